Source: an optimization exercise on an open RTL-to-GDS flow (aim: small area). Production flows keep margins and buffers that such runs may drop.
At most, simulation tests tie the RTL to the original design; equivalence was not proved.
The runs stand in the order in which they began. Some may have run side by side, so a run need not build on the results above it, and the first need not be the original design.
Not every run is shown, and edits may drop behaviour that the tests do not exercise.
The RTL of run 3 was laid out without a check of its function.
No activity file was given, so power comes from the tool's default toggle rates.

File: config.mk
export PLATFORM = sky130hd
export DESIGN_NAME = keccak_squeeze_buf
export DESIGN_NICKNAME = keccak_squeeze_buf
export VERILOG_FILES = /design/flow/design.v
export SDC_FILE = /design/flow/constraint.sdc
export NUM_CORES = 4
export LEC_CHECK = 0
export CAP_MARGIN = 20
export CORE_AREA = 10 10 630 630
export DIE_AREA = 0 0 640 640
export SLEW_MARGIN = 20
File: constraint.sdc
create_clock -name core_clock -period 7.0 [get_ports {clk_i}]
set_input_delay 1.4000 -clock core_clock [delete_from_list [all_inputs] [get_ports {clk_i}]]
set_output_delay 1.4000 -clock core_clock [all_outputs]
set_load 0.01 [all_outputs]
File: design.v
module keccak_squeeze_buf #(
    parameter  int MAX_RATE_LANES = 21,
    localparam int OUT_BUF_SIZE   = 64
) (
    input  logic                         clk_i,
    input  logic                         rst_ni,
    input  logic [4:0][4:0][63:0]        state_i,
    input  logic                         state_valid_i,
    output logic                         state_ready_o,
    input  logic [4:0]                   rate_lanes_i,
    input  logic                         abort_i,
    output logic [OUT_BUF_SIZE-1:0]      dout_o,
    output logic                         dout_valid_o,
    input  logic                         dout_ready_i,
    output logic                         dout_last_o,
    output logic                         busy_o
);
    localparam int NL = MAX_RATE_LANES;
    logic                stream_q;
    logic [NL-1:0]       sel_q;      
    logic [4:0]          rem_q;      
    logic [4:0]          rem_eff;
    logic [NL-1:0][63:0] held_q;
    logic [NL-1:0][63:0] state_lanes;
    logic                load;
    logic                xfer;
    logic                is_last;
    always_comb begin
        rem_eff = rate_lanes_i - 5'd1;
        if (rate_lanes_i == 5'd0)
            rem_eff = 5'd0;
        else if (rate_lanes_i > 5'(NL))
            rem_eff = 5'(NL - 1);
    end
    assign state_lanes = state_i[NL-1:0];
    assign is_last = (rem_q == 5'd0);
    assign load    = !stream_q && state_valid_i && !abort_i;
    assign xfer    = stream_q && dout_ready_i;
    always_ff @(posedge clk_i or negedge rst_ni) begin
        if (!rst_ni) begin
            stream_q <= 1'b0;
            sel_q    <= '0;
            rem_q    <= '0;
        end else if (abort_i || (xfer && is_last)) begin
            stream_q <= 1'b0;
            sel_q    <= '0;
            rem_q    <= '0;
        end else if (load) begin
            stream_q <= 1'b1;
            sel_q    <= NL'(1);
            rem_q    <= rem_eff;
        end else if (xfer) begin
            sel_q    <= {sel_q[NL-2:0], 1'b0};
            rem_q    <= rem_q - 5'd1;
        end
    end
    always_ff @(posedge clk_i) begin
        for (int i = 0; i < NL; i++)
            held_q[i] <= (state_lanes[i] & {64{load}}) | (held_q[i] & {64{stream_q}});
    end
    always_comb begin
        dout_o = '0;
        for (int i = 0; i < NL; i++)
            dout_o = dout_o | (held_q[i] & {64{sel_q[i]}});
    end
    assign state_ready_o = !stream_q;
    assign dout_valid_o  = stream_q;
    assign busy_o        = stream_q;
    assign dout_last_o   = stream_q && is_last;
endmodule
File: run.sh
#!/bin/bash
# synth_recipe.tcl (not shown) runs the flow's synth.tcl, then flattens the netlist and writes it again
# the make line also repeats each setting of config.mk as NAME=value (left out here)
make -C /OpenROAD-flow-scripts/flow DESIGN_CONFIG=/design/flow/config.mk WORK_HOME=/design/flow/orfs CLKGATE_MAP_FILE= SYNTH_SCRIPT=/design/flow/synth_recipe.tcl finish
==> results of run 1 <==
## area by class of cell
cell class	count	area share (%)
flip-flops and latches	1371	37.2
diodes	82	0.276
multi-input cells	2352	25.3
well taps	5038	8.48
repair buffers	1552	20.9
inverters	8	0.0404
clock inverters	71	1.22
clock buffers	237	6.63
## logic make-up after synthesis
kind of cell,Yosys count,synth area share [%]
xor+xnor,1,0.0180
fa+ha+maj,3,0.0770
compound gates,2024,35.0
simple gates,323,3.43
buf+inv,462,4.94
mux,1,0.0205
flops,1371,56.6
## final timing paths
kind | start | to | slack (ns) | cells past startpoint
hold / removal | held_q[371] | held_q[371] | 0.48 | 1
setup reg to reg | stream_q | held_q[1297] | 3.29 | 4
min in group asynchronous | rst_ni | rem_q[3] | 0.94 | 2
setup / recovery | sel_q[12] | dout_o[43] | 1.53 | 6
max in group asynchronous | rst_ni | sel_q[13] | 5.66 | 2
hold reg to reg | held_q[371] | held_q[371] | 0.48 | 1
## power by group through the flow
stage | Sequential, mW | Clock (mW) | Combinational [mW]
floorplan | 8.69 | 0 | 0.837
global placement | 8.85 | 0 | 1.80
detailed placement | 8.86 | 0 | 1.81
CTS | 8.69 | 9.61 | 1.83
global route | 8.75 | 9.87 | 1.94
finish | 8.70 | 9.39 | 1.83
## placed cells by master, fill, tap and decap left out, types with 5 or more instances in the layout
cell and count:
nor2_1 69, clkinv_2 27, bufinv_16 13, clkbuf_1 29, a222oi_1 64, nand2_1 45, nand3_1 66, clkdlybuf4s50_1 1421
buf_4 106, a21oi_2 20, clkinvlp_4 6, nand4_1 128, inv_1 8, a21oi_1 7, buf_12 24, a22o_1 1344
clkinv_4 7, dfrtp_1 5, dfrtp_4 22, clkbuf_8 34, dfxtp_1 1344, inv_6 7, clkbuf_16 174, diode_2 82
a22oi_1 575
## routing by layer
metal  global-route usage, %  part of all wire [%]  vias up
li1                        -                     -    19576
met1                    20.3                    40    23175
met2                    27.3                    46     2724
met3                    6.52                    11      772
met4                    5.19                   3.6      136
met5                       0                  0.25        -
## worst reg2reg max path: stages, from the launching register on
cell,delay [ns]
dfrtp_4,0.94
buf_4,0.74
buf_12,0.50
buf_4,1.10
a22o_1,0.37
## flip-flops by register name (all words and copies together), names as in the netlist
name,flops
held_q,1344
rem_q,5
sel_q,21
stream_q,1
## per-stage QoR
stage	area, um2	util [%]	hold WS, ns
CTS	74100	19.4	0.486
finish	74300	19.4	0.483
detailed placement	68300	17.9	0.470
global placement	68300	17.8	0.466
global route	74200	19.4	0.493
floorplan	48800	-	0.455
==> impl_results.md, run 1 <==
- Final setup margin: 1.53 ns
- Slew HR: 21.1%
- Post_cts resized: 0
- Max-cap violations: 0
- Largest net degree at the start of global routing: a little over 200
- Post-synth top cells: 1,344 x a22o_1, 1,344 x dfxtp_1, 576 x a22oi_1
- DR DRC count: 0
- Post-DP HPWL: around 290 mm
- Asr flop ratio synth: approximately 2.0%
- Number of antenna violations at the first check in global routing: approximately 280
- DR iter-0 viols: 5,103
- Fin. Hold Viols: 0
- 1st-pass router iterations: 7
- Cts hold-fix bufs: 0
- Period utilisation layout: 78.1%
- CTS tree: done
- IO Count: roughly 1,700
- Area of the multi-input gates: 18,800 um2
- Max stage delay cell, worst path: a22oi_1
- First-pass GRT wire length: 461 mm
- Share of cells above drive strength 1: 8.23%
- Clock latency on the worst-skew pair: roughly 0.87 ns
- Max Fclk: 0.183 GHz
- Total power: 19.9 mW
- Final setup fails: 0
- Crit. End Element: output port
- Fill cell count: 41,597
- Lkg Pwr: 27.0 nW
- Synth unique cells: 40
- Worst path bufs/invs: 2
- Skew final: 0.0493 ns
- Die Ht: about 640 um
- Area grow syn2layout: 52.4%
- Pre-CTS WS: 2.35 ns
- Syn Nets: just under 6,000
- Vias/cell: 4.33
- Status: no timing/DRC/antenna violations
- # Post-CTS Setup Buffers: 0
- I/O Buffers: between 1,000 and 1,500
- Vias in the first global route: about 44,000
- Num CTS Buffers: 171
- Antenna-violating nets left: 0
- Post-Route WL: 367 mm
- Cells along the critical path: buf_12 -> a22oi_1 -> nand4_1 -> nor2_1 -> nand4_1 -> clkdlybuf4s50_1
- CTS Buffer Depth: 4
- PwrDens: 268 nW/um2
- Worst Hold Class: reg -> reg
- Switching share of total power: 25.2%
- CP startpoint kind: register
- Synth warn: 2
- CP top delay family: buffers and inverters
- Psw: approximately 5 mW
- Ys flop type: dfxtp_1
- Critical setup path kind: reg -> out
- Mapped Area: between 40,000 and 50,000 um2
- Initial core utilization: 12.7%
- Sink Count: between 1,000 and 1,500
- Clock Root Buffer: clkbuf_16
- Synth area leader: dfxtp_1
- Most used cell, CP: nand4_1
- Reg clk slew, reported paths: 0.06 ns
- Final Non-Filler Cells: between 10,000 and 15,000
- Rows: 227
- Fin nets: 7,069
- Tmin final: 5.47 ns
- Clock share of power: 47.1%
- Post-synthesis sequential area ratio: 56.6%
- Internal Power: 14.9 mW
- Critical path arrival: 4.07 ns
- Top cell type's share of synthesized area: 55.2%
- Routability cong.: 0.879
- Per-cell routed wire length: 34.2 um
- DR vias: ~46,000
- Peak supply drop: between 0.2 and 0.25 mV
- Placed Cells: 10,321
- #FFs+latches synth: roughly 1,400
- Final slew viol count: 0
- Horiz. Die Dim: 640 um
- Reg power frac: 43.7%
- Measured slew at the worst slew-check pin: ~1.2 ns
- Core area: around 380,000 um2
- Unrepaired setup endpoints after global routing: false
- Fin Setup TNS: 0 ns
- Die area: 410,000 um2
- Comb pwr share: 9.2%
- Req. time, crit path: between 5 and 6 ns
- Area contributors post-synth: dfxtp_1 55%, a22o_1 24%, a22oi_1 8.9%
- Post-Syn Area per Cell: 11.7 um2
- Total track usage: 16.8%
- Mapped Cells: 4,185
- Grt total ovfl: 0
- Area occupied by registers: approximately 28,000 um2
- H-tree depth: 4
- Post-synth EDFFs: 0
- Crit path largest cell delay: 0.90 ns
- Worst-path maximum fanout: 40
==> run 2, diff against run 1 <==
==> flow/run.sh (new file) <==
#!/bin/bash
# Standard ORFS layout, with smaller port buffers and a leaner clock tree.
set -euo pipefail
bash standard.sh \
  'BUFFER_PORTS_ARGS=-buffer_cell sky130_fd_sc_hd__buf_1' \
  'CTS_ARGS=-sink_clustering_enable -repair_clock_nets -dont_use_dummy_load -buf_list {sky130_fd_sc_hd__clkbuf_4 sky130_fd_sc_hd__clkbuf_8}' \
  finish > standard.log 2>&1
==> standard.sh (new file) <==
#!/bin/bash
# synth_recipe.tcl (not shown) runs the flow's synth.tcl, then flattens the netlist and writes it again
# the make line also repeats each setting of config.mk as NAME=value (left out here)
make -C /OpenROAD-flow-scripts/flow DESIGN_CONFIG=/design/flow/config.mk WORK_HOME=/design/flow/orfs CLKGATE_MAP_FILE= SYNTH_SCRIPT=/design/flow/synth_recipe.tcl "${@:-finish}"
removed: run.sh
==> run 2 against run 1 <==
  * Design area down 15%
  * Via count up 2.3%
  * Sequential power about the same
  * Highest routed layer unchanged
  * Register-to-register slack better by 0.20 ns
  * Final cell count about the same
  * Synthesized area unchanged
  * Non-clock buffer count up 2
  * Critical path type unchanged
  * Global-route usage down 0.19 points
==> impl_results.md, run 2 <==
- # Post-CTS Setup Buffers: 0 (unchanged)
- Synth warn: 2 (unchanged)
- Path depth of the worst reg2reg path: 4 (unchanged)
- Worst Hold Class: reg -> reg
- Ys flop type: dfxtp_1
- Max stage delay cell, worst path: buf_1
- Die area: 410,000 um2 (unchanged)
- Crit path largest cell delay: 0.69 ns (-0.21 ns)
- Req. time, crit path: 5.60 ns (about the same)
- Max-cap violations: 0 (unchanged)
- Post-Syn Area per Cell: 11.7 um2 (unchanged)
- Final setup fails: 0 (unchanged)
- Mapped Cells: 4,185 (unchanged)
- H-tree depth: 5 (+1)
- Final Core Density: 16.6% (-2.9 points)
- Placed cell area: 59,400 um2 (-13%)
- Total track usage: 16.6% (-0.19 points)
- Total power: 16.8 mW (-16%)
- Critical setup path kind: reg -> out
- Slew HR: 18.8% (-2.2 points)
- Final Non-Filler Cells: 10,707 (-0.037%)
- Horiz. Die Dim: 640 um (unchanged)
- Share of cells above drive strength 1: 8.06% (-0.17 points)
- #FFs+latches synth: 1,371 (unchanged)
- Area grow syn2layout: 29.8%
- Die Ht: 640 um (unchanged)
- Most flops, register: held_q
- Synth unique cells: 40 (unchanged)
- Core area: 383,000 um2 (unchanged)
- Asr flop ratio synth: 1.97% (unchanged)
- Reg-to-Reg End: held_q[542]
- Rows: 227 (unchanged)
- Number of antenna violations at the first check in global routing: 292 (+5.0%)
- Crit. End Element: output port
- Skew final: 0.0989 ns (+0.0496 ns)
- Worst Hold Path Cells: 1 (unchanged)
- DR iter-0 viols: 5,977 (+17%)
- Tmin final: 5.12 ns (-0.344 ns)
- Antenna-violating nets left: 0 (unchanged)
- Max Fclk: 0.195 GHz (+6.7%)
- PwrDens: 265 nW/um2 (-0.99%)
- Vias in the first global route: 44,940 (+1.4%)
- Grt total ovfl: 0 (unchanged)
- Per-cell routed wire length: 33.9 um (-1.1%)
- Status: no timing/DRC/antenna violations
- CTS tree: done
- Period utilisation layout: 73.2% (-4.9 points)
- Mapped Area: 48,800 um2 (unchanged)
- Fin nets: 7,164 (+1.3%)
- Cells along the critical path: buf_4 -> buf_4 -> a22oi_1 -> nand4_1 -> nor2_1 -> nand4_1 -> buf_1
- Area contributors post-synth: dfxtp_1 55%, a22o_1 24%, a22oi_1 8.9%
- Routability cong.: 0.903 (+2.7%)
- 1st-pass router iterations: 6 (-1)
- Unrepaired setup endpoints after global routing: false
- Largest net degree at the start of global routing: 181 (-12%)
- DR vias: 47,437 (+2.3%)
- Initial core utilization: 12.7% (unchanged)
- Top Registers: held_q (1344), sel_q (21), rem_q (5)
- Final slew viol count: 0 (unchanged)
- Finished Cell Area: 63,300 um2 (-15%)
- Vias/cell: 4.43 (+2.3%)
- Slack of the worst reg-to-reg path: 3.49 ns (+0.20 ns)
- Fin. Hold Viols: 0 (unchanged)
- Max FFs per register: 1,344 (unchanged)
- R2R Path Start: stream_q
- Crit path to: dout_o[21]
- Num CTS Buffers: 264 (+54%)
- DR DRC count: 0 (unchanged)
- Sink Count: 1,371 (unchanged)
- Post-DP HPWL: 286 mm (-0.56%)
- Fin Setup TNS: 0 ns (unchanged)
- Post-Route WL: 362 mm (-1.1%)
- Fill cell count: 42,862 (+3.0%)
- Cts hold-fix bufs: 0 (unchanged)
- Post-synth EDFFs: 0 (unchanged)
- Post-synth top cells: 1,344 x a22o_1, 1,344 x dfxtp_1, 576 x a22oi_1
- CP startpoint kind: register
- Reg clk slew, reported paths: 0.05 ns (about the same)
- Peak supply drop: 0.169 mV (-22%)
- IO Count: 1,678 (unchanged)
- Post_cts resized: 0 (unchanged)
- Measured slew at the worst slew-check pin: 1.22 ns (+0.0334 ns)
- Crit path launch: sel_q[1]
- Critical path arrival: 3.72 ns (-0.35 ns)
- Post-synthesis sequential area ratio: 56.6% (unchanged)
- Clock latency on the worst-skew pair: 1.02 ns (+0.15 ns)
- Most frequent cells in the layout: 1,420 x buf_1, 1,344 x a22o_1, 1,344 x dfxtp_1
- Top cell type's share of synthesized area: 55.2% (unchanged)
- CTS Buffer Depth: 4 (unchanged)
- First-pass GRT wire length: 456 mm (-0.94%)
- Clock Root Buffer: clkbuf_8
- Worst-path maximum fanout: 21 (-48%)
- Syn Nets: 5,798 (unchanged)
- I/O Buffers: 1,421 (unchanged)
- Most common cell after layout, fill and taps aside: buf_1
- Synth area leader: dfxtp_1
- Placed Cells: 10,323 (+0.019%)
- Lkg Pwr: 22.2 nW (-18%)
run 2: logic make-up (layout without fill, tap and decap cells):
kind of cell | after synthesis | count (layout) | synth area share (%)
AO/OA/AOI/OAI | 2024 | 2024 | 35.0
flip-flops | 1371 | 1371 | 56.6
buffers and inverters | 462 | 1826 | 4.94
AND/OR/NAND/NOR | 323 | 323 | 3.43
adder cells (fa/ha/maj) | 3 | 3 | 0.0770
XOR/XNOR | 1 | 1 | 0.0180
multiplexers | 1 | 1 | 0.0205
other | 0 | 120 | 0
run 2: worst min path at each step:
stage	start	to	slack, ns
3_3_place_gp	held_q[232]	held_q[232]	0.47
4_1_cts	state_i[1178]	held_q[1178]	0.39
5_1_grt	state_i[682]	held_q[682]	0.48
6_report	held_q[1046]	held_q[1046]	0.48
2_1_floorplan	held_q[1161]	held_q[1161]	0.46
3_5_place_dp	held_q[1184]	held_q[1184]	0.47
run 2: through the flow:
stage | setup slack [ns] | hold WS, ns
final | 1.88 | 0.482
after floorplan | 4.30 | 0.455
after CTS | 1.43 | 0.386
after global routing | 1.61 | 0.480
after detailed placement | 2.59 | 0.470
after global placement | 2.60 | 0.466
run 2: metal layers:
metal / GRT usage (%) / wire length (um)
met5: 0 / 1140
met4: 6.16 / 16700
met3: 6.40 / 40500
met2: 26.3 / 161000
met1: 20.3 / 143000
run 2: power breakdown:
group	total (mW)	internal [mW]	switching, mW
Clock	6.72	3.31	3.41
Combinational	1.36	0.605	0.759
Sequential	8.71	8.33	0.375
Total	16.8	12.2	4.55
run 2: final cells by class:
class,count,area [um2],share of cell area [%]
antenna,120,300,0.474
timing repair buffer,1554,6610,10.4
sequential,1371,27700,43.7
clock buffer,264,3630,5.74
multi-input combinational,2352,18800,29.7
inverter,8,30.0,0.0474
tap,5038,6300,9.95
run 2: critical path, delay by kind of cell (launching register included):
| kind | cells | cell delay [ns] |
|---|---|---|
| simple gates | 3 | 0.23 |
| buf+inv | 3 | 1.68 |
| flops | 1 | 0.65 |
| compound gates | 1 | 0.14 |
==> run 3, diff against run 2 <==
--- a/design.v
+++ b/design.v
@@ -16,12 +16,15 @@
     output logic                         busy_o
 );
     localparam int NL = MAX_RATE_LANES;
-    logic                stream_q;
+    logic                stream_q;   
+    logic                idle_q;     
+    logic                pol_q;      
     logic [NL-1:0]       sel_q;      
     logic [4:0]          rem_q;      
     logic [4:0]          rem_eff;
     logic [NL-1:0][63:0] held_q;
     logic [NL-1:0][63:0] state_lanes;
+    logic [63:0]         lane_sel;
     logic                load;
     logic                xfer;
     logic                is_last;
@@ -39,14 +42,17 @@
     always_ff @(posedge clk_i or negedge rst_ni) begin
         if (!rst_ni) begin
             stream_q <= 1'b0;
+            idle_q   <= 1'b1;
             sel_q    <= '0;
             rem_q    <= '0;
         end else if (abort_i || (xfer && is_last)) begin
             stream_q <= 1'b0;
+            idle_q   <= 1'b1;
             sel_q    <= '0;
             rem_q    <= '0;
         end else if (load) begin
             stream_q <= 1'b1;
+            idle_q   <= 1'b0;
             sel_q    <= NL'(1);
             rem_q    <= rem_eff;
         end else if (xfer) begin
@@ -55,14 +61,16 @@
         end
     end
     always_ff @(posedge clk_i) begin
+        pol_q <= !(stream_q && pol_q);
         for (int i = 0; i < NL; i++)
-            held_q[i] <= (state_lanes[i] & {64{load}}) | (held_q[i] & {64{stream_q}});
+            held_q[i] <= ~((held_q[i] | {64{idle_q}}) & (state_lanes[i] | {64{stream_q}}));
     end
     always_comb begin
-        dout_o = '0;
+        lane_sel = '0;
         for (int i = 0; i < NL; i++)
-            dout_o = dout_o | (held_q[i] & {64{sel_q[i]}});
+            lane_sel = lane_sel | (held_q[i] & {64{sel_q[i]}});
     end
+    assign dout_o        = lane_sel ^ {64{pol_q && stream_q}};
     assign state_ready_o = !stream_q;
     assign dout_valid_o  = stream_q;
     assign busy_o        = stream_q;
==> flow/run.sh (replaced) <==
#!/bin/bash
# Standard ORFS layout, with smaller port buffers and a leaner clock tree.
set -euo pipefail
bash standard.sh \
  'BUFFER_PORTS_ARGS=-buffer_cell sky130_fd_sc_hd__buf_1' \
  'CTS_ARGS=-sink_clustering_enable -repair_clock_nets -dont_use_dummy_load -sink_clustering_size 24 -sink_clustering_max_diameter 80 -buf_list {sky130_fd_sc_hd__clkbuf_4 sky130_fd_sc_hd__clkbuf_8}' \
  finish > standard.log 2>&1
--- a/config.mk
+++ b/config.mk
@@ -6,6 +6,6 @@
 export NUM_CORES = 4
 export LEC_CHECK = 0
 export CAP_MARGIN = 20
-export CORE_AREA = 10 10 630 630
-export DIE_AREA = 0 0 640 640
+export CORE_AREA = 10 10 450 450
+export DIE_AREA = 0 0 460 460
 export SLEW_MARGIN = 20
==> run 3 against run 2 <==
  * The flow now stops in 3_2_place_iop
  * Synthesized area is 6.3% lower
  * Synthesized cell count up 1.6%
==> impl_results.md, run 3 <==
- Largest family of logic cells by synthesized area: compound AO/OA/AOI/OAI gates
- Horiz. Die Dim: 460 um (-28%)
- Post-synthesis compound-gate area fraction: 30.2% (-4.8 points)
- Post-synth top cells: 1,345 x dfxtp_1, 1,344 x o22ai_1, 448 x a22oi_1
- Count leader, synth: dfxtp_1
- Fail Step: 3_2_place_iop
- Synth area leader: dfxtp_1
- Proportion of synthesized area in mux cells: 0.0219% (+0.0014 points)
- Rows: 161 (-29%)
- Asr flop ratio synth: 2.04% (+0.070 points)
- Status: stopped before the end
- #FFs+latches synth: 1,373 (+0.15%)
- Mapped Cells: 4,254 (+1.6%)
- Adder-cell share of the synthesized area: 0.0822% (+0.0052 points)
- Error msg: [ERROR PPL-0024] Number of IO pins (1678) exceeds maximum number of available positions (1664). Increase the die perimeter from 1840.00um to 2282.08um.
- Post-synthesis sequential area ratio: 60.5% (+3.9 points)
- Post-synth EDFFs: 0 (unchanged)
- Post-synthesis simple-gate area fraction: 3.75% (+0.32 points)
- Synth unique cells: 44 (+10%)
- Area contributors post-synth: dfxtp_1 59%, o22ai_1 18%, a22oi_1 7.4%
- Top cell type's share of synthesized area: 58.9% (+3.8 points)
- Die Ht: 460 um (-28%)
- Ys flop type: dfxtp_1
- Post-Syn Area per Cell: 10.7 um2 (-7.9%)
- Xor and xnor fraction of the mapped netlist area: 1.25% (+1.2 points)
- Syn Nets: 5,867 (+1.2%)
- Mapped Area: 45,700 um2 (-6.3%)
- Initial core utilization: 23.7% (+11 points)
- Synth warn: 2 (unchanged)
[run 3: changes by cell type after synthesis, moves of 63 or more]
cell / previous run / this run
buf_1: 29 / 101
nand4_1: 128 / 0
o22ai_1: 2 / 1344
buf_4: 114 / 1
a22o_1: 1344 / 64
nand3_1: 66 / 192
xor2_1: 0 / 65
nor2_1: 69 / 6
a22oi_1: 576 / 448
clkbuf_1: 178 / 246
[run 3: logic make-up after synthesis]
family | after synthesis
compound gates | 2020
flops | 1373
buf+inv | 469
simple gates | 323
xor+xnor | 65
fa+ha+maj | 3
mux | 1
==> run 4, diff against run 3 <==
==> design.v (replaced) <==
module keccak_squeeze_buf #(
    parameter  int MAX_RATE_LANES = 21,
    localparam int OUT_BUF_SIZE   = 64
) (
    input  logic                         clk_i,
    input  logic                         rst_ni,
    input  logic [4:0][4:0][63:0]        state_i,
    input  logic                         state_valid_i,
    output logic                         state_ready_o,
    input  logic [4:0]                   rate_lanes_i,
    input  logic                         abort_i,
    output logic [OUT_BUF_SIZE-1:0]      dout_o,
    output logic                         dout_valid_o,
    input  logic                         dout_ready_i,
    output logic                         dout_last_o,
    output logic                         busy_o
);
    localparam int NL = MAX_RATE_LANES;
    logic                stream_q;   
    logic                idle_q;     
    logic                pol_q;      
    logic [4:0]          cnt_q;      
    logic [4:0]          last_q;     
    logic [4:0]          last_eff;
    logic [NL-1:0]       sel;        
    logic [NL-1:0][63:0] held_q;
    logic [NL-1:0][63:0] state_lanes;
    logic                inv;
    logic                load;
    logic                xfer;
    logic                is_last;
    always_comb begin
        last_eff = rate_lanes_i - 5'd1;
        if (rate_lanes_i == 5'd0)
            last_eff = 5'd0;
        else if (rate_lanes_i > 5'(NL))
            last_eff = 5'(NL - 1);
    end
    assign state_lanes = state_i[NL-1:0];
    assign is_last = (cnt_q == last_q);
    assign load    = !stream_q && state_valid_i && !abort_i;
    assign xfer    = stream_q && dout_ready_i;
    always_ff @(posedge clk_i or negedge rst_ni) begin
        if (!rst_ni) begin
            stream_q <= 1'b0;
            idle_q   <= 1'b1;
            cnt_q    <= '1;
        end else if (abort_i || (xfer && is_last)) begin
            stream_q <= 1'b0;
            idle_q   <= 1'b1;
            cnt_q    <= '1;
        end else if (load) begin
            stream_q <= 1'b1;
            idle_q   <= 1'b0;
            cnt_q    <= '0;
        end else if (xfer) begin
            cnt_q    <= cnt_q + 5'd1;
        end
    end
    always_ff @(posedge clk_i) begin
        if (load)
            last_q <= last_eff;
    end
    always_comb begin
        for (int i = 0; i < NL; i++)
            sel[i] = (cnt_q == 5'(i));
    end
    always_ff @(posedge clk_i) begin
        pol_q <= !(stream_q && pol_q);
        for (int i = 0; i < NL; i++)
            held_q[i] <= ~((held_q[i] | {64{idle_q}}) & (state_lanes[i] | {64{stream_q}}));
    end
    for (genvar b = 0; b < 64; b++) begin : g_bit
        logic [NL-1:0] col;
        for (genvar i = 0; i < NL; i++) begin : g_lane
            assign col[i] = held_q[i][b];
        end
        keccak_squeeze_buf_omux #(.N(NL)) u_omux (
            .d_i   (col),
            .sel_i (sel),
            .inv_i (inv),
            .q_o   (dout_o[b])
        );
    end
    assign inv           = pol_q && stream_q;
    assign state_ready_o = !stream_q;
    assign dout_valid_o  = stream_q;
    assign busy_o        = stream_q;
    assign dout_last_o   = stream_q && is_last;
endmodule
module keccak_squeeze_buf_omux #(
    parameter int N = 21
) (
    input  logic [N-1:0] d_i,
    input  logic [N-1:0] sel_i,
    input  logic         inv_i,
    output logic         q_o
);
    localparam int G = (N + 2) / 3;
    logic [3*G-1:0] d, s;
    logic [G-1:0]   y_n;
    assign d = (3*G)'(d_i);
    assign s = (3*G)'(sel_i);
    for (genvar g = 0; g < G; g++) begin : g_grp
        keccak_squeeze_buf_aoi3 u_aoi (.d_i(d[3*g +: 3]), .s_i(s[3*g +: 3]), .y_no(y_n[g]));
    end
    assign q_o = ~&y_n ^ inv_i;
endmodule
module keccak_squeeze_buf_aoi3 (
    input  logic [2:0] d_i,
    input  logic [2:0] s_i,
    output logic       y_no
);
    assign y_no = ~|(d_i & s_i);
endmodule
==> flow/run.sh (replaced) <==
#!/bin/bash
# Standard ORFS layout, with smaller port buffers and a leaner clock tree.
set -euo pipefail
bash standard.sh \
  'BUFFER_PORTS_ARGS=-buffer_cell sky130_fd_sc_hd__buf_1' \
  'CTS_ARGS=-sink_clustering_enable -repair_clock_nets -dont_use_dummy_load -sink_clustering_size 16 -sink_clustering_max_diameter 60 -buf_list {sky130_fd_sc_hd__clkbuf_4 sky130_fd_sc_hd__clkbuf_8}' \
  finish > standard.log 2>&1
--- a/config.mk
+++ b/config.mk
@@ -6,6 +6,8 @@
 export NUM_CORES = 4
 export LEC_CHECK = 0
 export CAP_MARGIN = 20
-export CORE_AREA = 10 10 450 450
-export DIE_AREA = 0 0 460 460
+export CORE_AREA = 10 10 570 570
+export DIE_AREA = 0 0 580 580
 export SLEW_MARGIN = 20
+export SYNTH_HIERARCHICAL = 1
+export SYNTH_MINIMUM_KEEP_SIZE = 0
==> run 4 against run 3 <==
  * Now clean on timing, DRC and antenna
  * Synthesized area decreased by 4.2%
  * Synthesized cell count fell by 10%
==> impl_results.md, run 4 <==
- Status: no timing/DRC/antenna violations
- Cts hold-fix bufs: 0
- Final setup margin: 0.355 ns
- M2 GR Usage: 26.3%
- Worst-path maximum fanout: 33
- Mapped Cells: 3,810 (-10%)
- Critical path arrival: 5.24 ns
- Skew final: 0.122 ns
- Req. time, crit path: 5.60 ns
- Slew HR: roughly 5.7%
- Path depth of the worst reg2reg path: 4
- Reg power frac: 58.5%
- Period utilisation layout: a little over nine tenths
- Most common cell after layout, fill and taps aside: buf_1
- Peak supply drop: 0.198 mV
- Clock share of power: 29.1%
- Routability cong.: 0.904
- Ys flop type: dfxtp_1
- # Post-CTS Setup Buffers: 0
- Measured slew at the worst slew-check pin: between 1 and 1.5 ns
- Post_cts resized: 0
- Reg clk slew, reported paths: about 0.1 ns
- Horiz. Die Dim: 580 um (+26%)
- Syn Nets: 5,427 (-7.5%)
- CP startpoint kind: register
- Post-DP HPWL: 241 mm
- Unrepaired setup endpoints after global routing: false
- Max FFs per register: 1,344
- Post-synthesis sequential area ratio: 62.3% (+1.8 points)
- M1 GR Usage: 20.7%
- Mapped Area: 43,700 um2 (-4.2%)
- Fin nets: 6,852
- CTS tree: done
- Share of cells above drive strength 1: under 10%
- Num CTS Buffers: 140
- CTS Buffer Depth: 4
- Count leader, synth: dfxtp_1
- H-tree depth: 4
- Most frequent cells in the layout: 1,421 x buf_1, 1,345 x dfxtp_1, 1,344 x o22ai_1
- Lkg Pwr: ~19 nW
- Final slew viol count: 0
- Internal Power: 11.1 mW
- Synth area leader: dfxtp_1
- Vias in the first global route: 41,472
- Vias/cell: 4.60
- Crit. End Element: output port
- Max-cap violations: 0
- Tmin final: 6.64 ns
- Top Registers: held_q (1344), cnt_q (5), last_q (5)
- Post-synth EDFFs: 5 (+5)
- Core area: 312,000 um2
- Worst Hold Class: in -> async
- PwrDens: 275 nW/um2
- Area grow syn2layout: 29.6%
- GRT busiest layer: met2
- Met3 Use GR: 5.94%
- DR DRC count: 0
- I/O Buffers: 1,421
- Top cell type's share of synthesized area: 61.6% (+2.6 points)
- Per-cell routed wire length: around 32 um
- DR vias: roughly 44,000
- Rows: 205 (+27%)
- #FFs+latches synth: 1,357 (-1.2%)
- Clock latency on the worst-skew pair: 0.90 ns
- Asr flop ratio synth: 0.516% (-1.5 points)
- Post-Route WL: 299 mm
- Antenna-violating nets left: 0
- DR iter-0 viols: 6,265
- Psw: about 4.5 mW
- Synth warn: 8 (+6)
- Switching share of total power: 29.0%
- Synth unique cells: 40 (-9.1%)
- Sink Count: 1,357
- Post-Syn Area per Cell: 11.5 um2 (+6.9%)
- Largest net degree at the start of global routing: 210
- Die Ht: 580 um (+26%)
- Area contributors post-synth: dfxtp_1 62%, o22ai_1 19%, a222oi_1 10%
- Most flops, register: held_q
- Die area: 336,000 um2
- 1st-pass router iterations: 14
- Number of antenna violations at the first check in global routing: 208
- Pre-CTS WS: ~1.3 ns
- Critical setup path kind: reg -> out
- Initial core utilization: 14.0% (-9.7 points)
- Max Fclk: 0.150 GHz
- Clock Root Buffer: clkbuf_8
- First-pass GRT wire length: 386 mm
- Fin Setup TNS: 0 ns
- Fill cell count: 35,040
- IO Count: 1,678
- Total track usage: approximately 17%
- Comb pwr share: around an eighth
- Grt total ovfl: 0
- Final setup fails: 0
- Fin. Hold Viols: 0
- Post-synth top cells: 1,345 x dfxtp_1, 1,344 x o22ai_1, 448 x a222oi_1
-- run 4: cell count changes after synthesis, moves of 64 or more --
cell      before  now
a222oi_1      64  448
a22o_1        64    0
a22oi_1      448    0
buf_1        101   19
buf_2        108  246
clkbuf_1     246   37
nand3_1      192   65
nand4_1        0   65
nor2_1         6   85
xnor2_1        0   66
-- run 4: modules after synthesis, one instance, submodules excluded, a selection --
module | copies in the design | cell area [um2] | cells inside | flip-flops and latches
keccak_squeeze_buf | 1 | 37700 | 3106 | 1357
keccak_squeeze_buf_aoi3 | 448 | 10.0 | 1 | 0
-- run 4: logic make-up after synthesis --
family,share of synthesized area (%)
AND/OR/NAND/NOR,2.89
buffers and inverters,3.42
XOR/XNOR,1.42
adder cells (fa/ha/maj),0.200
flip-flops,62.3
AO/OA/AOI/OAI,29.8
-- run 4: final timing paths --
kind | start | end | slack [ns]
max in group asynchronous | rst_ni | cnt_q[0] | 6.29
worst min-delay path | rst_ni | stream_q | 0.39
min in group core_clock | held_q[766] | held_q[766] | 0.44
worst min register to register | held_q[766] | held_q[766] | 0.44
worst max register to register | stream_q | held_q[11] | 3.35
worst max-delay path | cnt_q[0] | dout_o[31] | 0.36
-- run 4: power by group through the flow --
stage	clock network (mW)	registers (mW)	logic [mW]
after floorplan	0	9.03	1.03
after global placement	0	9.26	1.92
after detailed placement	0	9.28	1.93
after CTS	4.69	9.10	1.94
after global routing	4.91	9.19	2.09
final	4.53	9.12	1.94
-- run 4: final cells by class --
class                      instances  area (um2)  share of cell area, %
inverter                           8        37.5                 0.0662
tap                             4140        5180                   9.14
antenna                          102         255                  0.450
clock buffer                     140        1930                   3.40
multi-input combinational       2140       15100                   26.7
sequential                      1357       27300                   48.1
timing repair buffer            1588        6890                   12.2
-- run 4: worst max-delay path: stages (launching register included) --
cell      delay, ns
dfstp_2        0.60
inv_1          0.10
ha_1           0.22
and3_4         0.31
buf_4          0.30
buf_4          0.28
a222oi_1       0.45
nand4_1        0.95
nor2_1         0.45
xnor2_1        0.15
buf_1          0.39
-- run 4: through the flow --
step | util [%] | instances | hold slack (ns) | instance area [um2] | power, mW
floorplan | - | 3810 | 0.370 | 43700 | 10.1
global placement | 17.4 | 9223 | 0.429 | 54500 | 11.2
detailed placement | 17.5 | 9231 | 0.436 | 54500 | 11.2
CTS | 18.1 | 9371 | 0.227 | 56400 | 15.7
global route | 18.1 | 9414 | 0.310 | 56500 | 16.2
finish | 18.2 | 9475 | 0.385 | 56700 | 15.6
-- run 4: metal layers --
layer	vias to the layer above	share of wire, %
li1	19039	-
met1	21160	41
met2	2730	45
met3	548	11
met4	88	3.6
met5	-	0.20
==> run 5, diff against run 4 <==
==> flow/run.sh (replaced) <==
#!/bin/bash
# Standard ORFS layout, with smaller port buffers and a leaner clock tree.
set -euo pipefail
bash standard.sh \
  'BUFFER_PORTS_ARGS=-buffer_cell sky130_fd_sc_hd__buf_1' \
  'CTS_ARGS=-sink_clustering_enable -repair_clock_nets -dont_use_dummy_load -sink_clustering_size 24 -sink_clustering_max_diameter 40 -buf_list {sky130_fd_sc_hd__clkbuf_4 sky130_fd_sc_hd__clkbuf_8}' \
  finish > standard.log 2>&1
--- a/config.mk
+++ b/config.mk
@@ -8,6 +8,7 @@
 export CAP_MARGIN = 20
 export CORE_AREA = 10 10 570 570
 export DIE_AREA = 0 0 580 580
+export PLACE_DENSITY = 0.75
 export SLEW_MARGIN = 20
 export SYNTH_HIERARCHICAL = 1
 export SYNTH_MINIMUM_KEEP_SIZE = 0
==> run 5 against run 4 <==
  * Hold slack gained 0.014 ns
  * Via count grew 2.8%
  * Non-clock buffer count grew 4
  * Count of clock-buffer cells in the layout grew 50
  * Final cell count grew 0.71%
  * Worst setup slack lost 0.19 ns
  * Critical path type unchanged
  * Highest routed layer unchanged
==> impl_results.md, run 5 <==
- Post-synth top cells: 1,345 x dfxtp_1, 1,344 x o22ai_1, 448 x a222oi_1
- Asr flop ratio synth: 0.516% (unchanged)
- Grt total ovfl: 0 (unchanged)
- Fin. Hold Viols: 0 (unchanged)
- Worst-path maximum fanout: 32 (-3.0%)
- Vias/cell: 4.69 (+2.1%)
- Largest net degree at the start of global routing: 199 (-5.2%)
- Share of cells above drive strength 1: 7.49% (+0.97 points)
- Area contributors post-synth: dfxtp_1 62%, o22ai_1 19%, a222oi_1 10%
- Status: no timing/DRC/antenna violations
- Peak supply drop: 0.193 mV (-2.5%)
- Finished Cell Area: 57,400 um2 (+1.2%)
- Final setup fails: 0 (unchanged)
- Sink Count: 1,357 (unchanged)
- Routability cong.: 0.944 (+4.4%)
- Syn Nets: 5,427 (unchanged)
- Lkg Pwr: 19.3 nW (+1.8%)
- Synth warn: 8 (unchanged)
- Critical setup path kind: reg -> out
- Antenna-violating nets left: 0 (unchanged)
- I/O Buffers: 1,421 (unchanged)
- Number of antenna violations at the first check in global routing: 286 (+38%)
- Mapped Cells: 3,810 (unchanged)
- Die Ht: 580 um (unchanged)
- Rows: 205 (unchanged)
- Tmin final: 6.84 ns (+0.191 ns)
- Num CTS Buffers: 190 (+36%)
- Slack of the worst reg-to-reg path: 3.12 ns (-0.23 ns)
- Worst Hold Class: in -> async
- Post-synthesis sequential area ratio: 62.3% (unchanged)
- Max Fclk: 0.146 GHz (-2.8%)
- Post-DP HPWL: 260 mm (+7.8%)
- PwrDens: 283 nW/um2 (+3.0%)
- Period utilisation layout: 97.6% (+2.7 points)
- DR vias: 44,782 (+2.8%)
- Clock Root Buffer: clkbuf_8
- Fill cell count: 34,624 (-1.2%)
- Initial core utilization: 14.0% (unchanged)
- Unrepaired setup endpoints after global routing: false
- Core area: 312,000 um2 (unchanged)
- Clock latency on the worst-skew pair: 0.95 ns (+0.05 ns)
- Fin Setup TNS: 0 ns (unchanged)
- Mapped Area: 43,700 um2 (unchanged)
- #FFs+latches synth: 1,357 (unchanged)
- Area occupied by registers: 27,300 um2 (unchanged)
- CTS tree: done
- CTS Buffer Depth: 4 (unchanged)
- Vias in the first global route: 41,938 (+1.1%)
- Post-Route WL: 313 mm (+4.6%)
- Synth area leader: dfxtp_1
- Path depth of the worst reg2reg path: 4 (unchanged)
- 1st-pass router iterations: 16 (+2)
- Most flops, register: held_q
- Critical path arrival: 5.44 ns (+0.20 ns)
- Final setup margin: 0.165 ns (-0.191 ns)
- Skew final: 0.107 ns (-0.0143 ns)
- Final slew viol count: 0 (unchanged)
- Final Core Density: 18.4% (+0.21 points)
- # Post-CTS Setup Buffers: 0 (unchanged)
- Post-Syn Area per Cell: 11.5 um2 (unchanged)
- Crit. End Element: output port
- Post-synth EDFFs: 5 (unchanged)
- IO Count: 1,678 (unchanged)
- DR DRC count: 0 (unchanged)
- Most common cell after layout, fill and taps aside: buf_1
- Measured slew at the worst slew-check pin: 1.34 ns (-0.0770 ns)
- Reg clk slew, reported paths: 0.09 ns (about the same)
- Count leader, synth: dfxtp_1
- First-pass GRT wire length: 399 mm (+3.4%)
- Total track usage: 17.3% (+0.75 points)
- H-tree depth: 4 (unchanged)
- R2R Path Start: stream_q
- Pre-CTS WS: 1.20 ns (-0.132 ns)
- DR iter-0 viols: 6,726 (+7.4%)
- Horiz. Die Dim: 580 um (unchanged)
- CP startpoint kind: register
- Synth unique cells: 40 (unchanged)
- Placed cell area: 54,400 um2 (-0.10%)
- Ys flop type: dfxtp_1
- Top cell type's share of synthesized area: 61.6% (unchanged)
- Area grow syn2layout: 31.1%
- Max FFs per register: 1,344 (unchanged)
- Per-cell routed wire length: 32.8 um (+3.9%)
- Slew HR: 10.9% (+5.1 points)
- Req. time, crit path: 5.60 ns (about the same)
- Reg-to-Reg End: held_q[713]
- Top Registers: held_q (1344), cnt_q (5), last_q (5)
- Area of the multi-input gates: 15,100 um2 (unchanged)
- Most frequent cells in the layout: 1,420 x buf_1, 1,345 x dfxtp_1, 1,344 x o22ai_1
- Fin nets: 6,906 (+0.79%)
- Die area: 336,000 um2 (unchanged)
- Max-cap violations: 0 (unchanged)
run 5: cell types whose count changed in the layout (fill, tap and decap cells not counted), moves of 2 or more:
cell | before | now
clkbuf_8 | 140 | 190
buf_4 | 131 | 148
diode_2 | 102 | 115
buf_12 | 26 | 18
buf_2 | 9 | 2
clkbuf_2 | 0 | 2
run 5: area by class of cell:
cell class                      count  share of cell area (%)
Sequential cell                  1357                    47.5
Multi-Input combinational cell   2140                    26.4
Timing Repair Buffer             1592                    11.9
Tap cell                         4140                    9.03
Clock buffer                      190                    4.56
Antenna cell                      115                   0.502
Inverter                            8                  0.0654
run 5: per-module statistics from Yosys, one instance, submodules excluded, a selection:
module                   copies in the design  flip-flops and latches  cells
keccak_squeeze_buf                          1                    1357   3106
keccak_squeeze_buf_aoi3                   448                       0      1
run 5: logic make-up after synthesis:
family / Yosys count / synth area share, %
simple gates: 252 / 2.89
flops: 1357 / 62.3
xor+xnor: 71 / 1.42
fa+ha+maj: 7 / 0.200
buf+inv: 313 / 3.42
compound gates: 1810 / 29.8
run 5: power by group:
| group | switching (mW) | internal [mW] |
|---|---|---|
| sequential | 0.547 | 8.57 |
| combinational | 1.17 | 0.720 |
| clock | 2.87 | 2.38 |
| total | 4.58 | 11.7 |
run 5: critical path, cell delays in order (launching register included):
cell	delay (ns)
dfstp_2	0.60
inv_1	0.10
ha_1	0.23
nand2_1	0.43
nor2_4	0.25
buf_4	0.33
a222oi_1	1.02
nand4_1	0.76
nor2_1	0.31
xnor2_1	0.17
buf_1	0.19
run 5: timing repair:
item	in CTS	in global routing
hold buffers	0	0
resized for setup	0	1
setup endpoints to repair	0	1
run 5: how the worst max path moves through the flow:
stage	startpoint	to	slack (ns)	cells past startpoint
floorplan	cnt_q[2]	dout_o[0]	0.84	7
global placement	cnt_q[0]	dout_o[1]	1.21	10
detailed placement	cnt_q[0]	dout_o[1]	1.20	10
CTS	cnt_q[0]	dout_o[1]	0.04	10
global route	cnt_q[0]	dout_o[26]	0.1	10
finish	cnt_q[0]	dout_o[20]	0.16	10
run 5: metrics by stage:
step	cells	hold slack, ns	power [mW]
6_report	9542	0.399	16.3
5_1_grt	9484	0.319	16.8
4_1_cts	9425	0.234	16.3
3_5_place_dp	9235	0.437	11.1
3_3_place_gp	9232	0.430	11.1
2_1_floorplan	3810	0.370	10.1
run 5: routing by layer:
metal	wire, um	track usage, %
met3	42700	8.63
met5	1250	0.496
met2	131000	25.9
met1	121000	20.8
met4	16600	7.44
==> run 6, diff against run 5 <==
==> flow/run.sh (replaced) <==
#!/bin/bash
# Standard ORFS layout, with smaller port buffers, a leaner clock tree and pins one track
# apart. The clock pin goes in the middle of the bottom edge with the other pins kept 4 um
# away, so its wire has room next to the densely packed pins.
set -euo pipefail
DIEW=$(grep -E '^export DIE_AREA' config.mk | awk '{print $6}')
MID=$(python3 -c "print(int(float('$DIEW') / 2))")
CLKX=$(python3 -c "print('%.2f' % (0.23 + 0.46 * round(($MID - 0.23) / 0.46)))")
echo "place_pin -pin_name clk_i -layer met2 -location {$CLKX 0} -force_to_die_boundary" > io_pre.tcl
bash standard.sh \
  'BUFFER_PORTS_ARGS=-buffer_cell sky130_fd_sc_hd__buf_1' \
  "PRE_IO_PLACEMENT_TCL=$PWD/io_pre.tcl" \
  "PLACE_PINS_ARGS=-min_distance 1 -min_distance_in_tracks -exclude bottom:$((MID-4))-$((MID+4))" \
  'CTS_ARGS=-sink_clustering_enable -repair_clock_nets -dont_use_dummy_load -sink_clustering_size 16 -sink_clustering_max_diameter 60 -buf_list {sky130_fd_sc_hd__clkbuf_4 sky130_fd_sc_hd__clkbuf_8}' \
  finish > standard.log 2>&1
--- a/config.mk
+++ b/config.mk
@@ -6,9 +6,9 @@
 export NUM_CORES = 4
 export LEC_CHECK = 0
 export CAP_MARGIN = 20
-export CORE_AREA = 10 10 570 570
-export DIE_AREA = 0 0 580 580
-export PLACE_DENSITY = 0.75
+export CORE_AREA = 10 10 430 430
+export DIE_AREA = 0 0 440 440
+export PLACE_DENSITY = 0.8
 export SLEW_MARGIN = 20
 export SYNTH_HIERARCHICAL = 1
 export SYNTH_MINIMUM_KEEP_SIZE = 0
==> run 6 against run 5 <==
  * Still clean
  * Hold slack gained 0.045 ns
  * Critical path depth unchanged
  * Clock power fell by 23%
  * Wire length fell by 20%
  * Flip-flop and latch count stayed put
  * Sequential share of layout area rose by 3.3 points
  * First-iteration DRC count rose by 10%
  * Synthesized cell count is the same
  * Non-clock buffer count shrank 103
  * Worst setup slack better by 0.52 ns
  * Utilization is 12 points higher
  * Design area shrank 6.5%
  * Critical path type unchanged
  * Highest routed layer unchanged
==> impl_results.md, run 6 <==
- Status: no timing/DRC/antenna violations
- Post-DP HPWL: 184 mm (-29%)
- Core area: 176,000 um2 (-44%)
- Tmin final: 6.32 ns (-0.518 ns)
- 1st-pass router iterations: 13 (-3)
- Max FFs per register: 1,344 (unchanged)
- Crit. End Element: output port
- Synth unique cells: 40 (unchanged)
- Skew final: 0.0879 ns (-0.0193 ns)
- Top Registers: held_q (1344), cnt_q (5), last_q (5)
- Antenna-violating nets left: 0 (unchanged)
- R2R Path Start: stream_q
- Area contributors post-synth: dfxtp_1 62%, o22ai_1 19%, a222oi_1 10%
- Slack of the worst reg-to-reg path: 2.25 ns (-0.87 ns)
- #FFs+latches synth: 1,357 (unchanged)
- Lkg Pwr: 18.3 nW (-5.2%)
- Num CTS Buffers: 114 (-40%)
- Fin. Hold Viols: 0 (unchanged)
- Most common cell after layout, fill and taps aside: buf_1
- Reg clk slew, reported paths: 0.10 ns (about the same)
- Slew HR: 17.8% (+6.9 points)
- Vias in the first global route: 41,833 (-0.25%)
- Area occupied by registers: 27,300 um2 (unchanged)
- Final setup fails: 0 (unchanged)
- DR iter-0 viols: 7,396 (+10%)
- Number of antenna violations at the first check in global routing: 304 (+6.3%)
- Top cell type's share of synthesized area: 61.6% (unchanged)
- Die area: 194,000 um2 (-42%)
- Die Ht: 440 um (-24%)
- Area of the multi-input gates: 15,100 um2 (unchanged)
- Final setup margin: 0.683 ns (+0.518 ns)
- Max-cap violations: 0 (unchanged)
- Sink Count: 1,357 (unchanged)
- Mapped Cells: 3,810 (unchanged)
- Worst Hold Path Cells: 1
- Post-synthesis sequential area ratio: 62.3% (unchanged)
- Critical path arrival: 4.92 ns (-0.52 ns)
- Post-Route WL: 252 mm (-20%)
- Worst-path maximum fanout: 64 (+100%)
- IO Count: 1,678 (unchanged)
- CTS tree: done
- First-pass GRT wire length: 333 mm (-17%)
- Horiz. Die Dim: 440 um (-24%)
- Period utilisation layout: 90.2% (-7.4 points)
- Fill cell count: 18,353 (-47%)
- Final slew viol count: 0 (unchanged)
- Cts hold-fix bufs: 0 (unchanged)
- Max Fclk: 0.158 GHz (+8.2%)
- Most frequent cells in the layout: 1,421 x buf_1, 1,345 x dfxtp_1, 1,344 x o22ai_1
- CTS Buffer Depth: 3 (-1)
- Ys flop type: dfxtp_1
- Count leader, synth: dfxtp_1
- Path depth of the worst reg2reg path: 5 (+1)
- Fin Setup TNS: 0 ns (unchanged)
- Pre-CTS WS: 1.72 ns (+0.521 ns)
- Reg-to-Reg End: held_q[833]
- Worst Hold Class: reg -> reg
- Post-synth top cells: 1,345 x dfxtp_1, 1,344 x o22ai_1, 448 x a222oi_1
- Rows: 154 (-25%)
- Hold Path Sink: held_q[1026]
- Share of cells above drive strength 1: 4.23% (-3.3 points)
- # Post-CTS Setup Buffers: 0 (unchanged)
- Clock Root Buffer: clkbuf_8
- PwrDens: 278 nW/um2 (-1.8%)
- Grt total ovfl: 0 (unchanged)
- I/O Buffers: 1,421 (unchanged)
- Post_cts resized: 0 (unchanged)
- Area grow syn2layout: 22.6%
- Most flops, register: held_q
- Total track usage: 24.1% (+6.8 points)
- Total power: 14.9 mW (-8.2%)
- Unrepaired setup endpoints after global routing: false
- Largest net degree at the start of global routing: 253 (+27%)
- Asr flop ratio synth: 0.516% (unchanged)
- Final hold slack: 0.444 ns (+0.0447 ns)
- CP startpoint kind: register
- Vias/cell: 5.86 (+25%)
- Synth area leader: dfxtp_1
- DR vias: 45,286 (+1.1%)
- Hold Startpoint: held_q[1026]
- Fin nets: 6,727 (-2.6%)
- Mapped Area: 43,700 um2 (unchanged)
- Clock latency on the worst-skew pair: 0.85 ns (-0.10 ns)
- Measured slew at the worst slew-check pin: 1.23 ns (-0.104 ns)
- Post-Syn Area per Cell: 11.5 um2 (unchanged)
- Routability cong.: 0.998 (+5.8%)
- DR DRC count: 0 (unchanged)
- Peak supply drop: 0.195 mV (+1.2%)
- Req. time, crit path: 5.60 ns (about the same)
- Critical setup path kind: reg -> out
- Per-cell routed wire length: 32.6 um (-0.60%)
- H-tree depth: 3 (-1)
- Synth warn: 8 (unchanged)
- Syn Nets: 5,427 (unchanged)
- Initial core utilization: 24.9% (+11 points)
- Post-synth EDFFs: 5 (unchanged)
-- run 6: per-stage QoR --
stage                     instance area [um2]  instances  utilization (%)
after floorplan                         43700       3810                -
after global placement                  51300       7329             29.2
after detailed placement                51300       7332             29.2
after CTS                               52900       7446             30.1
after global routing                    53500       7671             30.4
final                                   53600       7726             30.5
-- run 6: area by class of cell --
| cell class | instances | area share (%) |
|---|---|---|
| clock buffers | 114 | 2.93 |
| well taps | 2340 | 5.46 |
| multi-input cells | 2140 | 28.2 |
| flip-flops and latches | 1357 | 50.8 |
| inverters | 8 | 0.0653 |
| diodes | 278 | 1.30 |
| repair buffers | 1489 | 11.2 |
-- run 6: cells by family after synthesis --
| kind of cell | after synthesis | share of synthesized area, % |
|---|---|---|
| XOR/XNOR | 71 | 1.42 |
| flip-flops | 1357 | 62.3 |
| buffers and inverters | 313 | 3.42 |
| AO/OA/AOI/OAI | 1810 | 29.8 |
| adder cells (fa/ha/maj) | 7 | 0.200 |
| AND/OR/NAND/NOR | 252 | 2.89 |
-- run 6: worst max path at each step --
stage | cells after the start | slack [ns] | startpoint | endpoint
after floorplan | 7 | 0.84 | cnt_q[2] | dout_o[0]
after detailed placement | 9 | 1.72 | cnt_q[0] | dout_o[32]
after global placement | 9 | 1.76 | cnt_q[0] | dout_o[32]
after global routing | 10 | 0.62 | cnt_q[0] | dout_o[63]
final | 10 | 0.68 | cnt_q[1] | dout_o[18]
after CTS | 9 | 0.74 | cnt_q[0] | dout_o[32]
-- run 6: worst max-delay path: stages (launching register included) --
cell      delay (ns)
dfstp_2         0.59
inv_1           0.07
ha_1            0.19
nand2_1         0.27
nor2_4          0.08
buf_12          0.18
a222oi_1        1.10
nand4_1         0.64
nor2_1          0.33
xnor2_1         0.15
buf_1           0.23
-- run 6: metal layers --
layer	GRT usage, %	vias to the layer above	part of all wire (%)
met5	2.06	-	0.28
met4	24.6	56	12
met3	8.18	1087	11
met2	32.6	3262	41
met1	28.8	21957	37
li1	-	18924	-
-- run 6: power by group --
| part | leakage (nW) | internal, mW | switching (mW) |
|---|---|---|---|
| Clock | 0.821 | 1.44 | 2.60 |
| Combinational | 6.01 | 0.699 | 1.13 |
| Sequential | 11.4 | 8.56 | 0.496 |
| Total | 18.3 | 10.7 | 4.23 |
-- run 6: modules after synthesis (local to each module, per instance), excerpt --
module / cells inside / flip-flops and latches / copies in the design / area [um2]
keccak_squeeze_buf_aoi3: 1 / 0 / 448 / 10.0
keccak_squeeze_buf: 3106 / 1357 / 1 / 37700
==> run 7, diff against run 6 <==
--- a/config.mk
+++ b/config.mk
@@ -8,7 +8,6 @@
 export CAP_MARGIN = 20
 export CORE_AREA = 10 10 430 430
 export DIE_AREA = 0 0 440 440
-export PLACE_DENSITY = 0.8
 export SLEW_MARGIN = 20
 export SYNTH_HIERARCHICAL = 1
 export SYNTH_MINIMUM_KEEP_SIZE = 0
==> run 7 against run 6 <==
  * Register-to-register slack improved by 0.99 ns
  * Synthesized area did not move
  * Flip-flop and latch count unchanged
  * Die area unchanged
  * Critical path type unchanged
==> impl_results.md, run 7 <==
- DR iter-0 viols: 6,129 (-17%)
- Reg clk slew, reported paths: 0.07 ns (-0.03 ns)
- First-pass GRT wire length: 327 mm (-1.7%)
- Asr flop ratio synth: 0.516% (unchanged)
- Number of antenna violations at the first check in global routing: 311 (+2.3%)
- Status: no timing/DRC/antenna violations
- Sink Count: 1,357 (unchanged)
- Post-Route WL: 243 mm (-3.6%)
- Synth area leader: dfxtp_1
- Vias in the first global route: 42,092 (+0.62%)
- H-tree depth: 3 (unchanged)
- Die Ht: 440 um (unchanged)
- Post-synthesis sequential area ratio: 62.3% (unchanged)
- Final Non-Filler Cells: 7,723 (-0.039%)
- Measured slew at the worst slew-check pin: 1.17 ns (-0.0580 ns)
- Worst-path maximum fanout: 18 (-72%)
- Final setup fails: 0 (unchanged)
- Area contributors post-synth: dfxtp_1 62%, o22ai_1 19%, a222oi_1 10%
- CTS Buffer Depth: 3 (unchanged)
- Cts hold-fix bufs: 0 (unchanged)
- Crit. End Element: output port
- Per-cell routed wire length: 31.5 um (-3.6%)
- Ys flop type: dfxtp_1
- #FFs+latches synth: 1,357 (unchanged)
- Share of cells above drive strength 1: 4.28% (+0.056 points)
- CTS tree: done
- Slew HR: 21.7% (+3.9 points)
- Unrepaired setup endpoints after global routing: false
- # Post-CTS Setup Buffers: 0 (unchanged)
- Clock Root Buffer: clkbuf_8
- Count leader, synth: dfxtp_1
- 1st-pass router iterations: 11 (-2)
- Synth unique cells: 40 (unchanged)
- Clock latency on the worst-skew pair: 0.92 ns (+0.07 ns)
- Placed Cells: 7,329 (-0.041%)
- Grt total ovfl: 0 (unchanged)
- Max-cap violations: 0 (unchanged)
- Post-synth top cells: 1,345 x dfxtp_1, 1,344 x o22ai_1, 448 x a222oi_1
- Horiz. Die Dim: 440 um (unchanged)
- Initial core utilization: 24.9% (unchanged)
- Final slew viol count: 0 (unchanged)
- Top Registers: held_q (1344), cnt_q (5), last_q (5)
- Max Fclk: 0.164 GHz (+3.4%)
- CP startpoint kind: register
- Post_cts resized: 0 (unchanged)
- Num CTS Buffers: 120 (+5.3%)
- Post-Syn Area per Cell: 11.5 um2 (unchanged)
- Max FFs per register: 1,344 (unchanged)
- Vias/cell: 5.72 (-2.5%)
- Core area: 176,000 um2 (unchanged)
- Post-synth EDFFs: 5 (unchanged)
- Lkg Pwr: 18.3 nW (+0.15%)
- Antenna-violating nets left: 0 (unchanged)
- Rows: 154 (unchanged)
- Syn Nets: 5,427 (unchanged)
- Largest net degree at the start of global routing: 263 (+4.0%)
- Most common cell after layout, fill and taps aside: buf_1
- Worst Hold Class: reg -> reg
- Top cell type's share of synthesized area: 61.6% (unchanged)
- Period utilisation layout: 87.2% (-3.0 points)
- Mapped Cells: 3,810 (unchanged)
- Fill cell count: 18,421 (+0.37%)
- Fin Setup TNS: 0 ns (unchanged)
- Tmin final: 6.11 ns (-0.211 ns)
- Die area: 194,000 um2 (unchanged)
- Mapped Area: 43,700 um2 (unchanged)
- Skew final: 0.0839 ns (-0.00399 ns)
- Area grow syn2layout: 22.7%
- Total track usage: 23.6% (-0.57 points)
- I/O Buffers: 1,421 (unchanged)
- Post-DP HPWL: 176 mm (-4.7%)
- DR vias: 44,141 (-2.5%)
- Peak supply drop: 0.170 mV (-13%)
- Req. time, crit path: 5.60 ns (about the same)
- Critical path arrival: 4.71 ns (-0.21 ns)
- DR DRC count: 0 (unchanged)
- Critical setup path kind: reg -> out
- Fin. Hold Viols: 0 (unchanged)
- Fin nets: 6,730 (+0.045%)
- Routability cong.: 0.968 (-3.0%)
- Most flops, register: held_q
- Synth warn: 8 (unchanged)
- PwrDens: 279 nW/um2 (+0.14%)
- Most frequent cells in the layout: 1,421 x buf_1, 1,345 x dfxtp_1, 1,344 x o22ai_1
- IO Count: 1,678 (unchanged)
run 7: cell counts after synthesis:
Identical to the previous run, type by type.
run 7: metal layers:
layer | global-route usage [%] | vias to the layer above | wire length, um
li1 | - | 18945 | -
met1 | 28.0 | 21397 | 90000
met3 | 9.51 | 987 | 27400
met5 | 1.81 | - | 751
met4 | 22.8 | 116 | 27100
met2 | 31.3 | 2696 | 97700
run 7: power by group:
group / switching [mW] / internal (mW) / leakage, nW
Clock: 2.60 / 1.51 / 0.864
Combinational: 1.12 / 0.697 / 5.99
Sequential: 0.473 / 8.56 / 11.4
Total: 4.19 / 10.8 / 18.3
run 7: worst paths after layout:
path	slack, ns	depth (start not counted)	start	end
min	0.44	1	held_q[808]	held_q[808]
max reg2reg	3.24	4	stream_q	held_q[1134]
min in group asynchronous	0.47	1	rst_ni	stream_q
min reg2reg	0.44	1	held_q[808]	held_q[808]
max in group asynchronous	6.20	1	rst_ni	stream_q
max	0.89	10	cnt_q[0]	dout_o[20]
run 7: cell families (layout without fill, tap and decap cells):
group           count (synthesis)  in the layout  synth area share, %
compound gates               1810           1810                 29.8
xor+xnor                       71             71                 1.42
fa+ha+maj                       7              7                0.200
buf+inv                       313           1614                 3.42
flops                        1357           1357                 62.3
other cells                     0            272                    0
simple gates                  252            252                 2.89
run 7: per-module statistics from Yosys, one instance, submodules excluded, a selection:
module                   area, um2  copies in the design  flops+latches  cells inside
keccak_squeeze_buf_aoi3       10.0                   448              0             1
keccak_squeeze_buf           37700                     1           1357          3106
run 7: worst max-delay path, cell delays in order (launching register included):
cell and delay, ns:
dfstp_2 0.59, inv_1 0.10, ha_1 0.22, nand2_1 0.31, nor2_4 0.22, buf_4 0.27, a222oi_1 0.76, nand4_1 0.68
nor2_1 0.32, xnor2_1 0.15, buf_1 0.19
run 7: final cells by class:
class	count	area, um2	area share (%)
inverters	8	35.0	0.0653
diodes	272	681	1.27
flip-flops and latches	1357	27300	50.8
clock buffers	120	1650	3.08
repair buffers	1486	5990	11.2
well taps	2340	2930	5.45
multi-input cells	2140	15100	28.2
run 7: through the flow:
stage          instance area (um2)  power [mW]  worst slack, ns  utilization [%]  hold slack [ns]
2_1_floorplan                43700        10.1            0.842                -            0.370
3_3_place_gp                 51300        10.9             1.82             29.2            0.429
3_5_place_dp                 51300        11.0             1.82             29.2            0.436
4_1_cts                      52900        15.0            0.802             30.1            0.352
5_1_grt                      53500        15.6            0.616             30.5            0.419
6_report                     53700        15.0            0.893             30.6            0.445
==> run 8, diff against run 7 <==
--- a/config.mk
+++ b/config.mk
@@ -6,8 +6,9 @@
 export NUM_CORES = 4
 export LEC_CHECK = 0
 export CAP_MARGIN = 20
-export CORE_AREA = 10 10 430 430
-export DIE_AREA = 0 0 440 440
+export CORE_AREA = 10 10 390 390
+export DIE_AREA = 0 0 400 400
+export PLACE_DENSITY = 0.8
 export SLEW_MARGIN = 20
 export SYNTH_HIERARCHICAL = 1
 export SYNTH_MINIMUM_KEEP_SIZE = 0
==> run 8 against run 7 <==
  * The flow now stops in 5_1_grt
  * Synthesized area unchanged
  * Synthesized cell count stayed put
==> impl_results.md, run 8 <==
- Status: stopped before the end
- Fail Step: 5_1_grt
- Error msg: [ERROR GRT-0116] Global routing finished with congestion. Check the congestion regions in the DRC Viewer.
- Post_cts resized: 0 (unchanged)
- First-pass GRT wire length: 329 mm
- CTS Buffer Depth: 3 (unchanged)
- Largest family of logic cells by synthesized area: compound AO/OA/AOI/OAI gates
- Pre-CTS WS: 1.74 ns (-0.0882 ns)
- Cts hold-fix bufs: 0 (unchanged)
- Area contributors post-synth: dfxtp_1 62%, o22ai_1 19%, a222oi_1 10%
- Total track usage: 28.9%
- Xor and xnor fraction of the mapped netlist area: 1.42% (unchanged)
- Placed Cells: 6,900 (-5.9%)
- Horiz. Die Dim: 400 um (-9.1%)
- Post-DP HPWL: 177 mm (+1.1%)
- Largest net degree at the start of global routing: 255
- Sink Count: 1,357 (unchanged)
- Clock Root Buffer: clkbuf_8
- Initial core utilization: 30.5% (+5.6 points)
- Post-synth top cells: 1,345 x dfxtp_1, 1,344 x o22ai_1, 448 x a222oi_1
- Ys flop type: dfxtp_1
- Mapped Cells: 3,810 (unchanged)
- Rows: 139 (-9.7%)
- Top cell type's share of synthesized area: 61.6% (unchanged)
- # Post-CTS Setup Buffers: 0 (unchanged)
- Mapped Area: 43,700 um2 (unchanged)
- Synth area leader: dfxtp_1
- Post-Syn Area per Cell: 11.5 um2 (unchanged)
- Adder-cell share of the synthesized area: 0.200% (unchanged)
- Synth warn: 8 (unchanged)
- Post-synthesis simple-gate area fraction: 2.89% (unchanged)
- Asr flop ratio synth: 0.516% (unchanged)
- Post-synthesis compound-gate area fraction: 29.8% (unchanged)
- Post-synth EDFFs: 5 (unchanged)
- #FFs+latches synth: 1,357 (unchanged)
- Grt total ovfl: 9
- I/O Buffers: 1,421 (unchanged)
- Num CTS Buffers: 112 (-6.7%)
- Proportion of synthesized area in mux cells: 0% (unchanged)
- Die Ht: 400 um (-9.1%)
- Count leader, synth: dfxtp_1
- Syn Nets: 5,427 (unchanged)
- Synth unique cells: 40 (unchanged)
- Post-synthesis sequential area ratio: 62.3% (unchanged)
- IO Count: 1,678 (unchanged)
- H-tree depth: 3 (unchanged)
- Routability cong.: 1.03 (+6.9%)
- Vias in the first global route: between 40,000 and 50,000
## run 8: per-module statistics from Yosys (local to each module, per instance), a selection
module                   cells  flops+latches  area [um2]  copies in the design
keccak_squeeze_buf        3106           1357       37700                     1
keccak_squeeze_buf_aoi3      1              0        10.0                   448
## run 8: worst max-delay path by stage
stage	start	end	slack, ns
2_1_floorplan	cnt_q[2]	dout_o[0]	0.84
3_3_place_gp	cnt_q[0]	dout_o[0]	1.74
3_5_place_dp	cnt_q[0]	dout_o[0]	1.74
4_1_cts	cnt_q[0]	dout_o[0]	0.73
## run 8: stage by stage
step | util [%] | area (um2) | power [mW]
after floorplan | - | 43700 | 10.1
after global placement | 35.4 | 50800 | 10.9
after detailed placement | 35.4 | 50800 | 11.0
after CTS | 36.5 | 52400 | 14.8
## run 8: layer usage
layer | GRT usage, % | GRT overflow
met2 | 40.7 | 5
met3 | 10.2 | 0
met1 | 33.8 | 0
met4 | 26.9 | 4
met5 | 2.90 | 0
## run 8: power groups by stage
stage	registers, mW	clock network [mW]	logic (mW)
floorplan	9.03	0	1.03
global placement	9.19	0	1.71
detailed placement	9.22	0	1.74
CTS	9.04	4.02	1.75
## run 8: kinds of logic after synthesis
kind of cell             count (synthesis)
AO/OA/AOI/OAI                         1810
flip-flops                            1357
buffers and inverters                  313
AND/OR/NAND/NOR                        252
XOR/XNOR                                71
adder cells (fa/ha/maj)                  7
==> run 9, diff against run 8 <==
==> config.mk (replaced) <==
export PLATFORM = sky130hd
export DESIGN_NAME = keccak_squeeze_buf
export DESIGN_NICKNAME = keccak_squeeze_buf
export VERILOG_FILES = /design/flow/design.v
export SDC_FILE = /design/flow/constraint.sdc
export NUM_CORES = 4
export LEC_CHECK = 0
export CAP_MARGIN = 5
export CORE_AREA = 10 10 430 430
export DIE_AREA = 0 0 440 440
export PLACE_DENSITY = 0.8
export SLEW_MARGIN = 5
export SYNTH_HIERARCHICAL = 1
export SYNTH_MINIMUM_KEEP_SIZE = 0
==> run 9 against run 8 <==
  * Now clean on timing, DRC and antenna
  * Synthesized cell count is the same
  * Synthesized area is the same
==> impl_results.md, run 9 <==
- CTS tree: done
- Final setup fails: 0
- Total track usage: 24.2%
- Req. time, crit path: between 5 and 6 ns
- Top cell type's share of synthesized area: 61.6% (unchanged)
- Area contributors post-synth: dfxtp_1 62%, o22ai_1 19%, a222oi_1 10%
- I/O Buffers: 1,421 (unchanged)
- Crit path largest cell delay: 0.80 ns
- # Post-CTS Setup Buffers: 0 (unchanged)
- Peak supply drop: between 0.15 and 0.2 mV
- Max-cap violations: 0
- IO Count: 1,678 (unchanged)
- Skew final: 0.0966 ns
- Horiz. Die Dim: 440 um (+10%)
- Reg clk slew, reported paths: approximately 0.060 ns
- Mapped Cells: 3,810 (unchanged)
- Grt total ovfl: 0
- Crit. End Element: output port
- Period utilisation layout: 89.1%
- Synth unique cells: 40 (unchanged)
- Core area: 176,000 um2
- H-tree depth: 3 (unchanged)
- Worst-path maximum fanout: 42
- Die area: 194,000 um2
- Vias in the first global route: 42,119
- Die Ht: 440 um (+10%)
- Max FFs per register: 1,344
- Final slew viol count: 0
- First-pass GRT wire length: roughly 340 mm
- DR vias: 44,933
- Routability cong.: 0.998 (-3.5%)
- Fin Setup TNS: 0 ns
- Area grow syn2layout: 22.3%
- Most common cell after layout, fill and taps aside: buf_1
- Post_cts resized: 0 (unchanged)
- Lkg Pwr: 18.2 nW
- Sink Count: 1,357 (unchanged)
- DR iter-0 viols: between 7,000 and 8,000
- Top Registers: held_q (1344), cnt_q (5), last_q (5)
- Synth warn: 8 (unchanged)
- Largest net degree at the start of global routing: ~250
- Cts hold-fix bufs: 0 (unchanged)
- Ys flop type: dfxtp_1
- Clock Root Buffer: clkbuf_8
- Critical setup path kind: reg -> out
- Post-synth top cells: 1,345 x dfxtp_1, 1,344 x o22ai_1, 448 x a222oi_1
- Mapped Area: 43,700 um2 (unchanged)
- Max Fclk: roughly 0.16 GHz
- 1st-pass router iterations: 14
- Antenna-violating nets left: 0
- Vias/cell: ~6
- Post-Syn Area per Cell: 11.5 um2 (unchanged)
- Number of antenna violations at the first check in global routing: 294
- Post-synth EDFFs: 5 (unchanged)
- CTS Buffer Depth: 3 (unchanged)
- Fin. Hold Viols: 0
- Asr flop ratio synth: 0.516% (unchanged)
- Most frequent cells in the layout: 1,421 x buf_1, 1,345 x dfxtp_1, 1,344 x o22ai_1
- Share of cells above drive strength 1: 4.10%
- Critical path arrival: around 4.8 ns
- Fin nets: about 6,700
- Post-Route WL: between 200 and 300 mm
- Worst Hold Class: in -> async
- CP startpoint kind: register
- Per-cell routed wire length: 32.6 um
- #FFs+latches synth: 1,357 (unchanged)
- Max stage delay cell, worst path: nand4_1
- PwrDens: between 200 and 300 nW/um2
- Post-synthesis sequential area ratio: 62.3% (unchanged)
- Most flops, register: held_q
- Measured slew at the worst slew-check pin: 1.40 ns
- Syn Nets: 5,427 (unchanged)
- Status: no timing/DRC/antenna violations
- Initial core utilization: 24.9% (-5.6 points)
- Total power: 14.9 mW
- Clock latency on the worst-skew pair: 0.95 ns
- Tmin final: 6.24 ns
- Synth area leader: dfxtp_1
- DR DRC count: 0
- Final hold slack: ~0.44 ns
- Unrepaired setup endpoints after global routing: false
- Cells along the critical path: inv_1 -> ha_1 -> nand2_1 -> nor2_4 -> buf_4 -> a222oi_1 -> nand4_1 -> nor2_1 -> xnor2_1 -> buf_1
- Slew HR: 6.48%
- Rows: 154 (+11%)
- Count leader, synth: dfxtp_1
- Num CTS Buffers: 112 (unchanged)
- Post-DP HPWL: 184 mm (+3.8%)
## run 9: power breakdown
part	leakage [nW]	switching, mW	total, mW	internal (mW)
clock	0.807	2.58	4.00	1.42
sequential	11.4	0.495	9.05	8.56
combinational	5.97	1.13	1.82	0.695
total	18.2	4.20	14.9	10.7
## run 9: cells by family (layout without fill, tap and decap cells)
logic type,Yosys count,count (layout),synth area share (%)
compound gates,1810,1810,29.8
flops,1357,1357,62.3
buf+inv,313,1604,3.42
simple gates,252,252,2.89
xor+xnor,71,71,1.42
fa+ha+maj,7,7,0.200
other cells,0,267,0
## run 9: worst paths after layout
| check | startpoint | end | slack, ns | cells after the start |
|---|---|---|---|---|
| hold reg to reg | held_q[1026] | held_q[1026] | 0.44 | 1 |
| hold / removal | rst_ni | stream_q | 0.44 | 1 |
| setup / recovery | cnt_q[0] | dout_o[34] | 0.76 | 10 |
| setup reg to reg | stream_q | held_q[595] | 2.20 | 5 |
| min in group core_clock | held_q[1026] | held_q[1026] | 0.44 | 1 |
| max in group asynchronous | rst_ni | stream_q | 6.23 | 1 |
## run 9: modules after synthesis, one instance, submodules excluded, excerpt
| module | area, um2 | cells | copies in the design | flip-flops and latches |
|---|---|---|---|---|
| keccak_squeeze_buf | 37700 | 3106 | 1 | 1357 |
| keccak_squeeze_buf_aoi3 | 10.0 | 1 | 448 | 0 |
## run 9: final cells by class
| type | count | area [um2] |
|---|---|---|
| flip-flops and latches | 1357 | 27300 |
| inverters | 8 | 35.0 |
| repair buffers | 1484 | 5930 |
| well taps | 2340 | 2930 |
| fillers | 18437 | 122000 |
| diodes | 267 | 668 |
| multi-input cells | 2140 | 15100 |
| clock buffers | 112 | 1540 |
## run 9: worst max-delay path: cells and delay by family (launching register included)
| kind | cells | cell delay (ns) |
|---|---|---|
| AO/OA/AOI/OAI | 1 | 0.58 |
| XOR/XNOR | 1 | 0.19 |
| adder cells (fa/ha/maj) | 1 | 0.23 |
| buffers and inverters | 3 | 0.66 |
| flip-flops | 1 | 0.59 |
| AND/OR/NAND/NOR | 4 | 1.67 |
## run 9: per-stage QoR
step	cell area, um2	util (%)	instances	setup slack [ns]
after floorplan	43700	-	3810	0.842
after global placement	51300	29.2	7329	1.76
after detailed placement	51300	29.2	7329	1.72
after CTS	52800	30.1	7441	0.703
after global routing	53400	30.4	7653	0.479
final	53500	30.4	7708	0.764
## run 9: routing by layer
| metal | up-vias | global-route usage (%) | share of wire (%) |
|---|---|---|---|
| li1 | 18879 | - | - |
| met1 | 21812 | 28.2 | 36 |
| met2 | 3118 | 32.9 | 42 |
| met3 | 1064 | 9.21 | 11 |
| met4 | 60 | 24.5 | 11 |
| met5 | - | 1.29 | 0.14 |

-- re-timing with driven ports --
No port has a modelled driver above. Below, the same layouts with a new extraction and two added sets of constraints. Step 1 assumes that a clkbuf_16 drives the clock port and a buf_2 every other input. Step 2, shift: input delay + t, output delay - t, t = (earliest + latest rising clock arrival at the registers) / 2. This alone moves slack from input paths to output paths. Three values: ideal, step 1, step 2; two values: the first two.
run | shift t [ns] | setup WS [ns] | worst register clock-pin slew, ns
run 1 | 0.956 | 1.533 / 1.439 / 2.395 | 0.07 / 0.07
run 2 | 1.044 | 1.877 / 1.787 / 2.831 | 0.06 / 0.06
run 4 | 0.953 | 0.355 / 0.268 / 1.221 | 0.11 / 0.11
run 5 | 1.002 | 0.165 / 0.091 / 1.092 | 0.10 / 0.10
run 6 | 0.902 | 0.683 / 0.626 / 1.529 | 0.11 / 0.11
run 7 | 0.919 | 0.893 / 0.834 / 1.753 | 0.11 / 0.11
run 9 | 0.938 | 0.764 / 0.709 / 1.647 | 0.11 / 0.11
After both steps setup and hold are still met in every run listed.
